This is an optimization exercise on Yosys and OpenROAD, whose aim is a short achievable clock period and few clock cycles, not a production implementation. RTL that was checked went through simulation tests only; none was proved equivalent to the original. The runs stand in the order in which they began. Some may have run side by side, so a run need not build on the results above it, and the first need not be the original design. The series may have gaps, and a smaller design here may also do less where the tests do not look. Only the layout flow was run in run 2; the RTL was not checked for function there.

## flow/config.mk

```make
export PLATFORM = sky130hd
export DESIGN_NAME = cpu_core
export DESIGN_NICKNAME = cpu_core
export VERILOG_FILES = /design/flow/design.v
export SDC_FILE = /design/flow/constraint.sdc
export NUM_CORES = 4
export LEC_CHECK = 0
export CAP_MARGIN = 20
export CORE_MARGIN = 2
export CORE_UTILIZATION = 40
export SLEW_MARGIN = 20
```

## flow/constraint.sdc

```tcl
create_clock -name core_clock -period 12.0 [get_ports {clk}]
set_input_delay 2.4000 -clock core_clock [delete_from_list [all_inputs] [get_ports {clk}]]
set_output_delay 2.4000 -clock core_clock [all_outputs]
set_load 0.01 [all_outputs]
```

## flow/design.v

```verilog
	typedef logic [32-1:0] word_t;
	typedef logic [16-1:0] half_t;
	typedef logic [3-1:0] reg_code_t;
	typedef logic [4-1:0] flags_t;
	typedef enum logic [3:0] {
		ADD   = 4'd0,
		ADC   = 4'd1,
		SUB   = 4'd2,
		AND   = 4'd3,
		OR    = 4'd4,
		XOR   = 4'd5,
		SHL   = 4'd6,
		SHR   = 4'd7,
		MOVR  = 4'd8,
		MOVL  = 4'd9,
		MOVH  = 4'd10,
		MOVF  = 4'd11,
		JMP   = 4'd12,
		LOAD  = 4'd13,
		STORE = 4'd14,
		NOP   = 4'd15
	} opcode_t;
	typedef enum logic [1:0] {
		ALWAYS = 2'd0,
		ZERO   = 2'd1,
		CARRY  = 2'd2,
		SIGN   = 2'd3
	} cond_t;
	localparam reg_code_t IP_CODE = 3'd7;
	typedef enum logic [1:0] {
		PART_NONE = 2'd0,
		PART_LOW  = 2'd1,
		PART_HIGH = 2'd2
	} part_sel_t;
	typedef struct packed {
		half_t instr;
		word_t addr;
		logic  lower;
		half_t ext;
	} fetch_out_t;
	typedef struct packed {
		opcode_t   op;
		reg_code_t op1;
		reg_code_t op2;
		logic      suffix;
		cond_t     cond;
		half_t     imm;
	} dec_out_t;
	typedef struct packed {
		logic      we;
		reg_code_t dest;
		word_t     result;
		part_sel_t part;
		logic      mem_req;
		logic      mem_we;
		word_t     addr;
		word_t     data;
		logic      jump;
	} exe_out_t;
	typedef enum logic {
		IDLE     = 1'b0,
		MEM_WAIT = 1'b1
	} wb_state_t;
`timescale 1ns/1ps
module cpu_fetch (
	input  logic       clk,
	input  logic       rst_n,
	input  logic       retire,
	input  logic       redirect,
	input  word_t      redirect_addr,
	output word_t      instr_addr,
	input  word_t      instruction,
	output logic       fetch_valid,
	output fetch_out_t fetch_out
);
	logic  half_lo;
	logic  started;
	logic  cur_long;
	opcode_t cur_op;
	word_t instr_addr_q;
	assign instr_addr = instr_addr_q;
	assign cur_op = opcode_t'(instruction[32-1 -: 4]);
	assign cur_long = !half_lo && ((cur_op == MOVL) || (cur_op == MOVH));
	always_comb begin
		fetch_out.instr = half_lo ? instruction[16-1:0] :
			instruction[32-1:16];
		fetch_out.addr = instr_addr_q;
		fetch_out.lower = half_lo;
		fetch_out.ext = instruction[16-1:0];
	end
	always_ff @(posedge clk or negedge rst_n) begin
		if (!rst_n) begin
			instr_addr_q <= '0;
			half_lo <= 1'b0;
			started <= 1'b0;
			fetch_valid <= 1'b0;
		end else begin
			fetch_valid <= retire || !started;
			started <= 1'b1;
			if (redirect) begin
				instr_addr_q <= redirect_addr;
				half_lo <= 1'b0;
			end else if (retire) begin
				if (half_lo || cur_long) begin
					instr_addr_q <= instr_addr_q + 1'b1;
					half_lo <= 1'b0;
				end else begin
					half_lo <= 1'b1;
				end
			end
		end
	end
endmodule
`timescale 1ns/1ps
module cpu_decode (
	input  logic       clk,
	input  logic       rst_n,
	input  logic       fetch_valid,
	input  fetch_out_t fetch_out,
	output logic       dec_valid,
	output dec_out_t   dec_out
);
	opcode_t  raw_op;
	logic     long_move;
	dec_out_t dec_nxt;
	assign raw_op = opcode_t'(fetch_out.instr[15:12]);
	assign long_move = (raw_op == MOVL) || (raw_op == MOVH);
	always_comb begin
		dec_nxt.op1 = fetch_out.instr[11:9];
		dec_nxt.op2 = fetch_out.instr[8:6];
		dec_nxt.suffix = fetch_out.instr[5];
		dec_nxt.cond = cond_t'(fetch_out.instr[5:4]);
		if (long_move && fetch_out.lower) begin
			dec_nxt.op = NOP;
		end else begin
			dec_nxt.op = raw_op;
		end
		if (long_move) begin
			dec_nxt.imm = fetch_out.ext;
		end else begin
			dec_nxt.imm = '0;
		end
	end
	always_ff @(posedge clk or negedge rst_n) begin
		if (!rst_n) begin
			dec_valid <= 1'b0;
			dec_out.op <= NOP;
			dec_out.op1 <= '0;
			dec_out.op2 <= '0;
			dec_out.suffix <= 1'b0;
			dec_out.cond <= ALWAYS;
			dec_out.imm <= '0;
		end else begin
			dec_valid <= fetch_valid;
			if (fetch_valid) begin
				dec_out <= dec_nxt;
			end
		end
	end
endmodule
`timescale 1ns/1ps
module cpu_regfile (
	input  logic      clk,
	input  logic      rst_n,
	input  reg_code_t rd_a_code,
	input  reg_code_t rd_b_code,
	output word_t     rd_a,
	output word_t     rd_b,
	input  word_t     cur_addr,
	input  logic      wr_en,
	input  reg_code_t wr_code,
	input  word_t     wr_data
);
	word_t regs [0:6];
	assign rd_a = (rd_a_code == IP_CODE) ? cur_addr : regs[rd_a_code];
	assign rd_b = (rd_b_code == IP_CODE) ? cur_addr : regs[rd_b_code];
	always_ff @(posedge clk or negedge rst_n) begin
		if (!rst_n) begin
			for (int i = 0; i < 7; i++) begin
				regs[i] <= '0;
			end
		end else if (wr_en && wr_code != IP_CODE) begin
			regs[wr_code] <= wr_data;
		end
	end
endmodule
`timescale 1ns/1ps
module cpu_execute (
	input  logic      clk,
	input  logic      rst_n,
	input  logic      dec_valid,
	input  dec_out_t  dec_out,
	input  word_t     rd_a,
	input  word_t     rd_b,
	output reg_code_t rd_a_code,
	output reg_code_t rd_b_code,
	output logic      exe_valid,
	output exe_out_t  exe_out
);
	localparam int MSB = 32 - 1;
	flags_t                flags_q;
	flags_t                flags_nxt;
	logic                  alu_op;
	logic                  carry_in;
	logic                  take;
	logic [32:0]   sum;
	word_t                 alu_res;
	exe_out_t              exe_nxt;
	assign rd_a_code = dec_out.op1;
	assign rd_b_code = dec_out.op2;
	assign alu_op = (dec_out.op >= ADD) && (dec_out.op <= SHR);
	assign carry_in = (dec_out.op == ADC) ? flags_q[0] : 1'b0;
	assign sum = (dec_out.op == SUB) ? {1'b0, rd_a} - {1'b0, rd_b} :
		{1'b0, rd_a} + {1'b0, rd_b} + {{32{1'b0}}, carry_in};
	always_comb begin
		alu_res = '0;
		flags_nxt = flags_q;
		case (dec_out.op)
			ADD, ADC, SUB: begin
				alu_res = sum[MSB:0];
				flags_nxt[0] = sum[32];
				if (dec_out.op == SUB) begin
					flags_nxt[2] = (rd_a[MSB] != rd_b[MSB]) &&
						(alu_res[MSB] != rd_a[MSB]);
				end else begin
					flags_nxt[2] = (rd_a[MSB] == rd_b[MSB]) &&
						(alu_res[MSB] != rd_a[MSB]);
				end
			end
			AND, OR, XOR: begin
				if (dec_out.op == AND) begin
					alu_res = rd_a & rd_b;
				end else if (dec_out.op == OR) begin
					alu_res = rd_a | rd_b;
				end else begin
					alu_res = rd_a ^ rd_b;
				end
				flags_nxt[0] = 1'b0;
				flags_nxt[2] = 1'b0;
			end
			SHL: begin
				alu_res = rd_b << 1;
				flags_nxt[0] = rd_b[MSB];
				flags_nxt[2] = 1'b0;
			end
			SHR: begin
				alu_res = rd_b >> 1;
				flags_nxt[0] = rd_b[0];
				flags_nxt[2] = 1'b0;
			end
			default: begin
				alu_res = '0;
			end
		endcase
		flags_nxt[1] = alu_res[MSB];
		flags_nxt[3] = (alu_res == '0);
	end
	always_comb begin
		case (dec_out.cond)
			ALWAYS: take = 1'b1;
			ZERO: take = flags_q[3];
			CARRY: take = flags_q[0];
			default: take = flags_q[1];
		endcase
	end
	always_comb begin
		exe_nxt = '0;
		exe_nxt.dest = dec_out.op1;
		case (dec_out.op)
			MOVR: begin
				exe_nxt.we = 1'b1;
				exe_nxt.result = rd_b;
			end
			MOVL: begin
				exe_nxt.we = 1'b1;
				exe_nxt.result = {{16{1'b0}}, dec_out.imm};
				exe_nxt.part = PART_LOW;
			end
			MOVH: begin
				exe_nxt.we = 1'b1;
				exe_nxt.result = {dec_out.imm, {16{1'b0}}};
				exe_nxt.part = PART_HIGH;
			end
			MOVF: begin
				exe_nxt.we = 1'b1;
				exe_nxt.result = word_t'(flags_q);
			end
			JMP: begin
				exe_nxt.jump = take;
				exe_nxt.result = rd_a;
			end
			LOAD: begin
				exe_nxt.we = 1'b1;
				exe_nxt.mem_req = 1'b1;
				exe_nxt.addr = rd_b;
			end
			STORE: begin
				exe_nxt.mem_req = 1'b1;
				exe_nxt.mem_we = 1'b1;
				exe_nxt.addr = rd_a;
				exe_nxt.data = rd_b;
			end
			NOP: begin
				exe_nxt.we = 1'b0;
			end
			default: begin
				exe_nxt.we = dec_out.suffix;
				exe_nxt.result = alu_res;
			end
		endcase
	end
	always_ff @(posedge clk or negedge rst_n) begin
		if (!rst_n) begin
			exe_valid <= 1'b0;
			flags_q <= '0;
		end else begin
			exe_valid <= dec_valid;
			if (dec_valid && alu_op) begin
				flags_q <= flags_nxt;
			end
		end
	end
	always_ff @(posedge clk) begin
		if (dec_valid) begin
			exe_out <= exe_nxt;
		end
	end
endmodule
`timescale 1ns/1ps
module cpu_mem_wb (
	input  logic      clk,
	input  logic      rst_n,
	input  logic      exe_valid,
	input  exe_out_t  exe_out,
	output word_t     address,
	output word_t     writedata,
	output logic      wren,
	output logic      request,
	input  word_t     readdata,
	input  logic      response,
	output logic      wr_en,
	output reg_code_t wr_code,
	output word_t     wr_data,
	input  word_t     rd_old,
	output logic      redirect,
	output word_t     redirect_addr,
	output logic      retire
);
	wb_state_t state;
	word_t     merged;
	logic      ip_write;
	always_comb begin
		case (exe_out.part)
			PART_LOW: merged = {rd_old[32-1:16], exe_out.result[16-1:0]};
			PART_HIGH: merged = {exe_out.result[32-1:16], rd_old[16-1:0]};
			default: merged = exe_out.result;
		endcase
	end
	assign ip_write = exe_out.we && exe_out.dest == IP_CODE;
	always_ff @(posedge clk or negedge rst_n) begin
		if (!rst_n) begin
			state <= IDLE;
			address <= '0;
			writedata <= '0;
			wren <= 1'b0;
			request <= 1'b0;
			wr_en <= 1'b0;
			wr_code <= '0;
			wr_data <= '0;
			redirect <= 1'b0;
			redirect_addr <= '0;
			retire <= 1'b0;
		end else begin
			wr_en <= 1'b0;
			redirect <= 1'b0;
			retire <= 1'b0;
			case (state)
				IDLE: begin
					if (exe_valid && exe_out.mem_req) begin
						request <= 1'b1;
						wren <= exe_out.mem_we;
						address <= exe_out.addr;
						writedata <= exe_out.data;
						wr_code <= exe_out.dest;
						state <= MEM_WAIT;
					end else if (exe_valid) begin
						wr_en <= exe_out.we && !ip_write;
						wr_code <= exe_out.dest;
						wr_data <= merged;
						redirect <= ip_write || exe_out.jump;
						redirect_addr <= exe_out.jump ? exe_out.result : merged;
						retire <= 1'b1;
					end
				end
				MEM_WAIT: begin
					if (response) begin
						request <= 1'b0;
						wren <= 1'b0;
						retire <= 1'b1;
						if (!wren) begin
							wr_en <= wr_code != IP_CODE;
							wr_data <= readdata;
							redirect <= wr_code == IP_CODE;
							redirect_addr <= readdata;
						end
						state <= IDLE;
					end
				end
				default: state <= IDLE;
			endcase
		end
	end
endmodule
`timescale 1ns/1ps
module cpu_core (
	input  logic  clk,
	input  logic  rst_n,
	output word_t instr_addr,
	input  word_t instruction,
	output word_t address,
	output word_t writedata,
	output logic  wren,
	output logic  request,
	input  word_t readdata,
	input  logic  response
);
	logic       fetch_valid;
	fetch_out_t fetch_out;
	logic       dec_valid;
	dec_out_t   dec_out;
	logic       exe_valid;
	exe_out_t   exe_out;
	reg_code_t  rd_a_code;
	reg_code_t  rd_b_code;
	word_t      rd_a;
	word_t      rd_b;
	logic       wr_en;
	reg_code_t  wr_code;
	word_t      wr_data;
	logic       redirect;
	word_t      redirect_addr;
	logic       retire;
	cpu_fetch cpu_fetch_inst (
		.clk           (clk),
		.rst_n         (rst_n),
		.retire        (retire),
		.redirect      (redirect),
		.redirect_addr (redirect_addr),
		.instr_addr    (instr_addr),
		.instruction   (instruction),
		.fetch_valid   (fetch_valid),
		.fetch_out     (fetch_out)
	);
	cpu_decode cpu_decode_inst (
		.clk         (clk),
		.rst_n       (rst_n),
		.fetch_valid (fetch_valid),
		.fetch_out   (fetch_out),
		.dec_valid   (dec_valid),
		.dec_out     (dec_out)
	);
	cpu_regfile cpu_regfile_inst (
		.clk       (clk),
		.rst_n     (rst_n),
		.rd_a_code (rd_a_code),
		.rd_b_code (rd_b_code),
		.rd_a      (rd_a),
		.rd_b      (rd_b),
		.cur_addr  (instr_addr),
		.wr_en     (wr_en),
		.wr_code   (wr_code),
		.wr_data   (wr_data)
	);
	cpu_execute cpu_execute_inst (
		.clk       (clk),
		.rst_n     (rst_n),
		.dec_valid (dec_valid),
		.dec_out   (dec_out),
		.rd_a      (rd_a),
		.rd_b      (rd_b),
		.rd_a_code (rd_a_code),
		.rd_b_code (rd_b_code),
		.exe_valid (exe_valid),
		.exe_out   (exe_out)
	);
	cpu_mem_wb cpu_mem_wb_inst (
		.clk           (clk),
		.rst_n         (rst_n),
		.exe_valid     (exe_valid),
		.exe_out       (exe_out),
		.address       (address),
		.writedata     (writedata),
		.wren          (wren),
		.request       (request),
		.readdata      (readdata),
		.response      (response),
		.wr_en         (wr_en),
		.wr_code       (wr_code),
		.wr_data       (wr_data),
		.rd_old        (rd_a),
		.redirect      (redirect),
		.redirect_addr (redirect_addr),
		.retire        (retire)
	);
endmodule
```

## flow/run.sh

```bash
#!/bin/bash
# synth_recipe.tcl (not shown) runs the flow's synth.tcl, then flattens the netlist and writes it again
# the make line also repeats each setting of config.mk as NAME=value (left out here)
make -C /OpenROAD-flow-scripts/flow DESIGN_CONFIG=/design/flow/config.mk WORK_HOME=/design/flow/orfs CLKGATE_MAP_FILE= SYNTH_SCRIPT=/design/flow/synth_recipe.tcl finish
```

==> flow_summary.yaml, run 1 <==
yosys:
  synth-edff-count: 105
  synthFlopType: "dfrtp_1"
  ys_types: 120
  async_flop_share: 0.804
  netlist_instances: 3351
  seq_area_frac_synth: 0.425
  yosys_warnings: 6
  yosys_register_bits: 535
  syn_nets: 3524
  netlist_area_um2: 32700
  syn_area_per_cell_um2: 9.76
global_routing:
  grt_max_degree: 100
  antenna_found_initial: 1
  grt.total_usage: 0.288
  grt_pass1_wl_um: 182000
  grt_pass1_vias: 26800
  gr-total-overflow: 0
timing:
  period_minus_slack_ps: 7530
  slew_headroom: 0.316
  fmax_mhz: 133
  min_period_over_period: 0.627
  drv_slew: 0
  fin_setup_tns_ps: 0
  setup_viol: 0
  grt_setup_unrepaired: "no"
  finClkSkew_ps: 38.6
  hold_viol: 0
  tightest_slew_ps: 1000
critical_path:
  reg2reg_depth: 22
  crit_required_ps: 12570
  path_class: "flip-flop to flip-flop"
  worst-path-buf-inv: 3
  crit_cells: 22
  startpoint: "cpu_decode_inst.dec_out[23]"
  cp_data_arrival_time_ps: 8100
  cp-endpoint: "cpu_execute_inst.flags_q[3]"
  slowest_stage: "a2111oi_0"
  crit_chain: "buf_4 -> nand2_2 -> nor2_2 -> buf_4 -> nand2_1 -> o21ai_0 -> inv_1 -> fa_1 -> fa_1 -> o21bai_1 -> a41oi_1 -> o31ai_1 -> o311ai_0 -> nand3_1 -> o21ai_0 -> xnor2_1 -> o221ai_1 -> a2111oi_0 -> nand4_1 -> nor4_2 -> and3_1 -> a31o_1"
  critPathMaxFanout: 48
  path_delay_family: "compound AO/OA/AOI/OAI gates"
  rr_startpoint: "cpu_decode_inst.dec_out[23]"
  critPathLaunchType: "flip-flop"
  ff2ff_setup_slack_ps: 4470
  r2r_end: "cpu_execute_inst.flags_q[3]"
  critPathCaptureType: "flip-flop"
  cp_slowest_stage_delay_ps: 880
clock_tree:
  htree_levels: 2
  cts-root-buf: "clkbuf_16"
  cts_tree: "done"
  clock_sinks: 535
  cts-resized-gates: 0
  cts_buffers: 56
  clk_pin_slew_worst_paths_ps: 60
  ctsHoldBuffers: 0
  insertion_delay_ps: 660
  clock_path_buffers: 3
  post-cts-setup-buffers: 0
floorplanning:
  fp.dieArea_um2: 84100
  num_rows: 104
  initial_core_util: 0.405
  die_y_um: 290
  die_w_um: 290
  coreArea_um2: 80800
  ioPinCount: 165
hold_path:
  min_path_type: "flip-flop to flip-flop"
cells_and_area:
  fillCellCount: 7668
  area_growth_pct: 14.3
  layout.nets: 3595
  layout-drive-gt1-share: 0.172
placement:
  gp_congestion: 0.981
  hpwl_um: 86100
  port_buffers: 160
routing:
  firstDrtPassIters: 7
  wl_per_cell_um: 27.5
  antenna_left: 0
  viasPerCell: 6.22
  remaining_drc_errors: 0
  dr_total_vias: 28200
  drt_iter0_drc: 3267
  route.final.wire_length_um: 125000
flow_run:
  drv_cap: 0
run_status:
  status: "finished clean"
-- logic make-up (layout without fill, tap and decap cells) --
family	Yosys count	in the layout	synth area share
AO/OA/AOI/OAI	973	973	0.197
XOR/XNOR	51	51	0.0137
adder cells (fa/ha/maj)	106	106	0.0412
buffers and inverters	382	500	0.0492
flip-flops	535	535	0.425
multiplexers	448	448	0.153
other	1	4	0.000115
AND/OR/NAND/NOR	855	855	0.120
-- registers in the layout, indices dropped and copies added, names as in the netlist --
| name | cells |
|---|---|
| cpu_execute_inst.exe_valid | 1 |
| cpu_mem_wb_inst.redirect_addr | 32 |
| cpu_mem_wb_inst.request | 1 |
| cpu_mem_wb_inst.state | 1 |
| cpu_mem_wb_inst.wr_data | 32 |
| cpu_fetch_inst.fetch_valid | 1 |
| cpu_mem_wb_inst.wren | 1 |
| cpu_mem_wb_inst.wr_en | 1 |
| cpu_fetch_inst.instr_addr_q | 32 |
| cpu_mem_wb_inst.writedata | 32 |
| cpu_mem_wb_inst.retire | 1 |
| cpu_mem_wb_inst.redirect | 1 |
| cpu_decode_inst.dec_out | 28 |
| cpu_execute_inst.flags_q | 4 |
| cpu_mem_wb_inst.wr_code | 3 |
| cpu_regfile_inst.regs | 224 |
| cpu_mem_wb_inst.address | 32 |
| cpu_fetch_inst.started | 1 |
| cpu_execute_inst.exe_out | 105 |
| cpu_fetch_inst.half_lo | 1 |
| cpu_decode_inst.dec_valid | 1 |
-- Yosys cell counts, types with 11 or more instances --
| cell type | n | area (um2) |
|---|---|---|
| inv_1 | 133 | 499 |
| edfxtp_1 | 105 | 3150 |
| nor2b_1 | 31 | 194 |
| a31oi_1 | 17 | 106 |
| nand2b_1 | 33 | 206 |
| buf_6 | 11 | 124 |
| buf_1 | 18 | 67.6 |
| o22ai_1 | 99 | 619 |
| buf_2 | 18 | 90.1 |
| a221o_1 | 18 | 180 |
| nand2_1 | 360 | 1350 |
| clkbuf_1 | 181 | 679 |
| mux2_2 | 301 | 3390 |
| nor3_1 | 33 | 165 |
| mux2i_1 | 134 | 1340 |
| dfrtp_1 | 426 | 10700 |
| a22oi_1 | 41 | 308 |
| o21bai_1 | 13 | 97.6 |
| nand3_1 | 48 | 240 |
| o221ai_1 | 24 | 210 |
| a222oi_1 | 20 | 200 |
| o21ai_0 | 294 | 1470 |
| or3_1 | 15 | 93.8 |
| a21boi_0 | 11 | 82.6 |
| ha_1 | 103 | 1290 |
| and2_1 | 14 | 87.6 |
| a221oi_1 | 17 | 149 |
| a211o_1 | 21 | 184 |
| a211oi_1 | 22 | 165 |
| o211ai_1 | 26 | 195 |
| a21oi_1 | 178 | 891 |
| o22a_1 | 19 | 166 |
| xor2_1 | 22 | 193 |
| xnor2_1 | 29 | 254 |
| nand4_1 | 22 | 138 |
| nor2_1 | 212 | 796 |
| and3_1 | 16 | 100 |
| nor4_1 | 12 | 75.1 |
| a21o_1 | 21 | 158 |
-- metrics by stage --
stage	hold slack, ps	area, um2	utilization	setup slack, ps	std cells
2_1_floorplan	352	32700	-	6270	3351
4_1_cts	403	37400	0.462	4770	4528
5_1_grt	417	37400	0.463	4280	4529
3_5_place_dp	395	35400	0.438	4830	4423
6_report	405	37400	0.463	4470	4532
3_3_place_gp	389	35400	0.438	4800	4423
-- placed cells by master (no fill, tap or decap), types with 24 or more instances in the layout --
master,count
edfxtp_1,105
dfrtp_1,417
a21oi_1,178
mux2_2,301
nor2_1,210
nor3_1,28
o221ai_1,24
nor2b_1,31
ha_1,103
nand2_1,357
nand3_1,47
inv_1,132
mux2i_1,134
buf_4,92
xnor2_1,29
clkbuf_16,56
o21ai_0,294
nand2b_1,33
o22ai_1,99
clkdlybuf4s50_1,159
a22oi_1,41
o211ai_1,26
-- routing by layer --
| layer | GRT usage | vias up | share of wire |
|---|---|---|---|
| met4 | 0.130 | 0 | 0.049 |
| met2 | 0.427 | 1492 | 0.43 |
| met1 | 0.404 | 14000 | 0.42 |
| met5 | 0 | - | 0 |
| li1 | - | 12400 | - |
| met3 | 0.0577 | 282 | 0.098 |
-- layout make-up --
class                      count  area, um2  area share
antenna                        3       7.51    0.000201
clock buffer                  74       1600      0.0428
clock inverter                31        393      0.0105
inverter                     142        539      0.0144
multi-input combinational   2434      17300       0.462
sequential                   535      13900       0.373
tap                         1060       1330      0.0355
timing repair buffer         253       2320      0.0622
-- worst min path at each step --
stage	from	to	slack [ps]	depth (start not counted)
global placement	cpu_fetch_inst.started	cpu_fetch_inst.fetch_valid	390	1
detailed placement	cpu_fetch_inst.started	cpu_fetch_inst.fetch_valid	390	1
finish	cpu_fetch_inst.started	cpu_fetch_inst.fetch_valid	410	1
floorplan	cpu_fetch_inst.fetch_valid	cpu_decode_inst.dec_valid	350	0
CTS	cpu_fetch_inst.started	cpu_fetch_inst.fetch_valid	400	1
global route	cpu_fetch_inst.started	cpu_fetch_inst.fetch_valid	420	1
Testbench counts, summed over its fixed seeds: cycles 367,992.
Power of run 1 is not shown: the default activity estimate is doubtful for this run.
==> run 2, diff against run 1 <==
==> flow/design.v (replaced) <==
	typedef logic [32-1:0] word_t;
	typedef logic [16-1:0] half_t;
	typedef logic [3-1:0] reg_code_t;
	typedef logic [4-1:0] flags_t;
	typedef enum logic [3:0] {
		ADD   = 4'd0,
		ADC   = 4'd1,
		SUB   = 4'd2,
		AND   = 4'd3,
		OR    = 4'd4,
		XOR   = 4'd5,
		SHL   = 4'd6,
		SHR   = 4'd7,
		MOVR  = 4'd8,
		MOVL  = 4'd9,
		MOVH  = 4'd10,
		MOVF  = 4'd11,
		JMP   = 4'd12,
		LOAD  = 4'd13,
		STORE = 4'd14,
		NOP   = 4'd15
	} opcode_t;
	typedef enum logic [1:0] {
		ALWAYS = 2'd0,
		ZERO   = 2'd1,
		CARRY  = 2'd2,
		SIGN   = 2'd3
	} cond_t;
	localparam reg_code_t IP_CODE = 3'd7;
	typedef enum logic [1:0] {
		PART_NONE = 2'd0,
		PART_LOW  = 2'd1,
		PART_HIGH = 2'd2
	} part_sel_t;
	typedef struct packed {
		half_t instr;
		word_t addr;
		logic  lower;
		half_t ext;
	} fetch_out_t;
	typedef struct packed {
		opcode_t   op;
		reg_code_t op1;
		reg_code_t op2;
		logic      suffix;
		cond_t     cond;
		half_t     imm;
	} dec_out_t;
	typedef struct packed {
		logic      we;
		reg_code_t dest;
		word_t     result;
		part_sel_t part;
		logic      mem_req;
		logic      mem_we;
		word_t     addr;
		word_t     data;
		logic      jump;
	} exe_out_t;
	typedef enum logic {
		IDLE     = 1'b0,
		MEM_WAIT = 1'b1
	} wb_state_t;
`timescale 1ns/1ps
module cpu_core (
	input  logic  clk,
	input  logic  rst_n,
	output word_t instr_addr,
	input  word_t instruction,
	output word_t address,
	output word_t writedata,
	output logic  wren,
	output logic  request,
	input  word_t readdata,
	input  logic  response
);
	localparam int MSB = 32 - 1;
	logic  v;           
	logic  half;        
	logic  wait_ld;     
	word_t ir_addr;     
	word_t fa;          
	half_t cur;         
	half_t lowh;        
	assign instr_addr = fa;
	logic [7:0] ahot, bhot;
	logic d_alu, d_add, d_adc, d_sub, d_and, d_or, d_xor, d_shl, d_shr;
	logic d_movr, d_movl, d_movh, d_movf, d_jmp, d_load, d_store;
	logic d_s;
	logic [3:0] d_cond;
	word_t regs [0:6];
	logic  fl_c, fl_o, fl_s, fl_z;
	flags_t flags;
	assign flags = {fl_z, fl_o, fl_s, fl_c};
	logic      ld_busy;
	logic [6:0] ld_hot;
	word_t ra, rb;
	always_comb begin
		ra = ahot[7] ? ir_addr : '0;
		rb = bhot[7] ? ir_addr : '0;
		for (int i = 0; i < 7; i++) begin
			ra = ra | (ahot[i] ? regs[i] : '0);
			rb = rb | (bhot[i] ? regs[i] : '0);
		end
	end
	logic        arith, sub_ext, cin;
	word_t       rbx;
	logic [32:0] sum;
	word_t       lres;
	word_t       res;
	logic        c_nxt, o_nxt, z_nxt, zadd;
	assign arith = d_add | d_adc | d_sub;
	assign rbx = d_sub ? ~rb : rb;
	assign cin = d_sub | (d_adc & fl_c);
	assign sum = {1'b0, ra} + {1'b0, rbx} + {32'd0, cin};
	assign zadd = (ra ^ rbx) == {ra[MSB-1:0] | rbx[MSB-1:0], cin};
	always_comb begin
		lres = '0;
		if (d_and) lres = lres | (ra & rb);
		if (d_or) lres = lres | (ra | rb);
		if (d_xor) lres = lres | (ra ^ rb);
		if (d_shl) lres = lres | {rb[MSB-1:0], 1'b0};
		if (d_shr) lres = lres | {1'b0, rb[MSB:1]};
		res = arith ? sum[MSB:0] : lres;
		c_nxt = arith ? (sum[32] ^ d_sub) : ((d_shl & rb[MSB]) | (d_shr & rb[0]));
		o_nxt = arith & (ra[MSB] == rbx[MSB]) & (sum[MSB] != ra[MSB]);
		z_nxt = arith ? zadd : (lres == '0);
	end
	word_t mv;
	always_comb begin
		mv = '0;
		if (d_movl) mv = mv | {ra[31:16], lowh};
		if (d_movh) mv = mv | {lowh, ra[15:0]};
		if (d_movf) mv = mv | {28'd0, flags};
		if (d_movr) mv = mv | rb;
	end
	logic take;
	assign take = d_cond[0] | (d_cond[1] & fl_z) | (d_cond[2] & fl_c) | (d_cond[3] & fl_s);
	logic d_mov;
	assign d_mov = d_movr | d_movl | d_movh | d_movf;
	logic reads_a, reads_b, writes_a, hazard;
	assign reads_a = d_add | d_adc | d_sub | d_and | d_or | d_xor | d_movl | d_movh | d_store;
	assign reads_b = d_alu | d_movr | d_load | d_store;
	assign writes_a = (d_alu & d_s) | d_mov | d_load;
	assign hazard = ld_busy & ((((reads_a | writes_a) & |(ahot[6:0] & ld_hot))) |
		(reads_b & |(bhot[6:0] & ld_hot)));
	logic d_mem, stall, go;
	assign d_mem = d_load | d_store;
	assign stall = hazard | (d_mem & request);
	assign go = v & !stall;
	logic jump, word_end, ld_jump;
	word_t tgt;
	assign jump = (d_jmp & take) | (ahot[7] & (d_mov | (d_alu & d_s)));
	assign ld_jump = d_load & ahot[7];
	assign word_end = half | d_movl | d_movh;
	assign tgt = d_jmp ? ra : (d_alu ? res : mv);
	logic load_word, next_half;
	assign load_word = (go & word_end & !jump & !ld_jump) | (!v & !wait_ld);
	assign next_half = go & !word_end & !jump & !ld_jump;
	half_t ncur;
	logic  nhalf;
	assign ncur = load_word ? instruction[31:16] : lowh;
	assign nhalf = !load_word;
	always_ff @(posedge clk or negedge rst_n) begin
		if (!rst_n) begin
			v <= 1'b0;
			half <= 1'b0;
			wait_ld <= 1'b0;
			ir_addr <= '0;
			fa <= '0;
			cur <= '0;
			lowh <= '0;
			ahot <= '0;
			bhot <= '0;
			d_alu <= 1'b0; d_add <= 1'b0; d_adc <= 1'b0; d_sub <= 1'b0;
			d_and <= 1'b0; d_or <= 1'b0; d_xor <= 1'b0; d_shl <= 1'b0; d_shr <= 1'b0;
			d_movr <= 1'b0; d_movl <= 1'b0; d_movh <= 1'b0; d_movf <= 1'b0;
			d_jmp <= 1'b0; d_load <= 1'b0; d_store <= 1'b0;
			d_s <= 1'b0;
			d_cond <= '0;
		end else begin
			if (load_word) begin
				v <= 1'b1;
				ir_addr <= fa;
				fa <= fa + 32'd1;
				lowh <= instruction[15:0];
			end else if (go && (jump || ld_jump)) begin
				v <= 1'b0;
				wait_ld <= ld_jump;
				if (jump) fa <= tgt;
			end
			if (wait_ld && request && response) begin
				wait_ld <= 1'b0;
				fa <= readdata;
			end
			if (load_word || next_half) begin
				half <= nhalf;
				cur <= ncur;
				for (int i = 0; i < 8; i++) begin
					ahot[i] <= ncur[11:9] == i;
					bhot[i] <= ncur[8:6] == i;
				end
				d_alu <= !ncur[15];
				d_add <= ncur[15:12] == 4'd0;
				d_adc <= ncur[15:12] == 4'd1;
				d_sub <= ncur[15:12] == 4'd2;
				d_and <= ncur[15:12] == 4'd3;
				d_or <= ncur[15:12] == 4'd4;
				d_xor <= ncur[15:12] == 4'd5;
				d_shl <= ncur[15:12] == 4'd6;
				d_shr <= ncur[15:12] == 4'd7;
				d_movr <= ncur[15:12] == 4'd8;
				d_movl <= ncur[15:12] == 4'd9 && !nhalf;
				d_movh <= ncur[15:12] == 4'd10 && !nhalf;
				d_movf <= ncur[15:12] == 4'd11;
				d_jmp <= ncur[15:12] == 4'd12;
				d_load <= ncur[15:12] == 4'd13;
				d_store <= ncur[15:12] == 4'd14;
				d_s <= ncur[5];
				for (int i = 0; i < 4; i++) d_cond[i] <= ncur[5:4] == i;
			end
		end
	end
	logic ex_we;
	word_t wval;
	assign ex_we = go & !ahot[7] & ((d_alu & d_s) | d_mov);
	assign wval = d_alu ? res : mv;
	logic ld_we;
	assign ld_we = request & response & ld_busy;
	always_ff @(posedge clk or negedge rst_n) begin
		if (!rst_n) begin
			for (int i = 0; i < 7; i++) regs[i] <= '0;
			fl_c <= 1'b0;
			fl_o <= 1'b0;
			fl_s <= 1'b0;
			fl_z <= 1'b0;
		end else begin
			for (int i = 0; i < 7; i++) begin
				if (ex_we && ahot[i]) regs[i] <= wval;
				else if (ld_we && ld_hot[i]) regs[i] <= readdata;
			end
			if (go && d_alu) begin
				fl_c <= c_nxt;
				fl_o <= o_nxt;
				fl_s <= res[MSB];
				fl_z <= z_nxt;
			end
		end
	end
	logic issue;
	assign issue = go & d_mem;
	always_ff @(posedge clk or negedge rst_n) begin
		if (!rst_n) begin
			request <= 1'b0;
			address <= '0;
			writedata <= '0;
			wren <= 1'b0;
			ld_busy <= 1'b0;
			ld_hot <= '0;
		end else begin
			if (issue) begin
				request <= 1'b1;
				address <= d_load ? rb : ra;
				writedata <= rb;
				wren <= d_store;
				ld_busy <= d_load & !ahot[7];
				ld_hot <= d_load ? ahot[6:0] : 7'd0;
			end else if (request && response) begin
				request <= 1'b0;
				ld_busy <= 1'b0;
			end
		end
	end
endmodule
==> flow/flow/run.sh (new file) <==
#!/bin/bash
set -euo pipefail
cd "$(dirname "$0")/.."
export SETUP_SLACK_MARGIN=${MARGIN:-8.5}
bash standard.sh > standard_flow.log 2>&1
==> flow/standard.sh (new file) <==
#!/bin/bash
# synth_recipe.tcl (not shown) runs the flow's synth.tcl, then flattens the netlist and writes it again
# the make line also repeats each setting of config.mk as NAME=value (left out here)
make -C /OpenROAD-flow-scripts/flow DESIGN_CONFIG=/design/flow/config.mk WORK_HOME=/design/flow/orfs CLKGATE_MAP_FILE= SYNTH_SCRIPT=/design/flow/synth_recipe.tcl "${@:-finish}"
removed: flow/run.sh
==> run 2 against run 1 <==
First-iteration DRC count grew 40%. Still clean on timing, DRC and antenna. Worst setup slack gained 3000 ps. Clock skew shrank 19 ps. Fmax grew 67%. Via count grew 12%.
==> flow_summary.yaml, run 2 <==
routing:
  remaining_drc_errors: 0
  antenna_left: 0
  dr_total_vias: 31500
  route.final.wire_length_um: 142000
  drt_iter0_drc: 4578
  wl_per_cell_um: 29.4
  firstDrtPassIters: 8
  viasPerCell: 6.52
critical_path:
  rr_startpoint: "bhot[1]"
  path_class: "flip-flop to flip-flop"
  r2r_end: "regs[6][30]"
  cp_data_arrival_time_ps: 4990
  critPathLaunchType: "flip-flop"
  crit_required_ps: 12480
  reg2reg_depth: 19
  critPathCaptureType: "flip-flop"
  critPathMaxFanout: 34
  ff2ff_setup_slack_ps: 7500
timing:
  tightest_slew_ps: 1390
  grt_setup_unrepaired: "yes"
  fmax_mhz: 222
  hold_viol: 0
  finClkSkew_ps: 19.8
  slew_headroom: 0.0724
  drv_slew: 0
  hold_ws_ps: 471
  setup_viol: 0
  fin_setup_tns_ps: 0
  min_period_over_period: 0.375
  period_minus_slack_ps: 4500
floorplanning:
  initial_core_util: 0.405
  die_w_um: 270
  die_y_um: 270
  num_rows: 97
  coreArea_um2: 70000
  ioPinCount: 165
  fp.dieArea_um2: 73000
clock_tree:
  clock_sinks: 422
  clk_pin_slew_worst_paths_ps: 60
  cts_tree: "done"
  cts_buffers: 49
  cts-root-buf: "clkbuf_16"
  htree_levels: 2
  insertion_delay_ps: 640
  ctsHoldBuffers: 0
  clock_path_buffers: 3
hold_path:
  hold_start: "address[24]"
  min_path_type: "flip-flop to flip-flop"
  holdPathStages: 2
  whs_endpoint: "address[24]"
placement:
  placed_area_um2: 30600
  hpwl_um: 83400
  port_buffers: 160
  gp_congestion: 1.02
yosys:
  synth_fa_ha_area_frac: 0.0575
  synth_compound_area_frac: 0.271
  synthMuxAreaShare: 0.00362
  yosysTopAreaCell: "dfrtp_1"
  ys_types: 72
  netlist_instances: 3592
  synth-edff-count: 0
  yosys_register_bits: 422
  synthFlopType: "dfrtp_1"
  netlist_top_cells_count: "nand2_1, dfrtp_1, a22oi_1"
  synth-simple-area-share: 0.204
  async_flop_share: 1.00
  seq_area_frac_synth: 0.373
  ys_top_cells_by_area: "dfrtp_1, nand2_1, a22oi_1"
  yosys_warnings: 2
  synthXorXnorAreaFrac: 0.0300
  netlist_area_um2: 28300
  syn_nets: 3788
  synthMostInstantiatedCell: "nand2_1"
  netlist.area_leader.share: 0.373
  synth_comb_area_leader: "compound AO/OA/AOI/OAI gates"
  syn_area_per_cell_um2: 7.89
global_routing:
  grt.total_usage: 0.373
  grt_max_degree: 129
  grt_pass1_wl_um: 202000
  grt_pass1_vias: 29100
  antenna_found_initial: 8
  gr-total-overflow: 0
cells_and_area:
  post-route-util: 0.524
  fillCellCount: 6618
  final_cell_mix: "nand2_1, dfrtp_1, a22oi_1"
  largest_reg_flops: 224
  layout.nets: 4047
  layout-drive-gt1-share: 0.235
  top_register: "regs"
  final_area_um2: 36700
  area_growth_pct: 29.4
  layout_commonest_cell: "nand2_1"
flow_run:
  drv_cap: 0
run_status:
  status: "finished clean"
==> run 2: repair_timing <==
| action | 4_1_cts | 5_1_grt |
|---|---|---|
| cloned | 8 | 1 |
| setup buffers | 224 | 61 |
| endpoints found under the setup margin | 596 | 410 |
| resized for setup | 778 | 231 |
| pin swaps | 153 | 101 |
==> run 2: final cells by class <==
class / instances / area [um2] / area share
well taps: 940 / 1180 / 0.0321
repair buffers: 529 / 4880 / 0.133
clock inverters: 24 / 300 / 0.00819
diodes: 5 / 12.5 / 0.000341
flip-flops and latches: 422 / 10600 / 0.289
inverters: 111 / 417 / 0.0114
clock buffers: 65 / 1370 / 0.0373
multi-input cells: 2738 / 17900 / 0.488
==> run 2: how the worst max path moves through the flow <==
stage	depth (start not counted)	slack, ps	to	from
2_1_floorplan	17	7790	fa[28]	bhot[2]
3_3_place_gp	16	6500	fa[28]	bhot[4]
5_1_grt	18	7470	regs[4][24]	bhot[3]
4_1_cts	19	7490	regs[4][24]	bhot[4]
6_report	19	7500	regs[6][30]	bhot[1]
3_5_place_dp	16	6470	fa[28]	bhot[4]
==> run 2: kinds of logic after synthesis <==
kind of cell / after synthesis
compound gates: 1165
xor+xnor: 97
fa+ha+maj: 129
buf+inv: 436
flops: 422
mux: 10
simple gates: 1333
==> run 2: layer usage <==
| layer | global-route usage | share of wire |
|---|---|---|
| met1 | 0.469 | 0.37 |
| met2 | 0.517 | 0.40 |
| met3 | 0.149 | 0.15 |
| met4 | 0.266 | 0.084 |
| met5 | 0.00526 | 0.00068 |
==> run 2: stage by stage <==
stage | instances | setup slack [ps]
final | 4834 | 7500
after CTS | 4765 | 7490
after global routing | 4832 | 7470
after global placement | 4444 | 6500
after floorplan | 3592 | 7790
after detailed placement | 4444 | 6470
==> run 2: worst max-delay path, cell delays in order (launching register included) <==
cell	delay [ps]
dfrtp_1	400
buf_12	190
a22oi_2	200
nand4_1	230
xor2_2	260
fa_2	440
fa_2	360
a21o_1	210
a221oi_4	340
o211ai_4	130
buf_4	160
buf_6	110
buf_4	130
nand4_1	190
o211a_1	280
or3_1	150
a21oi_2	80
o21ai_4	180
buf_12	160
o21ai_1	70
Power of run 2 is not shown: default switching activity piles up to over one toggle a cycle in this logic, so the estimate is an artifact.
==> run 3, diff against run 2 <==
==> flow/design.v (replaced) <==
	typedef logic [32-1:0] word_t;
	typedef logic [16-1:0] half_t;
	typedef logic [3-1:0] reg_code_t;
	typedef logic [4-1:0] flags_t;
	localparam reg_code_t IP_CODE = 3'd7;
	typedef struct packed {
		logic [7:0] ahot;
		logic [7:0] bhot;
		logic       alu;
		logic       add;
		logic       adc;
		logic       sub;
		logic       land;
		logic       lor;
		logic       lxor;
		logic       shl;
		logic       shr;
		logic       movr;
		logic       movl;
		logic       movh;
		logic       movf;
		logic       jmp;
		logic       load;
		logic       store;
		logic       s;
		logic [3:0] cond;
		logic       rda;
		logic       rdb;
		logic       wra;
		logic       wfl;
		logic       rfl;
		logic       leave;
	} dec_t;
`timescale 1ns/1ps
module cpu_decode (
	input  half_t ins,
	input  logic  lower,
	output dec_t  d
);
	logic [3:0] op;
	assign op = ins[15:12];
	always_comb begin
		for (int i = 0; i < 8; i++) begin
			d.ahot[i] = ins[11:9] == i;
			d.bhot[i] = ins[8:6] == i;
		end
		d.alu = !op[3];
		d.add = op == 4'd0;
		d.adc = op == 4'd1;
		d.sub = op == 4'd2;
		d.land = op == 4'd3;
		d.lor = op == 4'd4;
		d.lxor = op == 4'd5;
		d.shl = op == 4'd6;
		d.shr = op == 4'd7;
		d.movr = op == 4'd8;
		d.movl = op == 4'd9 && !lower;
		d.movh = op == 4'd10 && !lower;
		d.movf = op == 4'd11;
		d.jmp = op == 4'd12;
		d.load = op == 4'd13;
		d.store = op == 4'd14;
		d.s = ins[5];
		for (int i = 0; i < 4; i++) d.cond[i] = ins[5:4] == i;
		d.rda = op <= 4'd5 || d.movl || d.movh || d.store;
		d.rdb = !op[3] || d.movr || d.load || d.store;
		d.wra = (!op[3] && ins[5]) || d.movr || d.movl || d.movh || d.movf || d.load;
		d.wfl = !op[3];
		d.rfl = d.adc || d.movf || (d.jmp && ins[5:4] != 2'd0);
		d.leave = (d.wra && ins[11:9] == IP_CODE) || (d.jmp && ins[5:4] == 2'd0);
	end
endmodule
`timescale 1ns/1ps
module cpu_execute (
	input  dec_t   d,
	input  word_t  ra,
	input  word_t  rb,
	input  word_t  lowh_ext,
	input  flags_t fl,
	output word_t  res,
	output logic   c_nxt,
	output logic   o_nxt,
	output logic   z_nxt,
	output word_t  mv,
	output logic   take
);
	localparam int MSB = 32 - 1;
	logic        arith, cin, zadd;
	word_t       rbx, lres;
	logic [32:0] sum;
	assign arith = d.add | d.adc | d.sub;
	assign rbx = d.sub ? ~rb : rb;
	assign cin = d.sub | (d.adc & fl[0]);
	assign sum = {1'b0, ra} + {1'b0, rbx} + {32'd0, cin};
	assign zadd = (ra ^ rbx) == {ra[MSB-1:0] | rbx[MSB-1:0], cin};
	always_comb begin
		lres = '0;
		if (d.land) lres = lres | (ra & rb);
		if (d.lor) lres = lres | (ra | rb);
		if (d.lxor) lres = lres | (ra ^ rb);
		if (d.shl) lres = lres | {rb[MSB-1:0], 1'b0};
		if (d.shr) lres = lres | {1'b0, rb[MSB:1]};
		res = arith ? sum[MSB:0] : lres;
		c_nxt = arith ? (sum[32] ^ d.sub) : ((d.shl & rb[MSB]) | (d.shr & rb[0]));
		o_nxt = arith & (ra[MSB] == rbx[MSB]) & (sum[MSB] != ra[MSB]);
		z_nxt = arith ? zadd : (lres == '0);
	end
	always_comb begin
		mv = '0;
		if (d.movl) mv = mv | {ra[31:16], lowh_ext[15:0]};
		if (d.movh) mv = mv | {lowh_ext[15:0], ra[15:0]};
		if (d.movf) mv = mv | {28'd0, fl};
		if (d.movr) mv = mv | rb;
	end
	assign take = d.cond[0] | (d.cond[1] & fl[3]) | (d.cond[2] & fl[0]) |
		(d.cond[3] & fl[1]);
endmodule
`timescale 1ns/1ps
module cpu_core (
	input  logic  clk,
	input  logic  rst_n,
	output word_t instr_addr,
	input  word_t instruction,
	output word_t address,
	output word_t writedata,
	output logic  wren,
	output logic  request,
	input  word_t readdata,
	input  logic  response
);
	localparam int MSB = 32 - 1;
	logic  v;           
	logic  half;        
	logic  pair;        
	logic  wait_ld;     
	word_t ir_addr;     
	word_t fa;          
	half_t lowh;        
	dec_t  d0, d1;
	assign instr_addr = fa;
	word_t regs [0:6];
	logic  fl_c, fl_o, fl_s, fl_z;
	flags_t flags;
	assign flags = {fl_z, fl_o, fl_s, fl_c};
	logic       ld_busy;
	logic [6:0] ld_hot;
	word_t ra0, rb0, ra1, rb1;
	always_comb begin
		ra0 = d0.ahot[7] ? ir_addr : '0;
		rb0 = d0.bhot[7] ? ir_addr : '0;
		ra1 = d1.ahot[7] ? ir_addr : '0;
		rb1 = d1.bhot[7] ? ir_addr : '0;
		for (int i = 0; i < 7; i++) begin
			ra0 = ra0 | (d0.ahot[i] ? regs[i] : '0);
			rb0 = rb0 | (d0.bhot[i] ? regs[i] : '0);
			ra1 = ra1 | (d1.ahot[i] ? regs[i] : '0);
			rb1 = rb1 | (d1.bhot[i] ? regs[i] : '0);
		end
	end
	word_t res0, res1, mv0, mv1;
	logic  c0, o0, z0, take0, c1, o1, z1, take1;
	word_t lowh_ext;
	assign lowh_ext = {16'd0, lowh};
	cpu_execute ex0 (
		.d(d0), .ra(ra0), .rb(rb0), .lowh_ext(lowh_ext), .fl(flags),
		.res(res0), .c_nxt(c0), .o_nxt(o0), .z_nxt(z0), .mv(mv0), .take(take0)
	);
	cpu_execute ex1 (
		.d(d1), .ra(ra1), .rb(rb1), .lowh_ext(lowh_ext), .fl(flags),
		.res(res1), .c_nxt(c1), .o_nxt(o1), .z_nxt(z1), .mv(mv1), .take(take1)
	);
	logic haz0, haz1, mem0, mem1, port_busy, go;
	assign haz0 = ((d0.rda | d0.wra) & |(d0.ahot[6:0] & ld_hot)) |
		(d0.rdb & |(d0.bhot[6:0] & ld_hot));
	assign haz1 = pair & (((d1.rda | d1.wra) & |(d1.ahot[6:0] & ld_hot)) |
		(d1.rdb & |(d1.bhot[6:0] & ld_hot)));
	assign mem0 = d0.load | d0.store;
	assign mem1 = pair & (d1.load | d1.store);
	assign port_busy = request & !response;
	assign go = v & !(ld_busy & (haz0 | haz1)) & !((mem0 | mem1) & port_busy);
	logic jump0, ldj0, ex1_on, jump1, ldj1, word_end;
	logic mov0, mov1;
	assign mov0 = d0.movr | d0.movl | d0.movh | d0.movf;
	assign mov1 = d1.movr | d1.movl | d1.movh | d1.movf;
	assign jump0 = (d0.jmp & take0) | (d0.ahot[7] & (mov0 | (d0.alu & d0.s)));
	assign ldj0 = d0.load & d0.ahot[7];
	assign ex1_on = pair & !(d0.jmp & take0);
	assign jump1 = ex1_on & ((d1.jmp & take1) | (d1.ahot[7] & (mov1 | (d1.alu & d1.s))));
	assign ldj1 = ex1_on & d1.load & d1.ahot[7];
	assign word_end = half | d0.movl | d0.movh | pair;
	word_t tgt0, tgt1;
	assign tgt0 = d0.jmp ? ra0 : (d0.alu ? res0 : mv0);
	assign tgt1 = d1.jmp ? ra1 : (d1.alu ? res1 : mv1);
	logic leave, load_word, next_half;
	assign leave = jump0 | ldj0 | jump1 | ldj1;
	assign load_word = (go & word_end & !leave) | (!v & !wait_ld);
	assign next_half = go & !word_end & !leave;
	half_t ncur;
	dec_t  nd0, nd1;
	logic  npair;
	assign ncur = load_word ? instruction[31:16] : lowh;
	cpu_decode dec0 (.ins(ncur), .lower(!load_word), .d(nd0));
	cpu_decode dec1 (.ins(instruction[15:0]), .lower(1'b1), .d(nd1));
	assign npair = !nd0.movl && !nd0.movh && !nd0.leave &&
		!(nd0.wra && !nd0.ahot[7] &&
			((nd1.rda && nd0.ahot[6:0] == nd1.ahot[6:0]) ||
			 (nd1.rdb && nd0.ahot[6:0] == nd1.bhot[6:0]) ||
			 (nd0.load && nd1.wra && nd0.ahot[6:0] == nd1.ahot[6:0]))) &&
		!(nd0.wfl && nd1.rfl) &&
		!((nd0.load || nd0.store) && (nd1.load || nd1.store));
	half_t      uw;
	logic [7:0] xhot;
	logic       e_jmp, e_movr7, e_movl7, e_movh7, e_take, e_flags_ok, e_reg, e_ok, ej;
	logic       x_wr0, x_wr1, x_busy;
	word_t      xval, ej_tgt;
	assign uw = instruction[31:16];
	assign e_jmp = uw[15:12] == 4'd12;
	assign e_movr7 = uw[15:12] == 4'd8 && uw[11:9] == IP_CODE;
	assign e_movl7 = uw[15:12] == 4'd9 && uw[11:9] == IP_CODE;
	assign e_movh7 = uw[15:12] == 4'd10 && uw[11:9] == IP_CODE;
	assign e_take = uw[5:4] == 2'd0 || (uw[5:4] == 2'd1 && fl_z) || (uw[5:4] == 2'd2 && fl_c) ||
		(uw[5:4] == 2'd3 && fl_s);
	assign e_flags_ok = !(v && (d0.alu || (pair && d1.alu)));
	always_comb begin
		for (int i = 0; i < 8; i++) xhot[i] = (e_jmp ? uw[11:9] : uw[8:6]) == i;
	end
	assign xval = xhot[7] ? fa : regs[e_jmp ? uw[11:9] : uw[8:6]];
	assign x_wr0 = v && d0.wra && |(d0.ahot[6:0] & xhot[6:0]);
	assign x_wr1 = v && pair && d1.wra && |(d1.ahot[6:0] & xhot[6:0]);
	assign x_busy = ld_busy && |(ld_hot & xhot[6:0]);
	assign e_reg = (e_jmp && e_take && e_flags_ok) || e_movr7;
	assign e_ok = (e_reg && !x_busy && !x_wr1 && !(x_wr0 && !d0.movl && !d0.movh)) ||
		e_movl7 || e_movh7;
	assign ej = load_word && e_ok;
	always_comb begin
		if (e_movl7) ej_tgt = {fa[31:16], instruction[15:0]};
		else if (e_movh7) ej_tgt = {instruction[15:0], fa[15:0]};
		else ej_tgt = {(x_wr0 && d0.movh) ? lowh : xval[31:16],
			(x_wr0 && d0.movl) ? lowh : xval[15:0]};
	end
	always_ff @(posedge clk or negedge rst_n) begin
		if (!rst_n) begin
			v <= 1'b0;
			half <= 1'b0;
			pair <= 1'b0;
			wait_ld <= 1'b0;
			ir_addr <= '0;
			fa <= '0;
			lowh <= '0;
			d0 <= '0;
			d1 <= '0;
		end else begin
			if (load_word) begin
				ir_addr <= fa;
				lowh <= instruction[15:0];
				if (ej) begin
					v <= 1'b0;
					fa <= ej_tgt;
				end else begin
					v <= 1'b1;
					fa <= fa + 32'd1;
				end
			end else if (go && leave) begin
				v <= 1'b0;
				wait_ld <= ldj0 | ldj1;
				if (jump0) fa <= tgt0;
				else if (jump1) fa <= tgt1;
			end
			if (wait_ld && request && response) begin
				wait_ld <= 1'b0;
				fa <= readdata;
			end
			if (load_word || next_half) begin
				half <= !load_word;
				d0 <= nd0;
				pair <= load_word & npair;
			end
			if (load_word) d1 <= nd1;
		end
	end
	logic we0, we1, ld_we;
	word_t wval0, wval1;
	assign we0 = go & !d0.ahot[7] & ((d0.alu & d0.s) | mov0);
	assign we1 = go & ex1_on & !d1.ahot[7] & ((d1.alu & d1.s) | mov1);
	assign wval0 = d0.alu ? res0 : mv0;
	assign wval1 = d1.alu ? res1 : mv1;
	assign ld_we = request & response & ld_busy;
	always_ff @(posedge clk or negedge rst_n) begin
		if (!rst_n) begin
			for (int i = 0; i < 7; i++) regs[i] <= '0;
			fl_c <= 1'b0;
			fl_o <= 1'b0;
			fl_s <= 1'b0;
			fl_z <= 1'b0;
		end else begin
			for (int i = 0; i < 7; i++) begin
				if (we1 && d1.ahot[i]) regs[i] <= wval1;
				else if (we0 && d0.ahot[i]) regs[i] <= wval0;
				else if (ld_we && ld_hot[i]) regs[i] <= readdata;
			end
			if (go && ex1_on && d1.alu) begin
				fl_c <= c1;
				fl_o <= o1;
				fl_s <= res1[MSB];
				fl_z <= z1;
			end else if (go && d0.alu) begin
				fl_c <= c0;
				fl_o <= o0;
				fl_s <= res0[MSB];
				fl_z <= z0;
			end
		end
	end
	logic issue0, issue1;
	assign issue0 = go & mem0;
	assign issue1 = go & ex1_on & mem1;
	always_ff @(posedge clk or negedge rst_n) begin
		if (!rst_n) begin
			request <= 1'b0;
			address <= '0;
			writedata <= '0;
			wren <= 1'b0;
			ld_busy <= 1'b0;
			ld_hot <= '0;
		end else begin
			if (issue0) begin
				request <= 1'b1;
				address <= d0.load ? rb0 : ra0;
				writedata <= rb0;
				wren <= d0.store;
				ld_busy <= d0.load & !d0.ahot[7];
				ld_hot <= d0.load ? d0.ahot[6:0] : 7'd0;
			end else if (issue1) begin
				request <= 1'b1;
				address <= d1.load ? rb1 : ra1;
				writedata <= rb1;
				wren <= d1.store;
				ld_busy <= d1.load & !d1.ahot[7];
				ld_hot <= d1.load ? d1.ahot[6:0] : 7'd0;
			end else if (request && response) begin
				request <= 1'b0;
				ld_busy <= 1'b0;
			end
		end
	end
endmodule
==> flow/flow/run.sh (replaced) <==
#!/bin/bash
set -euo pipefail
cd "$(dirname "$0")/.."
export SETUP_SLACK_MARGIN=${MARGIN:-8.0}
bash standard.sh > standard_flow.log 2>&1
==> run 3 against run 2 <==
The run now fails in global routing (5_1_grt). Synthesized area rose by 59%. Synthesized cell count increased by 70%.
==> flow_summary.yaml, run 3 <==
clock_tree:
  clock_path_buffers: 3
  cts_buffers: 58
  cts-root-buf: "clkbuf_16"
  htree_levels: 2
  clock_sinks: 463
  ctsHoldBuffers: 0
placement:
  hpwl_um: 205000
  gp_congestion: 1.15
  port_buffers: 160
  placed_area_um2: 49100
yosys:
  syn_area_per_cell_um2: 7.39
  synthMostInstantiatedCell: "nand2_1"
  ys_types: 86
  synth-edff-count: 0
  netlist_area_um2: 45100
  synthFlopType: "dfrtp_1"
  netlist.area_leader.share: 0.257
  seq_area_frac_synth: 0.257
  netlist_top_cells_count: "nand2_1, a22oi_1, o21ai_0"
  async_flop_share: 1.00
  netlist_instances: 6098
  yosys_warnings: 4
  yosys_register_bits: 463
  ys_top_cells_by_area: "dfrtp_1, a22oi_1, nand2_1"
  syn_nets: 6422
  yosysTopAreaCell: "dfrtp_1"
floorplanning:
  die_y_um: 340
  ioPinCount: 165
  num_rows: 123
  die_w_um: 340
  initial_core_util: 0.402
run_status:
  stop_stage: "global routing (5_1_grt)"
  status: "did not finish"
  stop_error: "[ERROR GRT-0232] Routing congestion too high. Check the congestion heatmap in the GUI."
global_routing:
  grt.total_usage: 0.613
  gr-total-overflow: 1
  grt_max_degree: 149
==> run 3: cell families after synthesis <==
family	synth area share
DFF	0.257
and+or+nand+nor	0.189
buffers and inverters	0.0701
adders and majority gates	0.0720
xor gates and xnor gates	0.0381
AOI/OAI and AO/OA	0.351
muxes	0.0228
==> run 3: routing by layer <==
metal | overflow | GRT usage
met3 | 0 | 0.505
met2 | 0 | 0.719
met1 | 0 | 0.633
met4 | 1 | 0.557
met5 | 0 | 0.398
==> run 3: repair_timing <==
item	CTS
gates resized for setup	1036
pin swaps	318
cloned	42
setup buffers	419
setup endpoints to repair	539
==> run 3: metrics by stage <==
step           cells  setup slack [ps]  utilization
2_1_floorplan   6098              6910            -
3_3_place_gp    7404              4010        0.438
3_5_place_dp    7404              3940        0.438
4_1_cts         7972              7040        0.526
==> run 3: worst min path at each step <==
stage               endpoint  startpoint  slack (ps)
detailed placement     d0[8]       d0[8]         460
CTS                    d0[8]       d0[8]         470
global placement       d0[8]       d0[8]         460
floorplan              d1[7]       d1[7]         440
Testbench counts for the RTL of run 3, summed over its fixed seeds: cycles 75,751.
==> run 4, diff against run 3 <==
--- a/flow/design.v
+++ b/flow/design.v
@@ -62,7 +62,7 @@
 		d.store = op == 4'd14;
 		d.s = ins[5];
 		for (int i = 0; i < 4; i++) d.cond[i] = ins[5:4] == i;
-		d.rda = op <= 4'd5 || d.movl || d.movh || d.store;
+		d.rda = op <= 4'd5 || d.movl || d.movh || d.store || d.jmp;
 		d.rdb = !op[3] || d.movr || d.load || d.store;
 		d.wra = (!op[3] && ins[5]) || d.movr || d.movl || d.movh || d.movf || d.load;
 		d.wfl = !op[3];
@@ -71,6 +71,33 @@
 	end
 endmodule
 `timescale 1ns/1ps
+module cpu_regfile (
+	input  logic [7:0]              h,
+	input  word_t                   ip,
+	input  logic                    w0,
+	input  logic                    w1,
+	input  logic [7*32-1:0] regs_flat,
+	input  logic [7:0]              d0_ahot,
+	input  logic [7:0]              d1_ahot,
+	input  word_t                   wval0,
+	input  word_t                   wval1,
+	input  logic                    ld_we,
+	input  logic [6:0]              ld_hot,
+	input  word_t                   readdata,
+	output word_t                   r
+);
+	word_t m;
+	logic  f0, f1, fl;
+	always_comb begin
+		m = h[7] ? ip : '0;
+		for (int i = 0; i < 7; i++) m = m | (h[i] ? regs_flat[i*32 +: 32] : '0);
+	end
+	assign f1 = w1 & |(d1_ahot[6:0] & h[6:0]);
+	assign f0 = w0 & |(d0_ahot[6:0] & h[6:0]);
+	assign fl = ld_we & |(ld_hot & h[6:0]);
+	assign r = f1 ? wval1 : (f0 ? wval0 : (fl ? readdata : m));
+endmodule
+`timescale 1ns/1ps
 module cpu_execute (
 	input  dec_t   d,
 	input  word_t  ra,
@@ -91,7 +118,7 @@
 	assign arith = d.add | d.adc | d.sub;
 	assign rbx = d.sub ? ~rb : rb;
 	assign cin = d.sub | (d.adc & fl[0]);
-	assign sum = {1'b0, ra} + {1'b0, rbx} + {32'd0, cin};
+	cpu_add add_inst (.a(ra), .b(rbx), .cin(cin), .sum(sum));
 	assign zadd = (ra ^ rbx) == {ra[MSB-1:0] | rbx[MSB-1:0], cin};
 	always_comb begin
 		lres = '0;
@@ -100,7 +127,7 @@
 		if (d.lxor) lres = lres | (ra ^ rb);
 		if (d.shl) lres = lres | {rb[MSB-1:0], 1'b0};
 		if (d.shr) lres = lres | {1'b0, rb[MSB:1]};
-		res = arith ? sum[MSB:0] : lres;
+		res = (arith ? sum[MSB:0] : '0) | lres;
 		c_nxt = arith ? (sum[32] ^ d.sub) : ((d.shl & rb[MSB]) | (d.shr & rb[0]));
 		o_nxt = arith & (ra[MSB] == rbx[MSB]) & (sum[MSB] != ra[MSB]);
 		z_nxt = arith ? zadd : (lres == '0);
@@ -115,6 +142,37 @@
 	assign take = d.cond[0] | (d.cond[1] & fl[3]) | (d.cond[2] & fl[0]) |
 		(d.cond[3] & fl[1]);
 endmodule
+module cpu_add (
+	input  word_t       a,
+	input  word_t       b,
+	input  logic        cin,
+	output logic [32:0] sum
+);
+	word_t p;
+	word_t g [0:5];
+	word_t q [0:5];
+	assign p = a ^ b;
+	assign g[0] = (a & b) | {31'd0, p[0] & cin};
+	assign q[0] = p;
+	genvar l, i;
+	generate
+		for (l = 0; l < 5; l++) begin : level
+			for (i = 0; i < 32; i++) begin : bit_
+				if (l == 0 && i == 1) begin : low
+					assign g[1][1] = g[0][1] | (q[0][1] & a[0] & b[0]) | (q[0][1] & q[0][0] & cin);
+					assign q[1][1] = q[0][1] & q[0][0];
+				end else if (i >= (1 << l)) begin : comb
+					assign g[l + 1][i] = g[l][i] | (q[l][i] & g[l][i - (1 << l)]);
+					assign q[l + 1][i] = q[l][i] & q[l][i - (1 << l)];
+				end else begin : pass
+					assign g[l + 1][i] = g[l][i];
+					assign q[l + 1][i] = q[l][i];
+				end
+			end
+		end
+	endgenerate
+	assign sum = {g[5][31], p ^ {g[5][30:0], cin}};
+endmodule
 `timescale 1ns/1ps
 module cpu_core (
 	input  logic  clk,
@@ -137,6 +195,7 @@
 	word_t fa;          
 	half_t lowh;        
 	dec_t  d0, d1;
+	word_t a0, b0, a1, b1;
 	assign instr_addr = fa;
 	word_t regs [0:6];
 	logic  fl_c, fl_o, fl_s, fl_z;
@@ -144,29 +203,16 @@
 	assign flags = {fl_z, fl_o, fl_s, fl_c};
 	logic       ld_busy;
 	logic [6:0] ld_hot;
-	word_t ra0, rb0, ra1, rb1;
-	always_comb begin
-		ra0 = d0.ahot[7] ? ir_addr : '0;
-		rb0 = d0.bhot[7] ? ir_addr : '0;
-		ra1 = d1.ahot[7] ? ir_addr : '0;
-		rb1 = d1.bhot[7] ? ir_addr : '0;
-		for (int i = 0; i < 7; i++) begin
-			ra0 = ra0 | (d0.ahot[i] ? regs[i] : '0);
-			rb0 = rb0 | (d0.bhot[i] ? regs[i] : '0);
-			ra1 = ra1 | (d1.ahot[i] ? regs[i] : '0);
-			rb1 = rb1 | (d1.bhot[i] ? regs[i] : '0);
-		end
-	end
 	word_t res0, res1, mv0, mv1;
 	logic  c0, o0, z0, take0, c1, o1, z1, take1;
 	word_t lowh_ext;
 	assign lowh_ext = {16'd0, lowh};
 	cpu_execute ex0 (
-		.d(d0), .ra(ra0), .rb(rb0), .lowh_ext(lowh_ext), .fl(flags),
+		.d(d0), .ra(a0), .rb(b0), .lowh_ext(lowh_ext), .fl(flags),
 		.res(res0), .c_nxt(c0), .o_nxt(o0), .z_nxt(z0), .mv(mv0), .take(take0)
 	);
 	cpu_execute ex1 (
-		.d(d1), .ra(ra1), .rb(rb1), .lowh_ext(lowh_ext), .fl(flags),
+		.d(d1), .ra(a1), .rb(b1), .lowh_ext(lowh_ext), .fl(flags),
 		.res(res1), .c_nxt(c1), .o_nxt(o1), .z_nxt(z1), .mv(mv1), .take(take1)
 	);
 	logic haz0, haz1, mem0, mem1, port_busy, go;
@@ -189,18 +235,71 @@
 	assign ldj1 = ex1_on & d1.load & d1.ahot[7];
 	assign word_end = half | d0.movl | d0.movh | pair;
 	word_t tgt0, tgt1;
-	assign tgt0 = d0.jmp ? ra0 : (d0.alu ? res0 : mv0);
-	assign tgt1 = d1.jmp ? ra1 : (d1.alu ? res1 : mv1);
+	assign tgt0 = d0.jmp ? a0 : (res0 | mv0);
+	assign tgt1 = d1.jmp ? a1 : (res1 | mv1);
+	logic issue0, issue1;
+	assign issue0 = go & mem0;
+	assign issue1 = go & ex1_on & mem1;
 	logic leave, load_word, next_half;
 	assign leave = jump0 | ldj0 | jump1 | ldj1;
 	assign load_word = (go & word_end & !leave) | (!v & !wait_ld);
 	assign next_half = go & !word_end & !leave;
+	logic wr0, wr1, we0, we1, ld_we;
+	word_t wval0, wval1;
+	assign wr0 = v & !d0.ahot[7] & ((d0.alu & d0.s) | mov0);
+	assign wr1 = v & ex1_on & !d1.ahot[7] & ((d1.alu & d1.s) | mov1);
+	assign we0 = go & wr0;
+	assign we1 = go & wr1;
+	assign wval0 = res0 | mv0;
+	assign wval1 = res1 | mv1;
+	assign ld_we = request & response & ld_busy;
+	logic [7*32-1:0] regs_flat;
+	always_comb begin
+		for (int i = 0; i < 7; i++) regs_flat[i*32 +: 32] = regs[i];
+	end
+	half_t uw, lw;
+	assign uw = instruction[31:16];
+	assign lw = instruction[15:0];
+	word_t a0_new, b0_new, a1_new, b1_new, a0_half, b0_half, a0_hold, b0_hold, a1_hold, b1_hold;
+	logic [7:0] uah, ubh, lah, lbh, hah, hbh;
+	always_comb begin
+		for (int i = 0; i < 8; i++) begin
+			uah[i] = uw[11:9] == i;
+			ubh[i] = uw[8:6] == i;
+			lah[i] = lw[11:9] == i;
+			lbh[i] = lw[8:6] == i;
+			hah[i] = lowh[11:9] == i;
+			hbh[i] = lowh[8:6] == i;
+		end
+	end
+	cpu_regfile rd_a0n (.h(uah), .ip(fa), .w0(wr0), .w1(wr1), .regs_flat(regs_flat), .d0_ahot(d0.ahot),
+		.d1_ahot(d1.ahot), .wval0(wval0), .wval1(wval1), .ld_we(ld_we), .ld_hot(ld_hot),
+		.readdata(readdata), .r(a0_new));
+	cpu_regfile rd_b0n (.h(ubh), .ip(fa), .w0(wr0), .w1(wr1), .regs_flat(regs_flat), .d0_ahot(d0.ahot),
+		.d1_ahot(d1.ahot), .wval0(wval0), .wval1(wval1), .ld_we(ld_we), .ld_hot(ld_hot),
+		.readdata(readdata), .r(b0_new));
+	cpu_regfile rd_a1n (.h(lah), .ip(fa), .w0(wr0), .w1(wr1), .regs_flat(regs_flat), .d0_ahot(d0.ahot),
+		.d1_ahot(d1.ahot), .wval0(wval0), .wval1(wval1), .ld_we(ld_we), .ld_hot(ld_hot),
+		.readdata(readdata), .r(a1_new));
+	cpu_regfile rd_b1n (.h(lbh), .ip(fa), .w0(wr0), .w1(wr1), .regs_flat(regs_flat), .d0_ahot(d0.ahot),
+		.d1_ahot(d1.ahot), .wval0(wval0), .wval1(wval1), .ld_we(ld_we), .ld_hot(ld_hot),
+		.readdata(readdata), .r(b1_new));
+	cpu_regfile rd_a0h (.h(hah), .ip(ir_addr), .w0(wr0), .w1(1'b0), .regs_flat(regs_flat),
+		.d0_ahot(d0.ahot), .d1_ahot(d1.ahot), .wval0(wval0), .wval1(wval1), .ld_we(ld_we),
+		.ld_hot(ld_hot), .readdata(readdata), .r(a0_half));
+	cpu_regfile rd_b0h (.h(hbh), .ip(ir_addr), .w0(wr0), .w1(1'b0), .regs_flat(regs_flat),
+		.d0_ahot(d0.ahot), .d1_ahot(d1.ahot), .wval0(wval0), .wval1(wval1), .ld_we(ld_we),
+		.ld_hot(ld_hot), .readdata(readdata), .r(b0_half));
+	assign a0_hold = (ld_we && |(ld_hot & d0.ahot[6:0])) ? readdata : a0;
+	assign b0_hold = (ld_we && |(ld_hot & d0.bhot[6:0])) ? readdata : b0;
+	assign a1_hold = (ld_we && |(ld_hot & d1.ahot[6:0])) ? readdata : a1;
+	assign b1_hold = (ld_we && |(ld_hot & d1.bhot[6:0])) ? readdata : b1;
 	half_t ncur;
 	dec_t  nd0, nd1;
 	logic  npair;
-	assign ncur = load_word ? instruction[31:16] : lowh;
+	assign ncur = load_word ? uw : lowh;
 	cpu_decode dec0 (.ins(ncur), .lower(!load_word), .d(nd0));
-	cpu_decode dec1 (.ins(instruction[15:0]), .lower(1'b1), .d(nd1));
+	cpu_decode dec1 (.ins(lw), .lower(1'b1), .d(nd1));
 	assign npair = !nd0.movl && !nd0.movh && !nd0.leave &&
 		!(nd0.wra && !nd0.ahot[7] &&
 			((nd1.rda && nd0.ahot[6:0] == nd1.ahot[6:0]) ||
@@ -208,12 +307,8 @@
 			 (nd0.load && nd1.wra && nd0.ahot[6:0] == nd1.ahot[6:0]))) &&
 		!(nd0.wfl && nd1.rfl) &&
 		!((nd0.load || nd0.store) && (nd1.load || nd1.store));
-	half_t      uw;
-	logic [7:0] xhot;
-	logic       e_jmp, e_movr7, e_movl7, e_movh7, e_take, e_flags_ok, e_reg, e_ok, ej;
-	logic       x_wr0, x_wr1, x_busy;
-	word_t      xval, ej_tgt;
-	assign uw = instruction[31:16];
+	logic e_jmp, e_movr7, e_movl7, e_movh7, e_take, e_flags_ok, e_busy, e_ok, ej;
+	word_t ej_tgt;
 	assign e_jmp = uw[15:12] == 4'd12;
 	assign e_movr7 = uw[15:12] == 4'd8 && uw[11:9] == IP_CODE;
 	assign e_movl7 = uw[15:12] == 4'd9 && uw[11:9] == IP_CODE;
@@ -221,23 +316,30 @@
 	assign e_take = uw[5:4] == 2'd0 || (uw[5:4] == 2'd1 && fl_z) || (uw[5:4] == 2'd2 && fl_c) ||
 		(uw[5:4] == 2'd3 && fl_s);
 	assign e_flags_ok = !(v && (d0.alu || (pair && d1.alu)));
-	always_comb begin
-		for (int i = 0; i < 8; i++) xhot[i] = (e_jmp ? uw[11:9] : uw[8:6]) == i;
-	end
-	assign xval = xhot[7] ? fa : regs[e_jmp ? uw[11:9] : uw[8:6]];
-	assign x_wr0 = v && d0.wra && |(d0.ahot[6:0] & xhot[6:0]);
-	assign x_wr1 = v && pair && d1.wra && |(d1.ahot[6:0] & xhot[6:0]);
-	assign x_busy = ld_busy && |(ld_hot & xhot[6:0]);
-	assign e_reg = (e_jmp && e_take && e_flags_ok) || e_movr7;
-	assign e_ok = (e_reg && !x_busy && !x_wr1 && !(x_wr0 && !d0.movl && !d0.movh)) ||
-		e_movl7 || e_movh7;
+	assign e_busy = (ld_busy && |(ld_hot & (e_jmp ? uah[6:0] : ubh[6:0]))) ||
+		(v && (d0.load || (pair && d1.load)));
+	assign e_ok = (((e_jmp && e_take && e_flags_ok) || e_movr7) && !e_busy) || e_movl7 || e_movh7;
 	assign ej = load_word && e_ok;
 	always_comb begin
-		if (e_movl7) ej_tgt = {fa[31:16], instruction[15:0]};
-		else if (e_movh7) ej_tgt = {instruction[15:0], fa[15:0]};
-		else ej_tgt = {(x_wr0 && d0.movh) ? lowh : xval[31:16],
-			(x_wr0 && d0.movl) ? lowh : xval[15:0]};
+		if (e_movl7) ej_tgt = {fa[31:16], lw};
+		else if (e_movh7) ej_tgt = {lw, fa[15:0]};
+		else if (e_jmp) ej_tgt = a0_new;
+		else ej_tgt = b0_new;
 	end
+	logic u_load, u_store, pre;
+	assign u_load = uw[15:12] == 4'd13 && uw[11:9] != IP_CODE;
+	assign u_store = uw[15:12] == 4'd14;
+	assign pre = load_word && !ej && (u_load || u_store) && !port_busy && !issue0 && !issue1;
+	logic l_load, l_store, pre_l, h_load, h_store, pre_h;
+	assign l_load = lw[15:12] == 4'd13 && lw[11:9] != IP_CODE;
+	assign l_store = lw[15:12] == 4'd14;
+	assign pre_l = load_word && !ej && npair && !nd0.jmp && !u_load && !u_store &&
+		(l_load || l_store) && !port_busy && !issue0 && !issue1 &&
+		!(l_load && (((nd0.rda || nd0.wra) && uw[11:9] == lw[11:9]) ||
+			(nd0.rdb && uw[8:6] == lw[11:9])));
+	assign h_load = lowh[15:12] == 4'd13 && lowh[11:9] != IP_CODE;
+	assign h_store = lowh[15:12] == 4'd14;
+	assign pre_h = next_half && (h_load || h_store) && !port_busy && !issue0 && !issue1;
 	always_ff @(posedge clk or negedge rst_n) begin
 		if (!rst_n) begin
 			v <= 1'b0;
@@ -249,17 +351,16 @@
 			lowh <= '0;
 			d0 <= '0;
 			d1 <= '0;
+			a0 <= '0;
+			b0 <= '0;
+			a1 <= '0;
+			b1 <= '0;
 		end else begin
 			if (load_word) begin
 				ir_addr <= fa;
-				lowh <= instruction[15:0];
-				if (ej) begin
-					v <= 1'b0;
-					fa <= ej_tgt;
-				end else begin
-					v <= 1'b1;
-					fa <= fa + 32'd1;
-				end
+				lowh <= lw;
+				v <= !ej;
+				fa <= ej ? ej_tgt : fa + 32'd1;
 			end else if (go && leave) begin
 				v <= 1'b0;
 				wait_ld <= ldj0 | ldj1;
@@ -273,18 +374,41 @@
 			if (load_word || next_half) begin
 				half <= !load_word;
 				d0 <= nd0;
+				if (pre || pre_h) begin
+					d0.load <= 1'b0;
+					d0.store <= 1'b0;
+					d0.rda <= 1'b0;
+					d0.rdb <= 1'b0;
+					d0.wra <= 1'b0;
+				end
 				pair <= load_word & npair;
 			end
-			if (load_word) d1 <= nd1;
+			if (load_word) begin
+				d1 <= nd1;
+				if (pre_l) begin
+					d1.load <= 1'b0;
+					d1.store <= 1'b0;
+					d1.rda <= 1'b0;
+					d1.rdb <= 1'b0;
+					d1.wra <= 1'b0;
+				end
+			end
+			if (load_word) begin
+				a0 <= a0_new;
+				b0 <= b0_new;
+				a1 <= a1_new;
+				b1 <= b1_new;
+			end else if (next_half) begin
+				a0 <= a0_half;
+				b0 <= b0_half;
+			end else begin
+				a0 <= a0_hold;
+				b0 <= b0_hold;
+				a1 <= a1_hold;
+				b1 <= b1_hold;
+			end
 		end
 	end
-	logic we0, we1, ld_we;
-	word_t wval0, wval1;
-	assign we0 = go & !d0.ahot[7] & ((d0.alu & d0.s) | mov0);
-	assign we1 = go & ex1_on & !d1.ahot[7] & ((d1.alu & d1.s) | mov1);
-	assign wval0 = d0.alu ? res0 : mv0;
-	assign wval1 = d1.alu ? res1 : mv1;
-	assign ld_we = request & response & ld_busy;
 	always_ff @(posedge clk or negedge rst_n) begin
 		if (!rst_n) begin
 			for (int i = 0; i < 7; i++) regs[i] <= '0;
@@ -294,9 +418,10 @@
 			fl_z <= 1'b0;
 		end else begin
 			for (int i = 0; i < 7; i++) begin
-				if (we1 && d1.ahot[i]) regs[i] <= wval1;
-				else if (we0 && d0.ahot[i]) regs[i] <= wval0;
-				else if (ld_we && ld_hot[i]) regs[i] <= readdata;
+				if ((we1 && d1.ahot[i]) || (we0 && d0.ahot[i]) || (ld_we && ld_hot[i]))
+					regs[i] <= ((we1 && d1.ahot[i]) ? wval1 : '0) |
+						((we0 && d0.ahot[i] && !(we1 && d1.ahot[i])) ? wval0 : '0) |
+						((ld_we && ld_hot[i]) ? readdata : '0);
 			end
 			if (go && ex1_on && d1.alu) begin
 				fl_c <= c1;
@@ -311,9 +436,6 @@
 			end
 		end
 	end
-	logic issue0, issue1;
-	assign issue0 = go & mem0;
-	assign issue1 = go & ex1_on & mem1;
 	always_ff @(posedge clk or negedge rst_n) begin
 		if (!rst_n) begin
 			request <= 1'b0;
@@ -323,17 +445,38 @@
 			ld_busy <= 1'b0;
 			ld_hot <= '0;
 		end else begin
-			if (issue0) begin
+			if (pre) begin
+				request <= 1'b1;
+				address <= u_load ? b0_new : a0_new;
+				writedata <= b0_new;
+				wren <= u_store;
+				ld_busy <= u_load;
+				ld_hot <= u_load ? uah[6:0] : 7'd0;
+			end else if (pre_l) begin
+				request <= 1'b1;
+				address <= l_load ? b1_new : a1_new;
+				writedata <= b1_new;
+				wren <= l_store;
+				ld_busy <= l_load;
+				ld_hot <= l_load ? lah[6:0] : 7'd0;
+			end else if (pre_h) begin
+				request <= 1'b1;
+				address <= h_load ? b0_half : a0_half;
+				writedata <= b0_half;
+				wren <= h_store;
+				ld_busy <= h_load;
+				ld_hot <= h_load ? hah[6:0] : 7'd0;
+			end else if (issue0) begin
 				request <= 1'b1;
-				address <= d0.load ? rb0 : ra0;
-				writedata <= rb0;
+				address <= d0.load ? b0 : a0;
+				writedata <= b0;
 				wren <= d0.store;
 				ld_busy <= d0.load & !d0.ahot[7];
 				ld_hot <= d0.load ? d0.ahot[6:0] : 7'd0;
 			end else if (issue1) begin
 				request <= 1'b1;
-				address <= d1.load ? rb1 : ra1;
-				writedata <= rb1;
+				address <= d1.load ? b1 : a1;
+				writedata <= b1;
 				wren <= d1.store;
 				ld_busy <= d1.load & !d1.ahot[7];
 				ld_hot <= d1.load ? d1.ahot[6:0] : 7'd0;
==> flow/flow/run.sh (replaced) <==
#!/bin/bash
set -euo pipefail
cd "$(dirname "$0")/.."
export SETUP_SLACK_MARGIN=${MARGIN:-8.5}
bash standard.sh > standard_flow.log 2>&1
--- a/flow/config.mk
+++ b/flow/config.mk
@@ -7,5 +7,5 @@
 export LEC_CHECK = 0
 export CAP_MARGIN = 20
 export CORE_MARGIN = 2
-export CORE_UTILIZATION = 40
+export CORE_UTILIZATION = 25
 export SLEW_MARGIN = 20
==> run 4 against run 3 <==
The flow again stops in global routing (5_1_grt). Synthesized cell count increased by 38%. Synthesized area increased by 38%.
==> flow_summary.yaml, run 4 <==
floorplanning:
  ioPinCount: 165
  num_rows: 182
  die_w_um: 502
  initial_core_util: 0.252
  die_y_um: 502
yosys:
  netlist.area_leader.share: 0.237
  syn_area_per_cell_um2: 7.36
  yosysTopAreaCell: "dfrtp_1"
  synthMostInstantiatedCell: "nor2_1"
  netlist_instances: 8439
  ys_top_cells_by_area: "dfrtp_1, nor2_1, a21oi_1"
  yosys_register_bits: 589
  async_flop_share: 1.00
  yosys_warnings: 8
  synth-edff-count: 0
  seq_area_frac_synth: 0.237
  ys_types: 84
  synthFlopType: "dfrtp_1"
  syn_nets: 8761
  netlist_area_um2: 62100
  netlist_top_cells_count: "nor2_1, nand2_1, clkbuf_1"
run_status:
  stop_error: "[ERROR GRT-0232] Routing congestion too high. Check the congestion heatmap in the GUI."
  stop_stage: "global routing (5_1_grt)"
  status: "did not finish"
placement:
  port_buffers: 160
  gp_congestion: 1.07
  hpwl_um: 334000
  place_ws_ps: 3990
clock_tree:
  cts-root-buf: "clkbuf_16"
  cts_buffers: 82
  htree_levels: 3
  clock_sinks: 589
  clock_path_buffers: 3
  ctsHoldBuffers: 0
global_routing:
  grt.total_usage: 0.470
  gr-total-overflow: 2
  grt_max_degree: 125
==> run 4: changes by cell type after synthesis, sizes merged, moves of 91 or more <==
cell | previous run | this run
a22oi | 641 | 446
clkbuf | 463 | 833
mux2i | 69 | 234
o21ai | 595 | 491
dfrtp | 463 | 589
a211oi | 93 | 184
o211ai | 89 | 233
a21oi | 372 | 705
nor2 | 395 | 946
a222oi | 10 | 134
a221oi | 74 | 295
a22o | 23 | 149
==> run 4: worst max path at each step <==
stage	endpoint	depth (start not counted)	slack, ps
2_1_floorplan	address[0]	14	6710
4_1_cts	address[11]	17	7000
3_5_place_dp	address[29]	15	3990
3_3_place_gp	address[29]	15	4010
==> run 4: per-layer routing <==
metal | GRT usage | GRT overflow
met1 | 0.488 | 2
met2 | 0.588 | 0
met3 | 0.333 | 0
met4 | 0.460 | 0
met5 | 0.191 | 0
==> run 4: cell families after synthesis <==
group,after synthesis,share of synthesized area
AO/OA/AOI/OAI,3285,0.367
XOR/XNOR,198,0.0279
adder cells (fa/ha/maj),255,0.0516
buffers and inverters,1238,0.0762
flip-flops,589,0.237
multiplexers,368,0.0658
AND/OR/NAND/NOR,2506,0.174
==> run 4: timing repair <==
action                     4_1_cts
setup endpoints to repair      846
hold endpoints to repair         0
resized for setup             2483
cloned                         135
pin swaps                      457
setup buffers                  687
==> run 4: per-stage QoR <==
step | hold slack, ps | cell area [um2] | cells
2_1_floorplan | 439 | 64700 | 8439
3_3_place_gp | 452 | 68400 | 11300
3_5_place_dp | 455 | 68400 | 11300
4_1_cts | 470 | 89000 | 12200
Testbench counts for the RTL of run 4, summed over its fixed seeds: cycles 73,020.
==> run 5, diff against run 4 <==
--- a/flow/design.v
+++ b/flow/design.v
@@ -294,19 +294,20 @@
 	assign b0_hold = (ld_we && |(ld_hot & d0.bhot[6:0])) ? readdata : b0;
 	assign a1_hold = (ld_we && |(ld_hot & d1.ahot[6:0])) ? readdata : a1;
 	assign b1_hold = (ld_we && |(ld_hot & d1.bhot[6:0])) ? readdata : b1;
-	half_t ncur;
 	dec_t  nd0, nd1;
 	logic  npair;
-	assign ncur = load_word ? uw : lowh;
-	cpu_decode dec0 (.ins(ncur), .lower(!load_word), .d(nd0));
+	dec_t  du, dh;
+	cpu_decode dec_u (.ins(uw), .lower(1'b0), .d(du));
+	cpu_decode dec_h (.ins(lowh), .lower(1'b1), .d(dh));
 	cpu_decode dec1 (.ins(lw), .lower(1'b1), .d(nd1));
-	assign npair = !nd0.movl && !nd0.movh && !nd0.leave &&
-		!(nd0.wra && !nd0.ahot[7] &&
-			((nd1.rda && nd0.ahot[6:0] == nd1.ahot[6:0]) ||
-			 (nd1.rdb && nd0.ahot[6:0] == nd1.bhot[6:0]) ||
-			 (nd0.load && nd1.wra && nd0.ahot[6:0] == nd1.ahot[6:0]))) &&
-		!(nd0.wfl && nd1.rfl) &&
-		!((nd0.load || nd0.store) && (nd1.load || nd1.store));
+	assign nd0 = load_word ? du : dh;
+	assign npair = !du.movl && !du.movh && !du.leave &&
+		!(du.wra && !du.ahot[7] &&
+			((nd1.rda && du.ahot[6:0] == nd1.ahot[6:0]) ||
+			 (nd1.rdb && du.ahot[6:0] == nd1.bhot[6:0]) ||
+			 (du.load && nd1.wra && du.ahot[6:0] == nd1.ahot[6:0]))) &&
+		!(du.wfl && nd1.rfl) &&
+		!((du.load || du.store) && (nd1.load || nd1.store));
 	logic e_jmp, e_movr7, e_movl7, e_movh7, e_take, e_flags_ok, e_busy, e_ok, ej;
 	word_t ej_tgt;
 	assign e_jmp = uw[15:12] == 4'd12;
@@ -333,10 +334,10 @@
 	logic l_load, l_store, pre_l, h_load, h_store, pre_h;
 	assign l_load = lw[15:12] == 4'd13 && lw[11:9] != IP_CODE;
 	assign l_store = lw[15:12] == 4'd14;
-	assign pre_l = load_word && !ej && npair && !nd0.jmp && !u_load && !u_store &&
+	assign pre_l = load_word && !ej && npair && !du.jmp && !u_load && !u_store &&
 		(l_load || l_store) && !port_busy && !issue0 && !issue1 &&
-		!(l_load && (((nd0.rda || nd0.wra) && uw[11:9] == lw[11:9]) ||
-			(nd0.rdb && uw[8:6] == lw[11:9])));
+		!(l_load && (((du.rda || du.wra) && uw[11:9] == lw[11:9]) ||
+			(du.rdb && uw[8:6] == lw[11:9])));
 	assign h_load = lowh[15:12] == 4'd13 && lowh[11:9] != IP_CODE;
 	assign h_store = lowh[15:12] == 4'd14;
 	assign pre_h = next_half && (h_load || h_store) && !port_busy && !issue0 && !issue1;
@@ -436,6 +437,50 @@
 			end
 		end
 	end
+	logic       src_ex, src_new, start;
+	word_t      s_addr, s_wd;
+	logic       s_we, s_ld;
+	logic [6:0] s_hot;
+	assign src_ex = v & (mem0 | mem1);
+	assign src_new = word_end | !v;
+	assign start = issue0 | issue1 | pre | pre_l | pre_h;
+	always_comb begin
+		if (src_ex) begin
+			if (mem0) begin
+				s_addr = d0.load ? b0 : a0;
+				s_wd = b0;
+				s_we = d0.store;
+				s_ld = d0.load & !d0.ahot[7];
+				s_hot = d0.load ? d0.ahot[6:0] : 7'd0;
+			end else begin
+				s_addr = d1.load ? b1 : a1;
+				s_wd = b1;
+				s_we = d1.store;
+				s_ld = d1.load & !d1.ahot[7];
+				s_hot = d1.load ? d1.ahot[6:0] : 7'd0;
+			end
+		end else if (src_new) begin
+			if (u_load || u_store) begin
+				s_addr = u_load ? b0_new : a0_new;
+				s_wd = b0_new;
+				s_we = u_store;
+				s_ld = u_load;
+				s_hot = u_load ? uah[6:0] : 7'd0;
+			end else begin
+				s_addr = l_load ? b1_new : a1_new;
+				s_wd = b1_new;
+				s_we = l_store;
+				s_ld = l_load;
+				s_hot = l_load ? lah[6:0] : 7'd0;
+			end
+		end else begin
+			s_addr = h_load ? b0_half : a0_half;
+			s_wd = b0_half;
+			s_we = h_store;
+			s_ld = h_load;
+			s_hot = h_load ? hah[6:0] : 7'd0;
+		end
+	end
 	always_ff @(posedge clk or negedge rst_n) begin
 		if (!rst_n) begin
 			request <= 1'b0;
@@ -445,41 +490,13 @@
 			ld_busy <= 1'b0;
 			ld_hot <= '0;
 		end else begin
-			if (pre) begin
-				request <= 1'b1;
-				address <= u_load ? b0_new : a0_new;
-				writedata <= b0_new;
-				wren <= u_store;
-				ld_busy <= u_load;
-				ld_hot <= u_load ? uah[6:0] : 7'd0;
-			end else if (pre_l) begin
-				request <= 1'b1;
-				address <= l_load ? b1_new : a1_new;
-				writedata <= b1_new;
-				wren <= l_store;
-				ld_busy <= l_load;
-				ld_hot <= l_load ? lah[6:0] : 7'd0;
-			end else if (pre_h) begin
-				request <= 1'b1;
-				address <= h_load ? b0_half : a0_half;
-				writedata <= b0_half;
-				wren <= h_store;
-				ld_busy <= h_load;
-				ld_hot <= h_load ? hah[6:0] : 7'd0;
-			end else if (issue0) begin
-				request <= 1'b1;
-				address <= d0.load ? b0 : a0;
-				writedata <= b0;
-				wren <= d0.store;
-				ld_busy <= d0.load & !d0.ahot[7];
-				ld_hot <= d0.load ? d0.ahot[6:0] : 7'd0;
-			end else if (issue1) begin
+			if (start) begin
 				request <= 1'b1;
-				address <= d1.load ? b1 : a1;
-				writedata <= b1;
-				wren <= d1.store;
-				ld_busy <= d1.load & !d1.ahot[7];
-				ld_hot <= d1.load ? d1.ahot[6:0] : 7'd0;
+				address <= s_addr;
+				writedata <= s_wd;
+				wren <= s_we;
+				ld_busy <= s_ld;
+				ld_hot <= s_hot;
 			end else if (request && response) begin
 				request <= 1'b0;
 				ld_busy <= 1'b0;
==> run 5 against run 4 <==
The flow again stops in global routing (5_1_grt). Synthesized cell count down 2.2%. Synthesized area is 0.57% lower.
==> flow_summary.yaml, run 5 <==
run_status:
  status: "did not finish"
  stop_stage: "global routing (5_1_grt)"
  stop_error: "[ERROR GRT-0232] Routing congestion too high. Check the congestion heatmap in the GUI."
yosys:
  syn_area_per_cell_um2: 7.48
  async_flop_share: 1.00
  yosys_register_bits: 589
  netlist_top_cells_count: "nand2_1, clkbuf_1, nor2_1"
  synthMostInstantiatedCell: "nand2_1"
  yosysTopAreaCell: "dfrtp_1"
  ys_top_cells_by_area: "dfrtp_1, nand2_1, a21oi_1"
  netlist_area_um2: 61700
  yosys_warnings: 8
  ys_types: 103
  seq_area_frac_synth: 0.239
  netlist_instances: 8255
  syn_nets: 8577
  netlist.area_leader.share: 0.239
  synthFlopType: "dfrtp_1"
  synth-edff-count: 0
floorplanning:
  die_w_um: 501
  initial_core_util: 0.251
  die_y_um: 501
  ioPinCount: 165
  num_rows: 182
global_routing:
  gr-total-overflow: 2
  grt.total_usage: 0.520
  grt_max_degree: 98
clock_tree:
  clock_path_buffers: 3
  cts-root-buf: "clkbuf_16"
  cts_buffers: 82
  clock_sinks: 589
  htree_levels: 3
placement:
  port_buffers: 160
  hpwl_um: 354000
  gp_congestion: 1.13
==> run 5: changes by cell type after synthesis, moves of 37 or more <==
cell      delta
nor2_1     -169
o21ai_0     -95
o211ai_1    -81
a211oi_1    -76
o21ai_1     +73
a22o_1      +56
buf_2       +56
a221oi_1    +42
a31oi_1     -37
==> run 5: kinds of logic after synthesis <==
logic type | count (synthesis) | synth area share
compound gates | 3224 | 0.370
xor+xnor | 199 | 0.0282
fa+ha+maj | 255 | 0.0519
buf+inv | 1251 | 0.0784
flops | 589 | 0.239
mux | 359 | 0.0644
simple gates | 2378 | 0.169
==> run 5: what timing repair did <==
item	CTS
cloned	141
setup buffers	788
pin swaps	492
gates resized for setup	2494
setup endpoints to repair	920
hold buffers	0
==> run 5: per-stage QoR <==
step | worst slack (ps) | cells | hold WS [ps] | instance area (um2)
2_1_floorplan | 7080 | 8255 | 441 | 65400
3_3_place_gp | 4370 | 11000 | 460 | 68600
3_5_place_dp | 4350 | 11000 | 458 | 68700
4_1_cts | 7100 | 12100 | 477 | 90600
==> run 5: worst max path at each step <==
stage / from / endpoint / slack, ps
detailed placement: instruction[28] / address[8] / 4350
global placement: instruction[28] / address[8] / 4370
CTS: instruction[6] / writedata[30] / 7100
floorplan: instruction[22] / address[1] / 7080
==> run 5: layer usage <==
layer	overflow	track usage
met2	1	0.624
met3	0	0.422
met4	1	0.512
met5	0	0.259
met1	0	0.522
Testbench counts for the RTL of run 5, summed over its fixed seeds: cycles 73,020.
==> run 6, diff against run 5 <==
==> flow/design.v (replaced) <==
	typedef logic [32-1:0] word_t;
	typedef logic [16-1:0] half_t;
	typedef logic [3-1:0] reg_code_t;
	typedef logic [4-1:0] flags_t;
	typedef enum logic [3:0] {
		ADD   = 4'd0,
		ADC   = 4'd1,
		SUB   = 4'd2,
		AND   = 4'd3,
		OR    = 4'd4,
		XOR   = 4'd5,
		SHL   = 4'd6,
		SHR   = 4'd7,
		MOVR  = 4'd8,
		MOVL  = 4'd9,
		MOVH  = 4'd10,
		MOVF  = 4'd11,
		JMP   = 4'd12,
		LOAD  = 4'd13,
		STORE = 4'd14,
		NOP   = 4'd15
	} opcode_t;
	typedef enum logic [1:0] {
		ALWAYS = 2'd0,
		ZERO   = 2'd1,
		CARRY  = 2'd2,
		SIGN   = 2'd3
	} cond_t;
	localparam reg_code_t IP_CODE = 3'd7;
	typedef enum logic [1:0] {
		PART_NONE = 2'd0,
		PART_LOW  = 2'd1,
		PART_HIGH = 2'd2
	} part_sel_t;
	typedef struct packed {
		half_t instr;
		word_t addr;
		logic  lower;
		half_t ext;
	} fetch_out_t;
	typedef struct packed {
		opcode_t   op;
		reg_code_t op1;
		reg_code_t op2;
		logic      suffix;
		cond_t     cond;
		half_t     imm;
	} dec_out_t;
	typedef struct packed {
		logic      we;
		reg_code_t dest;
		word_t     result;
		part_sel_t part;
		logic      mem_req;
		logic      mem_we;
		word_t     addr;
		word_t     data;
		logic      jump;
	} exe_out_t;
	typedef enum logic {
		IDLE     = 1'b0,
		MEM_WAIT = 1'b1
	} wb_state_t;
`timescale 1ns/1ps
module cpu_core (
	input  logic  clk,
	input  logic  rst_n,
	output word_t instr_addr,
	input  word_t instruction,
	output word_t address,
	output word_t writedata,
	output logic  wren,
	output logic  request,
	input  word_t readdata,
	input  logic  response
);
	localparam int MSB = 32 - 1;
	logic  v;           
	logic  half;        
	logic  wait_ld;     
	word_t ir_addr;     
	word_t fa;          
	half_t cur;         
	half_t lowh;        
	assign instr_addr = fa;
	logic [7:0] ahot, bhot;
	logic d_alu, d_add, d_adc, d_sub, d_and, d_or, d_xor, d_shl, d_shr;
	logic d_movr, d_movl, d_movh, d_movf, d_jmp, d_load, d_store;
	logic d_s;
	logic [3:0] d_cond;
	word_t regs [0:6];
	logic  fl_c, fl_o, fl_s, fl_z;
	flags_t flags;
	assign flags = {fl_z, fl_o, fl_s, fl_c};
	logic      ld_busy;
	logic [6:0] ld_hot;
	word_t ra, rb;
	always_comb begin
		ra = ahot[7] ? ir_addr : '0;
		rb = bhot[7] ? ir_addr : '0;
		for (int i = 0; i < 7; i++) begin
			ra = ra | (ahot[i] ? regs[i] : '0);
			rb = rb | (bhot[i] ? regs[i] : '0);
		end
	end
	logic        arith, sub_ext, cin;
	word_t       rbx;
	logic [32:0] sum;
	word_t       lres;
	word_t       res;
	logic        c_nxt, o_nxt, z_nxt, zadd;
	assign arith = d_add | d_adc | d_sub;
	assign rbx = d_sub ? ~rb : rb;
	assign cin = d_sub | (d_adc & fl_c);
	assign sum = {1'b0, ra} + {1'b0, rbx} + {32'd0, cin};
	assign zadd = (ra ^ rbx) == {ra[MSB-1:0] | rbx[MSB-1:0], cin};
	always_comb begin
		lres = '0;
		if (d_and) lres = lres | (ra & rb);
		if (d_or) lres = lres | (ra | rb);
		if (d_xor) lres = lres | (ra ^ rb);
		if (d_shl) lres = lres | {rb[MSB-1:0], 1'b0};
		if (d_shr) lres = lres | {1'b0, rb[MSB:1]};
		res = arith ? sum[MSB:0] : lres;
		c_nxt = arith ? (sum[32] ^ d_sub) : ((d_shl & rb[MSB]) | (d_shr & rb[0]));
		o_nxt = arith & (ra[MSB] == rbx[MSB]) & (sum[MSB] != ra[MSB]);
		z_nxt = arith ? zadd : (lres == '0);
	end
	word_t mv;
	always_comb begin
		mv = '0;
		if (d_movl) mv = mv | {ra[31:16], lowh};
		if (d_movh) mv = mv | {lowh, ra[15:0]};
		if (d_movf) mv = mv | {28'd0, flags};
		if (d_movr) mv = mv | rb;
	end
	logic take;
	assign take = d_cond[0] | (d_cond[1] & fl_z) | (d_cond[2] & fl_c) | (d_cond[3] & fl_s);
	logic d_mov;
	assign d_mov = d_movr | d_movl | d_movh | d_movf;
	logic reads_a, reads_b, writes_a, hazard;
	assign reads_a = d_add | d_adc | d_sub | d_and | d_or | d_xor | d_movl | d_movh | d_store | d_jmp;
	assign reads_b = d_alu | d_movr | d_load | d_store;
	assign writes_a = (d_alu & d_s) | d_mov | d_load;
	assign hazard = ld_busy & ((((reads_a | writes_a) & |(ahot[6:0] & ld_hot))) |
		(reads_b & |(bhot[6:0] & ld_hot)));
	logic d_mem, stall, go;
	assign d_mem = d_load | d_store;
	assign stall = hazard | (d_mem & request);
	assign go = v & !stall;
	logic jump, word_end, ld_jump;
	word_t tgt;
	assign jump = (d_jmp & take) | (ahot[7] & (d_mov | (d_alu & d_s)));
	assign ld_jump = d_load & ahot[7];
	assign word_end = half | d_movl | d_movh;
	assign tgt = d_jmp ? ra : (d_alu ? res : mv);
	logic load_word, next_half;
	assign load_word = (go & word_end & !jump & !ld_jump) | (!v & !wait_ld);
	assign next_half = go & !word_end & !jump & !ld_jump;
	half_t ncur;
	logic  nhalf;
	assign ncur = load_word ? instruction[31:16] : lowh;
	assign nhalf = !load_word;
	always_ff @(posedge clk or negedge rst_n) begin
		if (!rst_n) begin
			v <= 1'b0;
			half <= 1'b0;
			wait_ld <= 1'b0;
			ir_addr <= '0;
			fa <= '0;
			cur <= '0;
			lowh <= '0;
			ahot <= '0;
			bhot <= '0;
			d_alu <= 1'b0; d_add <= 1'b0; d_adc <= 1'b0; d_sub <= 1'b0;
			d_and <= 1'b0; d_or <= 1'b0; d_xor <= 1'b0; d_shl <= 1'b0; d_shr <= 1'b0;
			d_movr <= 1'b0; d_movl <= 1'b0; d_movh <= 1'b0; d_movf <= 1'b0;
			d_jmp <= 1'b0; d_load <= 1'b0; d_store <= 1'b0;
			d_s <= 1'b0;
			d_cond <= '0;
		end else begin
			if (load_word) begin
				v <= 1'b1;
				ir_addr <= fa;
				fa <= fa + 32'd1;
				lowh <= instruction[15:0];
			end else if (go && (jump || ld_jump)) begin
				v <= 1'b0;
				wait_ld <= ld_jump;
				if (jump) fa <= tgt;
			end
			if (wait_ld && request && response) begin
				wait_ld <= 1'b0;
				fa <= readdata;
			end
			if (load_word || next_half) begin
				half <= nhalf;
				cur <= ncur;
				for (int i = 0; i < 8; i++) begin
					ahot[i] <= ncur[11:9] == i;
					bhot[i] <= ncur[8:6] == i;
				end
				d_alu <= !ncur[15];
				d_add <= ncur[15:12] == 4'd0;
				d_adc <= ncur[15:12] == 4'd1;
				d_sub <= ncur[15:12] == 4'd2;
				d_and <= ncur[15:12] == 4'd3;
				d_or <= ncur[15:12] == 4'd4;
				d_xor <= ncur[15:12] == 4'd5;
				d_shl <= ncur[15:12] == 4'd6;
				d_shr <= ncur[15:12] == 4'd7;
				d_movr <= ncur[15:12] == 4'd8;
				d_movl <= ncur[15:12] == 4'd9 && !nhalf;
				d_movh <= ncur[15:12] == 4'd10 && !nhalf;
				d_movf <= ncur[15:12] == 4'd11;
				d_jmp <= ncur[15:12] == 4'd12;
				d_load <= ncur[15:12] == 4'd13;
				d_store <= ncur[15:12] == 4'd14;
				d_s <= ncur[5];
				for (int i = 0; i < 4; i++) d_cond[i] <= ncur[5:4] == i;
			end
		end
	end
	logic ex_we;
	word_t wval;
	assign ex_we = go & !ahot[7] & ((d_alu & d_s) | d_mov);
	assign wval = d_alu ? res : mv;
	logic ld_we;
	assign ld_we = request & response & ld_busy;
	always_ff @(posedge clk or negedge rst_n) begin
		if (!rst_n) begin
			for (int i = 0; i < 7; i++) regs[i] <= '0;
			fl_c <= 1'b0;
			fl_o <= 1'b0;
			fl_s <= 1'b0;
			fl_z <= 1'b0;
		end else begin
			for (int i = 0; i < 7; i++) begin
				if (ex_we && ahot[i]) regs[i] <= wval;
				else if (ld_we && ld_hot[i]) regs[i] <= readdata;
			end
			if (go && d_alu) begin
				fl_c <= c_nxt;
				fl_o <= o_nxt;
				fl_s <= res[MSB];
				fl_z <= z_nxt;
			end
		end
	end
	logic issue;
	assign issue = go & d_mem;
	always_ff @(posedge clk or negedge rst_n) begin
		if (!rst_n) begin
			request <= 1'b0;
			address <= '0;
			writedata <= '0;
			wren <= 1'b0;
			ld_busy <= 1'b0;
			ld_hot <= '0;
		end else begin
			if (issue) begin
				request <= 1'b1;
				address <= d_load ? rb : ra;
				writedata <= rb;
				wren <= d_store;
				ld_busy <= d_load & !ahot[7];
				ld_hot <= d_load ? ahot[6:0] : 7'd0;
			end else if (request && response) begin
				request <= 1'b0;
				ld_busy <= 1'b0;
			end
		end
	end
endmodule
--- a/flow/config.mk
+++ b/flow/config.mk
@@ -7,5 +7,5 @@
 export LEC_CHECK = 0
 export CAP_MARGIN = 20
 export CORE_MARGIN = 2
-export CORE_UTILIZATION = 25
+export CORE_UTILIZATION = 40
 export SLEW_MARGIN = 20
==> run 6 against run 5 <==
The run now finishes clean. Synthesized cell count fell by 62%. Synthesized area fell by 55%.
==> flow_summary.yaml, run 6 <==
run_status:
  status: "finished clean"
yosys:
  netlist_top_cells_count: "nand2_1, dfrtp_1, a22oi_1"
  netlist_area_um2: 27900
  yosys_register_bits: 422
  synthFlopType: "dfrtp_1"
  netlist_instances: 3176
  seq_area_frac_synth: 0.379
  syn_nets: 3372
  synthMostInstantiatedCell: "nand2_1"
  yosys_warnings: 2
  syn_area_per_cell_um2: 8.78
  ys_types: 97
  netlist.area_leader.share: 0.379
  ys_top_cells_by_area: "dfrtp_1, a22oi_1, o21ai_0"
  yosysTopAreaCell: "dfrtp_1"
  synth-edff-count: 0
  async_flop_share: 1.00
floorplanning:
  num_rows: 96
  coreArea_um2: 68800
  initial_core_util: 0.405
  die_w_um: 268
  fp.dieArea_um2: 71900
  die_y_um: 268
  ioPinCount: 165
clock_tree:
  cts_buffers: 49
  clock_path_buffers: 3
  cts-root-buf: "clkbuf_16"
  clock_sinks: 422
  cts_tree: "done"
  htree_levels: 2
  ctsHoldBuffers: 0
  clk_pin_slew_worst_paths_ps: 60
  insertion_delay_ps: 640
placement:
  port_buffers: 160
  place_ws_ps: 6530
  gp_congestion: 0.939
  hpwl_um: 79600
timing:
  fin_setup_tns_ps: 0
  setup_viol: 0
  min_period_over_period: 0.345
  slew_headroom: 0.171
  finClkSkew_ps: 47.8
  layout_setup_ws_ps: 7860
  tightest_slew_ps: 1230
  period_minus_slack_ps: 4140
  grt_setup_unrepaired: "yes"
  drv_slew: 0
  hold_viol: 0
  fmax_mhz: 241
cells_and_area:
  largest_reg_flops: 224
  fillCellCount: 6168
  top_register: "regs"
  layout.nets: 3694
  layout_commonest_cell: "nand2_1"
  area_growth_pct: 32.1
  layout-drive-gt1-share: 0.268
  final_cell_mix: "nand2_1, a22oi_1, dfrtp_1"
global_routing:
  antenna_found_initial: 15
  grt_pass1_vias: 29300
  grt_max_degree: 169
  gr-total-overflow: 0
  grt.total_usage: 0.375
  grt_pass1_wl_um: 197000
flow_run:
  drv_cap: 0
critical_path:
  cp_data_arrival_time_ps: 4650
  critPathCaptureType: "flip-flop"
  critPathMaxFanout: 10
  path_class: "flip-flop to flip-flop"
  critPathLaunchType: "flip-flop"
  reg2reg_depth: 15
  crit_required_ps: 12510
routing:
  route.final.wire_length_um: 139000
  antenna_left: 0
  firstDrtPassIters: 10
  drt_iter0_drc: 5098
  dr_total_vias: 30300
  viasPerCell: 6.77
  wl_per_cell_um: 31.0
  remaining_drc_errors: 0
hold_path:
  min_path_type: "flip-flop to flip-flop"
  holdPathStages: 2
-- run 6: changes by cell type after synthesis, moves of 93 or more --
cell,previous run,this run
inv_1,228,116
a211oi_1,107,10
nand3_1,134,41
dfrtp_1,589,422
mux2i_1,256,123
a21oi_1,697,130
ha_1,253,127
a221oi_1,337,40
nand2_1,940,431
nor2_1,777,90
a222oi_1,166,3
a22o_1,205,24
o211ai_1,152,19
clkbuf_1,831,149
-- run 6: path summary, 6_finish.rpt --
| path | to | start | slack [ps] |
|---|---|---|---|
| setup / recovery | fa[28] | bhot[6] | 7860 |
| hold reg to reg | writedata[5] | writedata[5] | 470 |
| hold / removal | writedata[5] | writedata[5] | 470 |
| min in group asynchronous | ir_addr[30] | rst_n | 1790 |
| max in group asynchronous | fa[0] | rst_n | 8710 |
| setup reg to reg | fa[28] | bhot[6] | 7860 |
-- run 6: critical path, stage by stage, from the launching register on --
cell	delay [ps]
dfrtp_2	420
buf_12	140
buf_12	150
a22oi_1	220
nand4_1	420
xor2_1	290
ha_1	450
nand2_1	220
a21oi_1	90
and2b_1	170
a211o_4	360
o211a_1	230
a2111o_1	330
a31oi_4	270
or2_1	160
a31oi_1	90
-- run 6: kinds of logic after synthesis --
| group | synth area share |
|---|---|
| XOR/XNOR | 0.0314 |
| AND/OR/NAND/NOR | 0.127 |
| multiplexers | 0.0558 |
| buffers and inverters | 0.0605 |
| flip-flops | 0.379 |
| AO/OA/AOI/OAI | 0.288 |
| adder cells (fa/ha/maj) | 0.0584 |
-- run 6: routing by layer --
layer	wire length, um	up-vias	share of wire	global-route usage
li1	-	12500	-	-
met1	50100	14700	0.36	0.465
met2	57000	2482	0.41	0.532
met3	20800	672	0.15	0.153
met4	10900	18	0.078	0.255
met5	131	-	0.00094	0
-- run 6: layout make-up --
type                    count  area (um2)  share of cell area
diodes                      5        12.5            0.000339
multi-input cells        2353       17500               0.476
well taps                 931        1160              0.0316
inverters                 116         435              0.0118
clock inverters            17         223             0.00604
clock buffers              73        1450              0.0393
flip-flops and latches    422       10600               0.288
repair buffers            556        5420               0.147
-- run 6: repair_timing --
item | CTS | global route
pin swaps | 134 | 90
gates resized for setup | 771 | 210
endpoints found under the setup margin | 500 | 444
setup buffers | 253 | 62
gates cloned | 17 | 2
-- run 6: per-stage QoR --
step | instance area, um2 | util | instances | hold slack [ps]
final | 36900 | 0.536 | 4473 | 472
after CTS | 35400 | 0.515 | 4403 | 478
after detailed placement | 30200 | 0.439 | 4043 | 469
after floorplan | 28400 | - | 3176 | 443
after global placement | 30200 | 0.439 | 4043 | 465
after global routing | 36800 | 0.535 | 4469 | 495
Testbench counts for the RTL of run 6, summed over its fixed seeds: cycles 103,765.
Power of run 6 is left out for the same reason.
==> run 7, diff against run 6 <==
==> flow/design.v (replaced) <==
	typedef logic [32-1:0] word_t;
	typedef logic [16-1:0] half_t;
	typedef logic [3-1:0] reg_code_t;
	typedef logic [4-1:0] flags_t;
	localparam reg_code_t IP_CODE = 3'd7;
	typedef struct packed {
		logic [7:0] ahot;
		logic [7:0] bhot;
		logic       alu;
		logic       add;
		logic       adc;
		logic       sub;
		logic       land;
		logic       lor;
		logic       lxor;
		logic       shl;
		logic       shr;
		logic       movr;
		logic       movl;
		logic       movh;
		logic       movf;
		logic       jmp;
		logic       load;
		logic       store;
		logic       s;
		logic [3:0] cond;
		logic       rda;
		logic       rdb;
		logic       wra;
		logic       wfl;
		logic       rfl;
		logic       leave;
	} dec_t;
`timescale 1ns/1ps
module cpu_decode (
	input  half_t ins,
	input  logic  lower,
	output dec_t  d
);
	logic [3:0] op;
	assign op = ins[15:12];
	always_comb begin
		for (int i = 0; i < 8; i++) begin
			d.ahot[i] = ins[11:9] == i;
			d.bhot[i] = ins[8:6] == i;
		end
		d.alu = !op[3];
		d.add = op == 4'd0;
		d.adc = op == 4'd1;
		d.sub = op == 4'd2;
		d.land = op == 4'd3;
		d.lor = op == 4'd4;
		d.lxor = op == 4'd5;
		d.shl = op == 4'd6;
		d.shr = op == 4'd7;
		d.movr = op == 4'd8;
		d.movl = op == 4'd9 && !lower;
		d.movh = op == 4'd10 && !lower;
		d.movf = op == 4'd11;
		d.jmp = op == 4'd12;
		d.load = op == 4'd13;
		d.store = op == 4'd14;
		d.s = ins[5];
		for (int i = 0; i < 4; i++) d.cond[i] = ins[5:4] == i;
		d.rda = op <= 4'd5 || d.movl || d.movh || d.store || d.jmp;
		d.rdb = !op[3] || d.movr || d.load || d.store;
		d.wra = (!op[3] && ins[5]) || d.movr || d.movl || d.movh || d.movf || d.load;
		d.wfl = !op[3];
		d.rfl = d.adc || d.movf || (d.jmp && ins[5:4] != 2'd0);
		d.leave = (d.wra && ins[11:9] == IP_CODE) || (d.jmp && ins[5:4] == 2'd0);
	end
endmodule
`timescale 1ns/1ps
module cpu_regfile (
	input  logic [7:0]              h,
	input  word_t                   ip,
	input  logic                    w0,
	input  logic                    w1,
	input  logic [7*32-1:0] regs_flat,
	input  logic [7:0]              d0_ahot,
	input  logic [7:0]              d1_ahot,
	input  word_t                   wval0,
	input  word_t                   wval1,
	input  logic                    ld_we,
	input  logic [6:0]              ld_hot,
	input  word_t                   readdata,
	output word_t                   r
);
	word_t m;
	logic  f0, f1, fl;
	always_comb begin
		m = h[7] ? ip : '0;
		for (int i = 0; i < 7; i++) m = m | (h[i] ? regs_flat[i*32 +: 32] : '0);
	end
	assign f1 = w1 & |(d1_ahot[6:0] & h[6:0]);
	assign f0 = w0 & |(d0_ahot[6:0] & h[6:0]);
	assign fl = ld_we & |(ld_hot & h[6:0]);
	assign r = f1 ? wval1 : (f0 ? wval0 : (fl ? readdata : m));
endmodule
`timescale 1ns/1ps
module cpu_execute (
	input  dec_t   d,
	input  word_t  ra,
	input  word_t  rb,
	input  word_t  lowh_ext,
	input  flags_t fl,
	output word_t  res,
	output logic   c_nxt,
	output logic   o_nxt,
	output logic   z_nxt,
	output word_t  mv,
	output logic   take
);
	localparam int MSB = 32 - 1;
	logic        arith, cin, zadd;
	word_t       rbx, lres;
	logic [32:0] sum;
	assign arith = d.add | d.adc | d.sub;
	assign rbx = d.sub ? ~rb : rb;
	assign cin = d.sub | (d.adc & fl[0]);
	cpu_add add_inst (.a(ra), .b(rbx), .cin(cin), .sum(sum));
	assign zadd = (ra ^ rbx) == {ra[MSB-1:0] | rbx[MSB-1:0], cin};
	always_comb begin
		lres = '0;
		if (d.land) lres = lres | (ra & rb);
		if (d.lor) lres = lres | (ra | rb);
		if (d.lxor) lres = lres | (ra ^ rb);
		if (d.shl) lres = lres | {rb[MSB-1:0], 1'b0};
		if (d.shr) lres = lres | {1'b0, rb[MSB:1]};
		res = (arith ? sum[MSB:0] : '0) | lres;
		c_nxt = arith ? (sum[32] ^ d.sub) : ((d.shl & rb[MSB]) | (d.shr & rb[0]));
		o_nxt = arith & (ra[MSB] == rbx[MSB]) & (sum[MSB] != ra[MSB]);
		z_nxt = arith ? zadd : (lres == '0);
	end
	always_comb begin
		mv = '0;
		if (d.movl) mv = mv | {ra[31:16], lowh_ext[15:0]};
		if (d.movh) mv = mv | {lowh_ext[15:0], ra[15:0]};
		if (d.movf) mv = mv | {28'd0, fl};
		if (d.movr) mv = mv | rb;
	end
	assign take = d.cond[0] | (d.cond[1] & fl[3]) | (d.cond[2] & fl[0]) |
		(d.cond[3] & fl[1]);
endmodule
module cpu_add (
	input  word_t       a,
	input  word_t       b,
	input  logic        cin,
	output logic [32:0] sum
);
	word_t p;
	word_t g [0:5];
	word_t q [0:5];
	assign p = a ^ b;
	assign g[0] = (a & b) | {31'd0, p[0] & cin};
	assign q[0] = p;
	genvar l, i;
	generate
		for (l = 0; l < 5; l++) begin : level
			for (i = 0; i < 32; i++) begin : bit_
				if (l == 0 && i == 1) begin : low
					assign g[1][1] = g[0][1] | (q[0][1] & a[0] & b[0]) | (q[0][1] & q[0][0] & cin);
					assign q[1][1] = q[0][1] & q[0][0];
				end else if (i >= (1 << l)) begin : comb
					assign g[l + 1][i] = g[l][i] | (q[l][i] & g[l][i - (1 << l)]);
					assign q[l + 1][i] = q[l][i] & q[l][i - (1 << l)];
				end else begin : pass
					assign g[l + 1][i] = g[l][i];
					assign q[l + 1][i] = q[l][i];
				end
			end
		end
	endgenerate
	assign sum = {g[5][31], p ^ {g[5][30:0], cin}};
endmodule
`timescale 1ns/1ps
module cpu_core (
	input  logic  clk,
	input  logic  rst_n,
	output word_t instr_addr,
	input  word_t instruction,
	output word_t address,
	output word_t writedata,
	output logic  wren,
	output logic  request,
	input  word_t readdata,
	input  logic  response
);
	localparam int MSB = 32 - 1;
	logic  v;           
	logic  half;        
	logic  pair;        
	logic  wait_ld;     
	word_t ir_addr;     
	word_t fa;          
	half_t lowh;        
	dec_t  d0, d1;
	word_t a0, b0, a1, b1;
	assign instr_addr = fa;
	word_t regs [0:6];
	logic  fl_c, fl_o, fl_s, fl_z;
	flags_t flags;
	assign flags = {fl_z, fl_o, fl_s, fl_c};
	logic       ld_busy;
	logic [6:0] ld_hot;
	word_t res0, res1, mv0, mv1;
	logic  c0, o0, z0, take0, c1, o1, z1, take1;
	word_t lowh_ext;
	assign lowh_ext = {16'd0, lowh};
	cpu_execute ex0 (
		.d(d0), .ra(a0), .rb(b0), .lowh_ext(lowh_ext), .fl(flags),
		.res(res0), .c_nxt(c0), .o_nxt(o0), .z_nxt(z0), .mv(mv0), .take(take0)
	);
	cpu_execute ex1 (
		.d(d1), .ra(a1), .rb(b1), .lowh_ext(lowh_ext), .fl(flags),
		.res(res1), .c_nxt(c1), .o_nxt(o1), .z_nxt(z1), .mv(mv1), .take(take1)
	);
	logic haz0, haz1, mem0, mem1, port_busy, go;
	assign haz0 = ((d0.rda | d0.wra) & |(d0.ahot[6:0] & ld_hot)) |
		(d0.rdb & |(d0.bhot[6:0] & ld_hot));
	assign haz1 = pair & (((d1.rda | d1.wra) & |(d1.ahot[6:0] & ld_hot)) |
		(d1.rdb & |(d1.bhot[6:0] & ld_hot)));
	assign mem0 = d0.load | d0.store;
	assign mem1 = pair & (d1.load | d1.store);
	assign port_busy = request & !response;
	assign go = v & !(ld_busy & (haz0 | haz1)) & !((mem0 | mem1) & port_busy);
	logic jump0, ldj0, ex1_on, jump1, ldj1, word_end;
	logic mov0, mov1;
	assign mov0 = d0.movr | d0.movl | d0.movh | d0.movf;
	assign mov1 = d1.movr | d1.movl | d1.movh | d1.movf;
	assign jump0 = (d0.jmp & take0) | (d0.ahot[7] & (mov0 | (d0.alu & d0.s)));
	assign ldj0 = d0.load & d0.ahot[7];
	assign ex1_on = pair & !(d0.jmp & take0);
	assign jump1 = ex1_on & ((d1.jmp & take1) | (d1.ahot[7] & (mov1 | (d1.alu & d1.s))));
	assign ldj1 = ex1_on & d1.load & d1.ahot[7];
	assign word_end = half | d0.movl | d0.movh | pair;
	word_t tgt0, tgt1;
	assign tgt0 = d0.jmp ? a0 : (res0 | mv0);
	assign tgt1 = d1.jmp ? a1 : (res1 | mv1);
	logic issue0, issue1;
	assign issue0 = go & mem0;
	assign issue1 = go & ex1_on & mem1;
	logic leave, load_word, next_half;
	assign leave = jump0 | ldj0 | jump1 | ldj1;
	assign load_word = (go & word_end & !leave) | (!v & !wait_ld);
	assign next_half = go & !word_end & !leave;
	logic wr0, wr1, we0, we1, ld_we;
	word_t wval0, wval1;
	assign wr0 = v & !d0.ahot[7] & ((d0.alu & d0.s) | mov0);
	assign wr1 = v & ex1_on & !d1.ahot[7] & ((d1.alu & d1.s) | mov1);
	assign we0 = go & wr0;
	assign we1 = go & wr1;
	assign wval0 = res0 | mv0;
	assign wval1 = res1 | mv1;
	assign ld_we = request & response & ld_busy;
	logic [7*32-1:0] regs_flat;
	always_comb begin
		for (int i = 0; i < 7; i++) regs_flat[i*32 +: 32] = regs[i];
	end
	half_t uw, lw;
	assign uw = instruction[31:16];
	assign lw = instruction[15:0];
	word_t a0_new, b0_new, a1_new, b1_new, a0_half, b0_half, a0_hold, b0_hold, a1_hold, b1_hold;
	logic [7:0] uah, ubh, lah, lbh, hah, hbh;
	always_comb begin
		for (int i = 0; i < 8; i++) begin
			uah[i] = uw[11:9] == i;
			ubh[i] = uw[8:6] == i;
			lah[i] = lw[11:9] == i;
			lbh[i] = lw[8:6] == i;
			hah[i] = lowh[11:9] == i;
			hbh[i] = lowh[8:6] == i;
		end
	end
	cpu_regfile rd_a0n (.h(uah), .ip(fa), .w0(wr0), .w1(wr1), .regs_flat(regs_flat), .d0_ahot(d0.ahot),
		.d1_ahot(d1.ahot), .wval0(wval0), .wval1(wval1), .ld_we(ld_we), .ld_hot(ld_hot),
		.readdata(readdata), .r(a0_new));
	cpu_regfile rd_b0n (.h(ubh), .ip(fa), .w0(wr0), .w1(wr1), .regs_flat(regs_flat), .d0_ahot(d0.ahot),
		.d1_ahot(d1.ahot), .wval0(wval0), .wval1(wval1), .ld_we(ld_we), .ld_hot(ld_hot),
		.readdata(readdata), .r(b0_new));
	cpu_regfile rd_a1n (.h(lah), .ip(fa), .w0(wr0), .w1(wr1), .regs_flat(regs_flat), .d0_ahot(d0.ahot),
		.d1_ahot(d1.ahot), .wval0(wval0), .wval1(wval1), .ld_we(ld_we), .ld_hot(ld_hot),
		.readdata(readdata), .r(a1_new));
	cpu_regfile rd_b1n (.h(lbh), .ip(fa), .w0(wr0), .w1(wr1), .regs_flat(regs_flat), .d0_ahot(d0.ahot),
		.d1_ahot(d1.ahot), .wval0(wval0), .wval1(wval1), .ld_we(ld_we), .ld_hot(ld_hot),
		.readdata(readdata), .r(b1_new));
	cpu_regfile rd_a0h (.h(hah), .ip(ir_addr), .w0(wr0), .w1(1'b0), .regs_flat(regs_flat),
		.d0_ahot(d0.ahot), .d1_ahot(d1.ahot), .wval0(wval0), .wval1(wval1), .ld_we(ld_we),
		.ld_hot(ld_hot), .readdata(readdata), .r(a0_half));
	cpu_regfile rd_b0h (.h(hbh), .ip(ir_addr), .w0(wr0), .w1(1'b0), .regs_flat(regs_flat),
		.d0_ahot(d0.ahot), .d1_ahot(d1.ahot), .wval0(wval0), .wval1(wval1), .ld_we(ld_we),
		.ld_hot(ld_hot), .readdata(readdata), .r(b0_half));
	assign a0_hold = (ld_we && |(ld_hot & d0.ahot[6:0])) ? readdata : a0;
	assign b0_hold = (ld_we && |(ld_hot & d0.bhot[6:0])) ? readdata : b0;
	assign a1_hold = (ld_we && |(ld_hot & d1.ahot[6:0])) ? readdata : a1;
	assign b1_hold = (ld_we && |(ld_hot & d1.bhot[6:0])) ? readdata : b1;
	dec_t  nd0, nd1;
	logic  npair;
	dec_t  du, dh;
	cpu_decode dec_u (.ins(uw), .lower(1'b0), .d(du));
	cpu_decode dec_h (.ins(lowh), .lower(1'b1), .d(dh));
	cpu_decode dec1 (.ins(lw), .lower(1'b1), .d(nd1));
	assign nd0 = load_word ? du : dh;
	assign npair = !du.movl && !du.movh && !du.leave &&
		!(du.wra && !du.ahot[7] &&
			((nd1.rda && du.ahot[6:0] == nd1.ahot[6:0]) ||
			 (nd1.rdb && du.ahot[6:0] == nd1.bhot[6:0]) ||
			 (du.load && nd1.wra && du.ahot[6:0] == nd1.ahot[6:0]))) &&
		!(du.wfl && nd1.rfl) &&
		!((du.load || du.store) && (nd1.load || nd1.store));
	logic e_jmp, e_movr7, e_movl7, e_movh7, e_take, e_flags_ok, e_busy, e_ok, ej;
	word_t ej_tgt;
	assign e_jmp = uw[15:12] == 4'd12;
	assign e_movr7 = uw[15:12] == 4'd8 && uw[11:9] == IP_CODE;
	assign e_movl7 = uw[15:12] == 4'd9 && uw[11:9] == IP_CODE;
	assign e_movh7 = uw[15:12] == 4'd10 && uw[11:9] == IP_CODE;
	assign e_take = uw[5:4] == 2'd0 || (uw[5:4] == 2'd1 && fl_z) || (uw[5:4] == 2'd2 && fl_c) ||
		(uw[5:4] == 2'd3 && fl_s);
	assign e_flags_ok = !(v && (d0.alu || (pair && d1.alu)));
	assign e_busy = (ld_busy && |(ld_hot & (e_jmp ? uah[6:0] : ubh[6:0]))) ||
		(v && (d0.load || (pair && d1.load)));
	assign e_ok = (((e_jmp && e_take && e_flags_ok) || e_movr7) && !e_busy) || e_movl7 || e_movh7;
	assign ej = load_word && e_ok;
	always_comb begin
		if (e_movl7) ej_tgt = {fa[31:16], lw};
		else if (e_movh7) ej_tgt = {lw, fa[15:0]};
		else if (e_jmp) ej_tgt = a0_new;
		else ej_tgt = b0_new;
	end
	logic u_load, u_store, pre;
	assign u_load = uw[15:12] == 4'd13 && uw[11:9] != IP_CODE;
	assign u_store = uw[15:12] == 4'd14;
	assign pre = load_word && (u_load || u_store) && !port_busy && !issue0 && !issue1;
	logic l_load, l_store, pre_l, h_load, h_store, pre_h;
	assign l_load = lw[15:12] == 4'd13 && lw[11:9] != IP_CODE;
	assign l_store = lw[15:12] == 4'd14;
	assign pre_l = load_word && npair && !du.jmp && !u_load && !u_store &&
		(l_load || l_store) && !port_busy && !issue0 && !issue1 &&
		!(l_load && (((du.rda || du.wra) && uw[11:9] == lw[11:9]) ||
			(du.rdb && uw[8:6] == lw[11:9])));
	assign h_load = lowh[15:12] == 4'd13 && lowh[11:9] != IP_CODE;
	assign h_store = lowh[15:12] == 4'd14;
	assign pre_h = next_half && (h_load || h_store) && !port_busy && !issue0 && !issue1;
	always_ff @(posedge clk or negedge rst_n) begin
		if (!rst_n) begin
			v <= 1'b0;
			half <= 1'b0;
			pair <= 1'b0;
			wait_ld <= 1'b0;
			ir_addr <= '0;
			fa <= '0;
			lowh <= '0;
			d0 <= '0;
			d1 <= '0;
			a0 <= '0;
			b0 <= '0;
			a1 <= '0;
			b1 <= '0;
		end else begin
			if (load_word) begin
				ir_addr <= fa;
				lowh <= lw;
				v <= !ej;
				fa <= ej ? ej_tgt : fa + 32'd1;
			end else if (go && leave) begin
				v <= 1'b0;
				wait_ld <= ldj0 | ldj1;
				if (jump0) fa <= tgt0;
				else if (jump1) fa <= tgt1;
			end
			if (wait_ld && request && response) begin
				wait_ld <= 1'b0;
				fa <= readdata;
			end
			if (load_word || next_half) begin
				half <= !load_word;
				d0 <= nd0;
				if (pre || pre_h) begin
					d0.load <= 1'b0;
					d0.store <= 1'b0;
					d0.rda <= 1'b0;
					d0.rdb <= 1'b0;
					d0.wra <= 1'b0;
				end
				pair <= load_word & npair;
			end
			if (load_word) begin
				d1 <= nd1;
				if (pre_l) begin
					d1.load <= 1'b0;
					d1.store <= 1'b0;
					d1.rda <= 1'b0;
					d1.rdb <= 1'b0;
					d1.wra <= 1'b0;
				end
			end
			if (load_word) begin
				a0 <= a0_new;
				b0 <= b0_new;
				a1 <= a1_new;
				b1 <= b1_new;
			end else if (next_half) begin
				a0 <= a0_half;
				b0 <= b0_half;
			end else begin
				a0 <= a0_hold;
				b0 <= b0_hold;
				a1 <= a1_hold;
				b1 <= b1_hold;
			end
		end
	end
	always_ff @(posedge clk or negedge rst_n) begin
		if (!rst_n) begin
			for (int i = 0; i < 7; i++) regs[i] <= '0;
			fl_c <= 1'b0;
			fl_o <= 1'b0;
			fl_s <= 1'b0;
			fl_z <= 1'b0;
		end else begin
			for (int i = 0; i < 7; i++) begin
				if ((we1 && d1.ahot[i]) || (we0 && d0.ahot[i]) || (ld_we && ld_hot[i]))
					regs[i] <= ((we1 && d1.ahot[i]) ? wval1 : '0) |
						((we0 && d0.ahot[i] && !(we1 && d1.ahot[i])) ? wval0 : '0) |
						((ld_we && ld_hot[i]) ? readdata : '0);
			end
			if (go && ex1_on && d1.alu) begin
				fl_c <= c1;
				fl_o <= o1;
				fl_s <= res1[MSB];
				fl_z <= z1;
			end else if (go && d0.alu) begin
				fl_c <= c0;
				fl_o <= o0;
				fl_s <= res0[MSB];
				fl_z <= z0;
			end
		end
	end
	logic       src_ex, src_new, start;
	word_t      s_addr, s_wd;
	logic       s_we, s_ld;
	logic [6:0] s_hot;
	assign src_ex = v & (mem0 | mem1);
	assign src_new = word_end | !v;
	assign start = issue0 | issue1 | pre | pre_l | pre_h;
	always_comb begin
		if (src_ex) begin
			if (mem0) begin
				s_addr = d0.load ? b0 : a0;
				s_wd = b0;
				s_we = d0.store;
				s_ld = d0.load & !d0.ahot[7];
				s_hot = d0.load ? d0.ahot[6:0] : 7'd0;
			end else begin
				s_addr = d1.load ? b1 : a1;
				s_wd = b1;
				s_we = d1.store;
				s_ld = d1.load & !d1.ahot[7];
				s_hot = d1.load ? d1.ahot[6:0] : 7'd0;
			end
		end else if (src_new) begin
			if (u_load || u_store) begin
				s_addr = u_load ? b0_new : a0_new;
				s_wd = b0_new;
				s_we = u_store;
				s_ld = u_load;
				s_hot = u_load ? uah[6:0] : 7'd0;
			end else begin
				s_addr = l_load ? b1_new : a1_new;
				s_wd = b1_new;
				s_we = l_store;
				s_ld = l_load;
				s_hot = l_load ? lah[6:0] : 7'd0;
			end
		end else begin
			s_addr = h_load ? b0_half : a0_half;
			s_wd = b0_half;
			s_we = h_store;
			s_ld = h_load;
			s_hot = h_load ? hah[6:0] : 7'd0;
		end
	end
	always_ff @(posedge clk or negedge rst_n) begin
		if (!rst_n) begin
			request <= 1'b0;
			address <= '0;
			writedata <= '0;
			wren <= 1'b0;
			ld_busy <= 1'b0;
			ld_hot <= '0;
		end else begin
			request <= start | port_busy;
			ld_busy <= (start & s_ld) | (port_busy & ld_busy);
			if (!port_busy) begin
				address <= s_addr;
				writedata <= s_wd;
				wren <= s_we;
				ld_hot <= s_hot;
			end
		end
	end
endmodule
==> flow/flow/run.sh (replaced) <==
#!/bin/bash
set -euo pipefail
cd "$(dirname "$0")/.."
export SETUP_SLACK_MARGIN=${MARGIN:-7.5}
export GLOBAL_ROUTE_ARGS="-congestion_iterations 60 -congestion_report_iter_step 5 -verbose"
bash standard.sh > standard_flow.log 2>&1
--- a/flow/config.mk
+++ b/flow/config.mk
@@ -6,6 +6,9 @@
 export NUM_CORES = 4
 export LEC_CHECK = 0
 export CAP_MARGIN = 20
+export CELL_PAD_IN_SITES_DETAIL_PLACEMENT = 2
+export CELL_PAD_IN_SITES_GLOBAL_PLACEMENT = 3
 export CORE_MARGIN = 2
-export CORE_UTILIZATION = 40
+export CORE_UTILIZATION = 22
+export GPL_ROUTABILITY_DRIVEN = 1
 export SLEW_MARGIN = 20
==> run 7 against run 6 <==
Sequential share of layout area fell by 11 points. Register-to-register slack got worse by 970 ps. Die area rose to 4.0 times the previous value. Utilization fell by 24 points. Critical endpoint is now b0[2]. Highest routed layer unchanged.
==> flow_summary.yaml, run 7 <==
floorplanning:
  coreArea_um2: 285000
  num_rows: 196
  die_w_um: 539
  initial_core_util: 0.221
  fp.dieArea_um2: 290000
  die_y_um: 539
  ioPinCount: 165
critical_path:
  critPathCaptureType: "flip-flop"
  critPathMaxFanout: 44
  cp_data_arrival_time_ps: 5720
  startpoint: "lowh[8]"
  rr_startpoint: "lowh[8]"
  crit_required_ps: 12600
  critPathLaunchType: "flip-flop"
  path_class: "flip-flop to flip-flop"
yosys:
  yosys_register_bits: 589
  yosys_warnings: 8
  syn_nets: 8779
  netlist_instances: 8457
  synth-edff-count: 0
  async_flop_share: 1.00
  seq_area_frac_synth: 0.234
  synthFlopType: "dfrtp_1"
  syn_area_per_cell_um2: 7.44
  netlist_top_cells_count: "nand2_1, clkbuf_1, nor2_1"
  netlist_area_um2: 62900
  ys_types: 99
  ys_top_cells_by_area: "dfrtp_1, nand2_1, a21oi_1"
  synthMostInstantiatedCell: "nand2_1"
  netlist.area_leader.share: 0.234
  yosysTopAreaCell: "dfrtp_1"
clock_tree:
  clk_pin_slew_worst_paths_ps: 60
  insertion_delay_ps: 810
  htree_levels: 3
  clock_path_buffers: 3
  clock_sinks: 589
  cts-root-buf: "clkbuf_16"
  cts_tree: "done"
  cts_buffers: 86
cells_and_area:
  largestRegisters: "regs: 224 flops, d0: 39 flops, d1: 36 flops"
  top_register: "regs"
  largest_reg_flops: 224
  layout.nets: 8941
  final_cell_mix: "nand2_1, nor2_1, buf_4"
  layout-drive-gt1-share: 0.242
  layout_commonest_cell: "nand2_1"
  area_growth_pct: 34.4
timing:
  tightest_slew_ps: 1310
  fin_setup_tns_ps: 0
  layout_setup_ws_ps: 6890
  period_minus_slack_ps: 5110
  grt_setup_unrepaired: "yes"
  drv_slew: 0
  min_period_over_period: 0.426
  finClkSkew_ps: 60.9
  fmax_mhz: 196
  setup_viol: 0
  slew_headroom: 0.126
  hold_viol: 0
global_routing:
  gr-total-overflow: 0
  grt_pass1_wl_um: 803000
  grt_max_degree: 140
  antenna_found_initial: 48
  grt_pass1_vias: 83500
  grt.total_usage: 0.402
hold_path:
  min_path_type: "flip-flop to flip-flop"
  hold_start: "d1[6]"
routing:
  drt_iter0_drc: 13000
  dr_total_vias: 85800
  firstDrtPassIters: 10
  antenna_left: 0
  remaining_drc_errors: 0
  wl_per_cell_um: 49.2
  viasPerCell: 6.88
  route.final.wire_length_um: 613000
run_status:
  status: "finished clean"
placement:
  hpwl_um: 429000
  place_ws_ps: 4110
  port_buffers: 160
  gp_congestion: 1.00
flow_run:
  drv_cap: 0
## run 7: timing repair
action	CTS	global route
setup buffers	262	160
pin swaps	190	289
setup endpoints to repair	601	288
gates cloned	46	10
hold buffers	0	0
gates resized for setup	968	555
## run 7: area by class of cell
cell class / count / area, um2
well taps: 3762 / 4710
clock buffers: 116 / 2390
flip-flops and latches: 589 / 14800
repair buffers: 1087 / 11900
clock inverters: 35 / 532
multi-input cells: 6617 / 49200
diodes: 22 / 55.1
fillers: 32000 / 200000
inverters: 238 / 942
## run 7: metrics by stage
stage               utilization  cell area [um2]  cells  hold slack, ps
floorplan                     -            64100   8457             438
global placement          0.245            69900  11800             456
detailed placement        0.245            69900  11800             463
CTS                       0.282            80300  12300             476
global route              0.297            84500  12500             506
finish                    0.297            84600  12500             472
## run 7: worst max-delay path: stages (launching register included)
cell	delay, ps
dfrtp_1	750
buf_4	380
and3b_2	240
buf_4	280
a22oi_1	240
o211a_1	310
nand2b_2	170
buf_4	660
a21oi_1	470
a222oi_1	1140
a21oi_1	180
## run 7: cell families after synthesis
logic type,share of synthesized area
adder cells (fa/ha/maj),0.0509
AO/OA/AOI/OAI,0.394
XOR/XNOR,0.0270
AND/OR/NAND/NOR,0.174
flip-flops,0.234
multiplexers,0.0422
buffers and inverters,0.0774
## run 7: path summary, 6_finish.rpt
check                              to  slack [ps]  depth (start not counted)
max                             b0[2]        6890                         10
max in group asynchronous   ld_hot[6]        8030                          3
max reg2reg                     b0[2]        6890                         10
min reg2reg                     d1[6]         470                          2
min in group asynchronous  ir_addr[4]        1560                          1
min                             d1[6]         470                          2
## run 7: metal layers
metal | wire length, um | track usage
met3 | 68500 | 0.124
met5 | 168 | 0.000822
met4 | 57600 | 0.308
met2 | 248000 | 0.575
met1 | 239000 | 0.501
Testbench counts for the RTL of run 7, summed over its fixed seeds: cycles 73,020.
Power of run 7 is not shown: the default activity estimate is doubtful for this run.

separate check: timing with driven ports:
How much do the figures lean on ideal ports? The routed layouts below were timed once more, with nothing changed but the port constraints.
Step 1 assumes that a clkbuf_16 drives the clock port and a buf_2 every other input.
Step 2, shift: input delay + t, output delay - t, t = (earliest + latest rising clock arrival at the registers) / 2. This alone moves slack from input paths to output paths.
a / b / c = ideal / step 1 / step 2; a / b = the first two.
| run | t (ns) | setup slack, ns | hold WS [ns] |
|---|---|---|---|
| run 1 | 0.706 | 4.470 / 4.470 / 4.470 | 0.405 / 0.405 / 0.405 |
| run 2 | 0.698 | 7.498 / 7.498 / 7.498 | 0.471 / 0.471 / 0.471 |
| run 6 | 0.686 | 7.858 / 7.858 / 7.694 | 0.472 / 0.472 / 0.472 |
| run 7 | 0.889 | 6.885 / 6.885 / 6.145 | 0.472 / 0.472 / 0.472 |
After both steps every run listed still meets setup and hold. The setup slack of run 7, which loses most, moves by 0.000 ns with the drivers and by -0.740 ns with both steps.
